What follows belongs to an exercise in optimizing a design on an open flow for small area; a production flow would make more cautious choices.
RTL that was checked went through simulation tests only; none was proved equivalent to the original.
The runs stand in the order in which they began. Some may have run side by side, so a run need not build on the results above it, and the first need not be the original design.
Some runs may be left out. An edit can pass the tests and still lose a function that they never use.
No functional check of the RTL was part of run 1.

<file path="flow/design.v">
package stream_pkg;
	localparam int unsigned WORD_W = 32;     
	localparam int unsigned CHAN_W = 8;      
	localparam int unsigned SEQ_W  = 16;     
	typedef logic [WORD_W-1:0] word_t;       
	typedef logic [CHAN_W-1:0] chan_id_t;    
	typedef logic [SEQ_W-1:0]  seq_t;        
	localparam logic [7:0] FRAME_TAG = 8'hA5;   
	typedef struct packed
	{
		logic [7:0] tag;     
		chan_id_t   chan;    
		seq_t       seq;     
	} frame_hdr_t;
	typedef union packed
	{
		word_t      raw;     
		frame_hdr_t hdr;     
	} out_word_u;
endpackage
module aoi222 (
	input  logic a0, s0, a1, s1, a2, s2,
	output logic y
);
	assign y = ~((a0 & s0) | (a1 & s1) | (a2 & s2));
endmodule
module word_sel (
	input  logic [2047:0]     words,    
	input  logic [63:0]       s,        
	input  stream_pkg::word_t crc_out,
	input  logic              s_crc,
	input  logic              hdr_chan,
	input  stream_pkg::seq_t  hdr_seq,
	input  logic              s_hdr,
	output stream_pkg::word_t y
);
	stream_pkg::word_t hdr;
	assign hdr = {stream_pkg::FRAME_TAG, 7'd0, hdr_chan, hdr_seq};
	for (genvar b = 0; b < 32; b++)
	begin : g_bit
		logic [20:0] n;      
		for (genvar k = 0; k < 21; k++)
		begin : g_aoi
			aoi222 u_aoi (
				.a0 (words[32*(3*k)   + b]), .s0 (s[3*k]),
				.a1 (words[32*(3*k+1) + b]), .s1 (s[3*k+1]),
				.a2 (words[32*(3*k+2) + b]), .s2 (s[3*k+2]),
				.y  (n[k])
			);
		end
		assign y[b] = ~(&n) | (words[32*63 + b] & s[63]) | (crc_out[b] & s_crc) |
			(hdr[b] & s_hdr);
	end
endmodule
package crc_pkg;
	localparam int unsigned CRC_W = 32;       
	typedef logic [CRC_W-1:0] crc_t;          
	localparam crc_t CRC_POLY   = 32'h04C11DB7;   
	localparam crc_t CRC_INIT   = 32'hFFFFFFFF;   
	localparam crc_t CRC_XOROUT = 32'hFFFFFFFF;   
	function automatic crc_t crc_word(input crc_t crc, input stream_pkg::word_t data);
		crc_t c;
		c = crc;
		for (int i = stream_pkg::WORD_W - 1; i >= 0; i = i - 1)
		begin
			if (c[CRC_W-1] ^ data[i])
				c = {c[CRC_W-2:0], 1'b0} ^ CRC_POLY;   
			else
				c = {c[CRC_W-2:0], 1'b0};              
		end
		crc_word = c;
	endfunction
endpackage
`timescale 1ns/1ps
module channel_block (
	input  logic              clk_125,
	input  logic              rst_crc,
	input  stream_pkg::word_t wr_data,
	input  logic              wr,
	output logic              ovf,
	output logic              block_avail,   
	output logic [1:0]        rd_blk,        
	input  logic [2:0]        rd_off,        
	input  logic              rd_all,        
	input  logic              block_done,    
	output logic [1023:0]     words          
);
	stream_pkg::word_t buf_mem [32];
	logic [5:0] wr_ptr;       
	logic [2:0] done_cnt;     
	logic [2:0] rd_hi;        
	logic       full;
	logic       store;
	assign rd_hi       = done_cnt + {2'b0, rd_all};
	assign full        = (wr_ptr[2:0] == rd_off) && (wr_ptr[5:3] - rd_hi == 3'd4);
	assign store       = wr && !full;
	assign block_avail = wr_ptr[5:3] != done_cnt;
	assign rd_blk      = done_cnt[1:0];
	always_ff @(posedge clk_125)
	begin
		if (store)
			buf_mem[wr_ptr[4:0]] <= wr_data;
	end
	always_ff @(posedge clk_125)
	begin
		if (rst_crc)
		begin
			wr_ptr   <= '0;
			done_cnt <= '0;
			ovf      <= 1'b0;
		end
		else
		begin
			if (store)
				wr_ptr <= wr_ptr + 1'b1;
			if (block_done)
				done_cnt <= done_cnt + 1'b1;
			if (wr && full)
				ovf <= 1'b1;
		end
	end
	always_comb
		for (int i = 0; i < 32; i++)
			words[32*i +: 32] = buf_mem[i];
endmodule
`timescale 1ns/1ps
module frame_combiner (
	input  logic              clk_125,
	input  logic              rst_crc,
	input  logic              time_clr,
	input  logic              credit_return,
	input  logic              ch0_block_avail,
	input  logic [1:0]        ch0_rd_blk,
	input  logic [1023:0]     ch0_words,
	output logic [2:0]        ch0_rd_off,
	output logic              ch0_rd_all,
	output logic              ch0_block_done,
	input  logic              ch1_block_avail,
	input  logic [1:0]        ch1_rd_blk,
	input  logic [1023:0]     ch1_words,
	output logic [2:0]        ch1_rd_off,
	output logic              ch1_rd_all,
	output logic              ch1_block_done,
	output stream_pkg::word_t out_data,
	output logic              out_valid,
	output logic              out_sop,
	output logic              out_eop
);
	localparam logic [3:0] PH_CRC  = 4'd8;
	localparam logic [3:0] PH_IDLE = 4'd12;
	localparam logic [3:0] PH_HDR  = 4'd15;
	logic [3:0]       ph;
	logic             sel;        
	logic             pay;        
	logic             in_crc;
	logic             in_hdr;
	stream_pkg::seq_t seq0, seq1, seq;
	logic [2:0]       credits;
	crc_pkg::crc_t    crc;
	stream_pkg::word_t pay_data;
	assign pay    = !ph[3];
	assign in_crc = ph == PH_CRC;
	assign in_hdr = ph == PH_HDR;
	assign out_valid = (ph != PH_IDLE) && (credits != 3'd0);
	assign out_sop   = out_valid && in_hdr;
	assign out_eop   = out_valid && in_crc;
	always_ff @(posedge clk_125)
	begin
		if (rst_crc)
		begin
			ph  <= PH_IDLE;
			sel <= 1'b1;              
		end
		else if (ph == PH_IDLE)
		begin
			if (ch0_block_avail || ch1_block_avail)
			begin
				sel <= (ch0_block_avail && ch1_block_avail) ? ~sel : ch1_block_avail;
				ph  <= PH_HDR;
			end
		end
		else if (out_valid)
			ph <= in_crc ? PH_IDLE : ph + 1'b1;
	end
	always_ff @(posedge clk_125)
	begin
		if (rst_crc || time_clr)
		begin
			seq0 <= '0;
			seq1 <= '0;
		end
		else if (out_sop)
		begin
			if (sel)
				seq1 <= seq1 + 1'b1;
			else
				seq0 <= seq0 + 1'b1;
		end
	end
	always_ff @(posedge clk_125)
	begin
		if (rst_crc)
			credits <= 3'd4;
		else if (out_valid && !credit_return)
			credits <= credits - 1'b1;
		else if (!out_valid && credit_return)
			credits <= credits + 1'b1;
	end
	logic [63:0] s_word;
	logic [5:0]  rd_idx;
	assign rd_idx = {sel, sel ? ch1_rd_blk : ch0_rd_blk, ph[2:0]};
	always_comb
	begin
		s_word = '0;
		s_word[rd_idx] = pay;
	end
	word_sel u_sel (
		.words    ({ch1_words, ch0_words}),
		.s        (s_word),
		.crc_out  (crc ^ crc_pkg::CRC_XOROUT),
		.s_crc    (in_crc),
		.hdr_chan (sel),
		.hdr_seq  (seq),
		.s_hdr    (in_hdr),
		.y        (out_data)
	);
	assign pay_data = out_data;
	always_ff @(posedge clk_125)
	begin
		if (out_valid && pay)
			crc <= crc_pkg::crc_word((ph[2:0] == 3'd0) ? crc_pkg::CRC_INIT : crc, pay_data);
	end
	assign ch0_rd_off     = (pay && !sel) ? ph[2:0] : 3'd0;
	assign ch1_rd_off     = (pay &&  sel) ? ph[2:0] : 3'd0;
	assign ch0_rd_all     = in_crc && !sel;
	assign ch1_rd_all     = in_crc &&  sel;
	assign ch0_block_done = out_eop && !sel;
	assign ch1_block_done = out_eop &&  sel;
	assign seq = sel ? seq1 : seq0;
endmodule
`timescale 1ns/1ps
module block_stream_top (
	input  logic              clk_125,
	input  logic              rst_crc,
	input  stream_pkg::word_t in0_data,
	input  logic              in0_wr,
	input  stream_pkg::word_t in1_data,
	input  logic              in1_wr,
	input  logic              time_clr,
	input  logic              credit_return,
	output stream_pkg::word_t out_data,
	output logic              out_valid,
	output logic              out_sop,
	output logic              out_eop,
	output logic              ovf0,
	output logic              ovf1
);
	logic              ch0_block_avail, ch1_block_avail;
	logic [1:0]        ch0_rd_blk, ch1_rd_blk;
	logic [2:0]        ch0_rd_off, ch1_rd_off;
	logic              ch0_rd_all, ch1_rd_all;
	logic              ch0_block_done, ch1_block_done;
	logic [1023:0]     ch0_words, ch1_words;
	channel_block u_ch0 (
		.clk_125     (clk_125),
		.rst_crc     (rst_crc),
		.wr_data     (in0_data),
		.wr          (in0_wr),
		.ovf         (ovf0),
		.block_avail (ch0_block_avail),
		.rd_blk      (ch0_rd_blk),
		.rd_off      (ch0_rd_off),
		.rd_all      (ch0_rd_all),
		.block_done  (ch0_block_done),
		.words       (ch0_words)
	);
	channel_block u_ch1 (
		.clk_125     (clk_125),
		.rst_crc     (rst_crc),
		.wr_data     (in1_data),
		.wr          (in1_wr),
		.ovf         (ovf1),
		.block_avail (ch1_block_avail),
		.rd_blk      (ch1_rd_blk),
		.rd_off      (ch1_rd_off),
		.rd_all      (ch1_rd_all),
		.block_done  (ch1_block_done),
		.words       (ch1_words)
	);
	frame_combiner u_comb (
		.clk_125         (clk_125),
		.rst_crc         (rst_crc),
		.time_clr        (time_clr),
		.credit_return   (credit_return),
		.ch0_block_avail (ch0_block_avail),
		.ch0_rd_blk      (ch0_rd_blk),
		.ch0_words       (ch0_words),
		.ch0_rd_off      (ch0_rd_off),
		.ch0_rd_all      (ch0_rd_all),
		.ch0_block_done  (ch0_block_done),
		.ch1_block_avail (ch1_block_avail),
		.ch1_rd_blk      (ch1_rd_blk),
		.ch1_words       (ch1_words),
		.ch1_rd_off      (ch1_rd_off),
		.ch1_rd_all      (ch1_rd_all),
		.ch1_block_done  (ch1_block_done),
		.out_data        (out_data),
		.out_valid       (out_valid),
		.out_sop         (out_sop),
		.out_eop         (out_eop)
	);
endmodule
</file>
<file path="flow/run.sh">
#!/bin/bash
# synth_recipe.tcl (not shown) runs the flow's synth.tcl, then flattens the netlist and writes it again
# the make line also repeats each setting of config.mk as NAME=value (left out here)
make -C /OpenROAD-flow-scripts/flow DESIGN_CONFIG=/design/flow/config.mk WORK_HOME=/design/flow/orfs CLKGATE_MAP_FILE= SYNTH_SCRIPT=/design/flow/synth_recipe.tcl finish
</file>
<file path="flow/config.mk">
export PLATFORM = sky130hd
export DESIGN_NAME = block_stream_top
export DESIGN_NICKNAME = block_stream_top
export VERILOG_FILES = /design/flow/design.v
export SDC_FILE = /design/flow/constraint.sdc
export NUM_CORES = 4
export LEC_CHECK = 0
export CAP_MARGIN = 20
export CORE_MARGIN = 2
export CORE_UTILIZATION = 40
export SLEW_MARGIN = 20
export SYNTH_HIERARCHICAL = 1
</file>
<file path="flow/constraint.sdc">
create_clock -name core_clock -period 6.5 [get_ports {clk_125}]
set_input_delay 1.3000 -clock core_clock [delete_from_list [all_inputs] [get_ports {clk_125}]]
set_output_delay 1.3000 -clock core_clock [all_outputs]
set_load 0.01 [all_outputs]
</file>
==> qor.csv, run 1 <==
stage,metric,value,unit
run_status,status,failed layout checks,
run_status,layout check faults,negative setup slack,
yosys,Simple-Gate Fraction of Synth Area,4.11,%
yosys,syn_nets,4176,
worst_hold_path,Hold Path Class,flop to flop,
clocking,CTS tree,built,
clocking,"Reg clk slew, reported paths",70,ps
place,post-DP HPWL,156000,um
clocking,H-tree levels,4,
clocking,CTS Buf Count,208,
global_route,GRT overflow,0,
final_layout,area growth from synthesis to layout,22.6,%
yosys,largest family of logic cells by synthesized area,compound AO/OA/AOI/OAI gates,
sta,Slew Limit Fails,0,
clocking,Root Buffer,clkbuf_16,
final_layout,Final Net Count,5056,
final_layout,number of fill cells,16200,
worst_setup_path,Worst setup EP type,flop,
global_route,all-layer global routing usage,22.2,%
route,DRC,0,
floorplan,I/O pin count,107,
final_layout,fin area,0.0977,mm2
global_route,first-pass GRT wire length,328000,um
final_layout,fin cells,7780,
route,DRT iter0 DRCs,8448,
sta,RSZ-0062 raised after global routing,yes,
route,DRT Pass-1 Iters,14,
sta,crit share post-route,103,%
route,DRT Wirelength,234000,um
yosys,post-synthesis xor/xnor area fraction,5.18,%
yosys,Seq cells post-synth,2140,
sta,final worst slack,-205,ps
sta,min Tclk post-route,6710,ps
floorplan,Die Ht,450,um
worst_hold_path,Hold Crit Depth,2,
global_route,largest net degree at the start of global routing,42,
route,routed vias/inst,6.06,
worst_setup_path,Reg2Reg Depth,26,
sta,"Hold Vio Cnt, Final",0,
final_layout,share of layout cells above drive strength 1,24.7,%
sta,worst relative slew slack,26.6,%
yosys,Compound-Gate Fraction of Synth Area,9.31,%
yosys,adder-cell share of the synthesized area,0.440,%
place,Placed Cells,7326,
floorplan,core region area,0.198,mm2
route,DR WL/cell,30.1,um
place,Port Buffers,106,
clocking,clk latency of the worst-skew pair,840,ps
run,max cap viols,0,
clocking,Longest Clk Path Bufs,3,
floorplan,initial core utilization,40.3,%
yosys,sequential area share after synthesis,79.9,%
floorplan,row cnt,163,
sta,Least-Margin Pin Slew,1100,ps
yosys,Post-synth top flop,edfxtp_1,
route,Final ANT Viol Nets,0,
global_route,vias in the first global route,45200,
sta,f_max,149,MHz
yosys,Post-Syn Instances,4081,
global_route,initial antenna violation count,8,
yosys,Syn Std Cell Area,0.0797,mm2
clocking,Clock Sinks,2140,
final_layout,fin util,49.4,%
place,worst slack at placement,-387,ps
worst_setup_path,crit-path max FO,21,
sta,clk_skew,37.4,ps
worst_setup_path,crit path DAT,7280,ps
sta,Setup Viol. Count Final,11,
yosys,"Avg Cell Area, Syn",19.5,um2
yosys,Post-synth EDFFs,2080,
worst_setup_path,Setup Crit Path Kind,flop to flop,
worst_setup_path,worst endpoint required time,7070,ps
yosys,Post-synth ARST share,0,%
route,via count,47100,
yosys,Ys Warns,8,
place,GPL Wtd Cong,0.946,
yosys,multiplexer share of the synthesized area,0.443,%
place,Post-DP Area,0.0895,mm2
floorplan,die area,0.203,mm2
worst_setup_path,startpoint class of the critical path,flop,
yosys,synth unique cells,63,
floorplan,DIE WIDTH,450,um
cell usage after synthesis (6+ instances only):
cell type	instances	area share [%]
nand4_1	154	1.2
nor2_1	262	1.2
xor2_2	6	0.12
ha_1	20	0.31
a21oi_1	23	0.14
and4_1	7	0.077
xnor2_4	7	0.24
nand3_1	66	0.41
dfxtp_1	60	1.5
xor2_1	83	0.91
edfxtp_1	2080	78
buf_2	13	0.082
mux2i_1	6	0.075
mux2_2	22	0.31
nor3_1	43	0.27
inv_1	56	0.26
xnor3_2	9	0.27
xnor3_1	34	0.96
nor2b_1	14	0.11
xnor2_2	12	0.24
a222oi_1	672	8.4
and3_1	11	0.086
xnor2_1	177	1.9
and2_1	8	0.063
clkbuf_1	26	0.12
a22oi_1	18	0.17
a221oi_2	13	0.24
nand2_1	75	0.35
buf_4	9	0.085
buf_6	6	0.085
o211ai_1	6	0.057
per-module statistics from Yosys (local to each module, per instance), excerpt:
module          cells  cell area [um2]  copies in the design
word_sel          345             2030                     1
channel_block    1155            31700                     2
frame_combiner    754             7500                     1
aoi222              1             10.0                   672
cells in the final DEF (no fill, tap or decap), drive strengths merged, types with 67 or more instances in the layout:
cell type      count
clkbuf           249
xor2              92
clkinv            93
nand2             75
inv               67
a222oi           672
buf              637
edfxtp          2080
nor2             273
nand4            154
xnor2            196
clkdlybuf4s50     76
per-stage QoR:
stage / TNS (ps) / hold WS (ps)
final: -846 / 481
after global routing: -3190 / 539
after CTS: -271 / 488
after detailed placement: -5960 / 474
after global placement: -4920 / 459
after floorplan: 0 / 474
kinds of logic (layout without fill, tap and decap cells):
family | count (synthesis) | count (layout)
AOI/OAI and AO/OA | 758 | 758
xor gates and xnor gates | 343 | 343
adders and majority gates | 25 | 25
buffers and inverters | 112 | 1159
DFF | 2140 | 2140
muxes | 32 | 32
other | 0 | 4
and+or+nand+nor | 671 | 679
what timing repair did:
action | in CTS | in global routing
pin swaps | 20 | 98
hold buffers | 0 | 0
setup endpoints to repair | 55 | 52
gates cloned | 3 | 5
endpoints found under the hold margin | 0 | 0
setup buffers | 12 | 31
gates resized for setup | 40 | 135
cell type report:
class                           instances  area [um2]  share of cell area [%]
Tap cell                             2640        3300                    3.38
Clock inverter                        136        1230                    1.26
Sequential cell                      2140       63700                    65.2
Multi-Input combinational cell       1837       17200                    17.6
Antenna cell                            4        10.0                  0.0102
Clock buffer                          249        5470                    5.59
Timing Repair Buffer                  718        6620                    6.78
Inverter                               56         210                   0.215
final timing paths:
| path | start | end | slack, ps |
|---|---|---|---|
| setup / recovery | u_comb.ph[1] | u_comb.crc[12] | -210 |
| hold / removal | u_ch0.ovf | u_ch0.ovf | 480 |
| setup reg to reg | u_comb.ph[1] | u_comb.crc[12] | -210 |
| hold reg to reg | u_ch0.ovf | u_ch0.ovf | 480 |
metal layers:
metal | wire (um) | GRT usage [%] | vias to the layer above
li1 | - | - | 19700
met1 | 94400 | 31.9 | 24300
met2 | 107000 | 34.0 | 2725
met3 | 24000 | 3.94 | 373
met4 | 8630 | 7.97 | 2
met5 | 13 | 0 | -
sequential cells by signal, summed over array words and instances, names as in the netlist:
signal	flops
u_ch0.buf_mem	1024
u_ch0.done_cnt	3
u_ch0.ovf	1
u_ch0.wr_ptr	6
u_ch1.buf_mem	1024
u_ch1.done_cnt	3
u_ch1.ovf	1
u_ch1.wr_ptr	6
u_comb.crc	32
u_comb.credits	3
u_comb.ph	4
u_comb.sel	1
u_comb.seq0	16
u_comb.seq1	16
critical path, stage by stage (launching register included):
cell and delay [ps]:
dfxtp_1 350, inv_2 60, ha_4 150, buf_4 140, ha_2 410, buf_4 210
nor2_1 120, nand4_1 180, buf_4 150, nor2_4 40, buf_12 150, buf_12 160
a222oi_1 380, nand4_1 310, nor3_1 250, buf_4 170, nand3_1 80, buf_4 190
xnor2_2 170, xor2_1 290, xnor3_1 490, buf_4 160, xnor3_1 370, xnor3_2 430
xnor3_2 460, xnor2_4 220, xnor3_1 340
Power of run 1 is not shown: the default activity estimate is doubtful for this run.
==> run 2, diff against run 1 <==
--- a/flow/design.v
+++ b/flow/design.v
@@ -71,6 +71,232 @@
 		crc_word = c;
 	endfunction
 endpackage
+module crc_f (
+	input  logic [31:0] x,
+	output logic [31:0] y
+);
+	logic t32, t33, t34, t35, t36, t37, t38, t39, t40, t41, t42, t43, t44, t45, t46, t47;
+	logic t48, t49, t50, t51, t52, t53, t54, t55, t56, t57, t58, t59, t60, t61, t62, t63;
+	logic t64, t65, t66, t67, t68, t69, t70, t71, t72, t73, t74, t75, t76, t77, t78, t79;
+	logic t80, t81, t82, t83, t84, t85, t86, t87, t88, t89, t90, t91, t92, t93, t94, t95;
+	logic t96, t97, t98, t99, t100, t101, s0, s1, s2, s3, s4, s5, s6, s7, s8, s9;
+	logic s10, s11, s12, s13, s14, s15, s16, s17, s18, s19, s20, s21, s22, s23, s24, s25;
+	logic s26, s27, s28, s29, s30, s31, s32, s33, s34, s35, s36, s37, s38, s39, s40, s41;
+	logic s42, s43, s44, s45, s46, s47, s48, s49, s50, s51, s52, s53, s54, s55, s56, s57;
+	logic s58, s59, s60, s61, s62, s63, s64, s65, s66, s67, s68, s69, s70, s71, s72, s73;
+	logic s74, s75, s76, s77, s78, s79, s80, s81, s82, s83, s84, s85, s86, s87, s88, s89;
+	logic s90, s91, s92, s93, s94, s95, s96, s97, s98, s99, s100, s101;
+	crc_xor2 u0 (.a(x[24]), .b(x[29]), .y(t32));
+	crc_xor2 u1 (.a(x[9]), .b(x[31]), .y(t33));
+	crc_xor2 u2 (.a(x[10]), .b(x[28]), .y(t34));
+	crc_xor2 u3 (.a(x[27]), .b(t33), .y(t35));
+	crc_xor2 u4 (.a(x[8]), .b(x[30]), .y(t36));
+	crc_xor2 u5 (.a(x[22]), .b(x[25]), .y(t37));
+	crc_xor2 u6 (.a(x[3]), .b(x[19]), .y(t38));
+	crc_xor2 u7 (.a(x[6]), .b(x[20]), .y(t39));
+	crc_xor2 u8 (.a(x[5]), .b(x[21]), .y(t40));
+	crc_xor2 u9 (.a(x[7]), .b(x[14]), .y(t41));
+	crc_xor2 u10 (.a(x[2]), .b(x[18]), .y(t42));
+	crc_xor2 u11 (.a(x[1]), .b(x[13]), .y(t43));
+	crc_xor2 u12 (.a(x[0]), .b(x[16]), .y(t44));
+	crc_xor2 u13 (.a(x[23]), .b(x[26]), .y(t45));
+	crc_xor2 u14 (.a(x[4]), .b(x[12]), .y(t46));
+	crc_xor2 u15 (.a(x[15]), .b(x[17]), .y(t47));
+	crc_xor2 u16 (.a(x[11]), .b(t32), .y(t48));
+	crc_xor2 u17 (.a(x[26]), .b(t44), .y(t49));
+	crc_xor2 u18 (.a(x[4]), .b(t45), .y(t50));
+	crc_xor2 u19 (.a(x[20]), .b(x[27]), .y(t51));
+	crc_xor2 u20 (.a(x[6]), .b(t43), .y(t52));
+	crc_xor2 u21 (.a(t37), .b(t39), .y(t53));
+	crc_xor2 u22 (.a(x[0]), .b(t46), .y(t54));
+	crc_xor2 u23 (.a(t38), .b(t42), .y(t55));
+	crc_xor2 u24 (.a(t34), .b(t41), .y(t56));
+	crc_xor2 u25 (.a(t36), .b(t40), .y(t57));
+	crc_xor2 u26 (.a(x[3]), .b(x[7]), .y(t58));
+	crc_xor2 u27 (.a(t35), .b(t47), .y(t59));
+	crc_xor2 u28 (.a(x[15]), .b(t58), .y(t60));
+	crc_xor2 u29 (.a(x[9]), .b(t46), .y(t61));
+	crc_xor2 u30 (.a(x[16]), .b(t51), .y(t62));
+	crc_xor2 u31 (.a(x[25]), .b(t36), .y(t63));
+	crc_xor2 u32 (.a(t33), .b(t49), .y(t64));
+	crc_xor2 u33 (.a(x[2]), .b(x[29]), .y(t65));
+	crc_xor2 u34 (.a(x[5]), .b(t35), .y(t66));
+	crc_xor2 u35 (.a(x[24]), .b(t52), .y(t67));
+	crc_xor2 u36 (.a(x[21]), .b(t45), .y(t68));
+	crc_xor2 u37 (.a(x[8]), .b(x[11]), .y(t69));
+	crc_xor2 u38 (.a(t32), .b(t34), .y(t70));
+	crc_xor2 u39 (.a(x[31]), .b(t55), .y(t71));
+	crc_xor2 u40 (.a(x[1]), .b(x[25]), .y(t72));
+	crc_xor2 u41 (.a(x[22]), .b(t32), .y(t73));
+	crc_xor2 u42 (.a(t48), .b(t63), .y(t74));
+	crc_xor2 u43 (.a(x[1]), .b(x[17]), .y(t75));
+	crc_xor2 u44 (.a(x[17]), .b(t73), .y(t76));
+	crc_xor2 u45 (.a(x[22]), .b(t69), .y(t77));
+	crc_xor2 u46 (.a(x[14]), .b(x[28]), .y(t78));
+	crc_xor2 u47 (.a(x[23]), .b(t66), .y(t79));
+	crc_xor2 u48 (.a(x[0]), .b(t38), .y(t80));
+	crc_xor2 u49 (.a(t59), .b(t72), .y(t81));
+	crc_xor2 u50 (.a(x[30]), .b(t42), .y(t82));
+	crc_xor2 u51 (.a(t37), .b(t60), .y(t83));
+	crc_xor2 u52 (.a(t38), .b(t65), .y(t84));
+	crc_xor2 u53 (.a(x[13]), .b(x[26]), .y(t85));
+	crc_xor2 u54 (.a(x[18]), .b(x[24]), .y(t86));
+	crc_xor2 u55 (.a(x[2]), .b(x[24]), .y(t87));
+	crc_xor2 u56 (.a(x[12]), .b(t44), .y(t88));
+	crc_xor2 u57 (.a(t53), .b(t57), .y(t89));
+	crc_xor2 u58 (.a(x[8]), .b(t83), .y(t90));
+	crc_xor2 u59 (.a(t76), .b(t85), .y(t91));
+	crc_xor2 u60 (.a(x[31]), .b(t34), .y(t92));
+	crc_xor2 u61 (.a(x[14]), .b(x[18]), .y(t93));
+	crc_xor2 u62 (.a(x[15]), .b(t74), .y(t94));
+	crc_xor2 u63 (.a(t40), .b(t70), .y(t95));
+	crc_xor2 u64 (.a(x[6]), .b(t68), .y(t96));
+	crc_xor2 u65 (.a(t39), .b(t43), .y(t97));
+	crc_xor2 u66 (.a(x[28]), .b(x[29]), .y(t98));
+	crc_xor2 u67 (.a(x[17]), .b(t67), .y(t99));
+	crc_xor2 u68 (.a(x[19]), .b(t48), .y(t100));
+	crc_xor2 u69 (.a(x[27]), .b(x[28]), .y(t101));
+	crc_xor2 u70 (.a(x[12]), .b(x[25]), .y(s0));
+	crc_xor2 u71 (.a(x[30]), .b(x[6]), .y(s1));
+	crc_xor2 u72 (.a(s0), .b(s1), .y(s2));
+	crc_xor2 u73 (.a(s2), .b(t70), .y(s3));
+	crc_xor2 u74 (.a(s3), .b(t64), .y(y[0]));
+	crc_xor2 u75 (.a(x[11]), .b(x[7]), .y(s4));
+	crc_xor2 u76 (.a(x[9]), .b(s4), .y(s5));
+	crc_xor2 u77 (.a(t101), .b(s5), .y(s6));
+	crc_xor2 u78 (.a(t88), .b(s6), .y(s7));
+	crc_xor2 u79 (.a(s7), .b(t99), .y(y[1]));
+	crc_xor2 u80 (.a(t36), .b(t41), .y(s8));
+	crc_xor2 u81 (.a(t42), .b(s8), .y(s9));
+	crc_xor2 u82 (.a(s9), .b(t64), .y(s10));
+	crc_xor2 u83 (.a(s10), .b(t99), .y(y[2]));
+	crc_xor2 u84 (.a(x[10]), .b(x[8]), .y(s11));
+	crc_xor2 u85 (.a(s11), .b(t41), .y(s12));
+	crc_xor2 u86 (.a(s12), .b(t55), .y(s13));
+	crc_xor2 u87 (.a(s13), .b(t81), .y(y[3]));
+	crc_xor2 u88 (.a(t39), .b(t54), .y(s14));
+	crc_xor2 u89 (.a(s14), .b(t71), .y(s15));
+	crc_xor2 u90 (.a(s15), .b(t94), .y(y[4]));
+	crc_xor2 u91 (.a(x[4]), .b(x[7]), .y(s16));
+	crc_xor2 u92 (.a(s16), .b(t80), .y(s17));
+	crc_xor2 u93 (.a(t97), .b(s17), .y(s18));
+	crc_xor2 u94 (.a(t95), .b(s18), .y(y[5]));
+	crc_xor2 u95 (.a(x[11]), .b(x[1]), .y(s19));
+	crc_xor2 u96 (.a(x[4]), .b(s19), .y(s20));
+	crc_xor2 u97 (.a(t41), .b(t65), .y(s21));
+	crc_xor2 u98 (.a(s20), .b(s21), .y(s22));
+	crc_xor2 u99 (.a(s22), .b(t89), .y(y[6]));
+	crc_xor2 u100 (.a(x[23]), .b(x[2]), .y(s23));
+	crc_xor2 u101 (.a(s23), .b(t44), .y(s24));
+	crc_xor2 u102 (.a(s24), .b(t95), .y(s25));
+	crc_xor2 u103 (.a(s25), .b(t90), .y(y[7]));
+	crc_xor2 u104 (.a(x[23]), .b(x[3]), .y(s26));
+	crc_xor2 u105 (.a(s26), .b(t75), .y(s27));
+	crc_xor2 u106 (.a(s27), .b(t54), .y(s28));
+	crc_xor2 u107 (.a(t77), .b(t92), .y(s29));
+	crc_xor2 u108 (.a(s28), .b(s29), .y(y[8]));
+	crc_xor2 u109 (.a(x[23]), .b(x[5]), .y(s30));
+	crc_xor2 u110 (.a(s30), .b(t42), .y(s31));
+	crc_xor2 u111 (.a(t43), .b(s31), .y(s32));
+	crc_xor2 u112 (.a(t48), .b(t61), .y(s33));
+	crc_xor2 u113 (.a(s32), .b(s33), .y(y[9]));
+	crc_xor2 u114 (.a(x[13]), .b(x[5]), .y(s34));
+	crc_xor2 u115 (.a(s34), .b(t78), .y(s35));
+	crc_xor2 u116 (.a(s35), .b(t84), .y(s36));
+	crc_xor2 u117 (.a(s36), .b(t64), .y(y[10]));
+	crc_xor2 u118 (.a(x[20]), .b(x[24]), .y(s37));
+	crc_xor2 u119 (.a(x[3]), .b(s37), .y(s38));
+	crc_xor2 u120 (.a(t46), .b(t78), .y(s39));
+	crc_xor2 u121 (.a(s38), .b(s39), .y(s40));
+	crc_xor2 u122 (.a(t49), .b(s40), .y(s41));
+	crc_xor2 u123 (.a(s41), .b(t81), .y(y[11]));
+	crc_xor2 u124 (.a(t40), .b(t54), .y(s42));
+	crc_xor2 u125 (.a(t82), .b(s42), .y(s43));
+	crc_xor2 u126 (.a(t59), .b(t67), .y(s44));
+	crc_xor2 u127 (.a(s43), .b(s44), .y(y[12]));
+	crc_xor2 u128 (.a(x[16]), .b(x[5]), .y(s45));
+	crc_xor2 u129 (.a(s45), .b(t37), .y(s46));
+	crc_xor2 u130 (.a(s46), .b(t52), .y(s47));
+	crc_xor2 u131 (.a(t56), .b(s47), .y(s48));
+	crc_xor2 u132 (.a(t71), .b(s48), .y(y[13]));
+	crc_xor2 u133 (.a(t39), .b(t41), .y(s49));
+	crc_xor2 u134 (.a(t47), .b(t69), .y(s50));
+	crc_xor2 u135 (.a(s49), .b(s50), .y(s51));
+	crc_xor2 u136 (.a(t50), .b(t84), .y(s52));
+	crc_xor2 u137 (.a(s51), .b(s52), .y(y[14]));
+	crc_xor2 u138 (.a(t86), .b(t57), .y(s53));
+	crc_xor2 u139 (.a(t60), .b(t61), .y(s54));
+	crc_xor2 u140 (.a(t62), .b(s53), .y(s55));
+	crc_xor2 u141 (.a(s54), .b(s55), .y(y[15]));
+	crc_xor2 u142 (.a(x[19]), .b(t54), .y(s56));
+	crc_xor2 u143 (.a(t57), .b(s56), .y(s57));
+	crc_xor2 u144 (.a(s57), .b(t91), .y(y[16]));
+	crc_xor2 u145 (.a(x[30]), .b(t43), .y(s58));
+	crc_xor2 u146 (.a(t93), .b(s58), .y(s59));
+	crc_xor2 u147 (.a(t53), .b(s59), .y(s60));
+	crc_xor2 u148 (.a(s60), .b(t79), .y(y[17]));
+	crc_xor2 u149 (.a(x[15]), .b(x[19]), .y(s61));
+	crc_xor2 u150 (.a(x[31]), .b(s61), .y(s62));
+	crc_xor2 u151 (.a(t87), .b(s62), .y(s63));
+	crc_xor2 u152 (.a(t56), .b(s63), .y(s64));
+	crc_xor2 u153 (.a(t96), .b(s64), .y(y[18]));
+	crc_xor2 u154 (.a(t48), .b(t62), .y(s65));
+	crc_xor2 u155 (.a(s65), .b(t90), .y(y[19]));
+	crc_xor2 u156 (.a(x[16]), .b(x[17]), .y(s66));
+	crc_xor2 u157 (.a(x[28]), .b(s66), .y(s67));
+	crc_xor2 u158 (.a(s67), .b(t61), .y(s68));
+	crc_xor2 u159 (.a(t63), .b(t68), .y(s69));
+	crc_xor2 u160 (.a(s68), .b(s69), .y(y[20]));
+	crc_xor2 u161 (.a(x[10]), .b(x[18]), .y(s70));
+	crc_xor2 u162 (.a(s70), .b(t66), .y(s71));
+	crc_xor2 u163 (.a(s71), .b(t91), .y(y[21]));
+	crc_xor2 u164 (.a(t45), .b(t93), .y(s72));
+	crc_xor2 u165 (.a(s72), .b(t35), .y(s73));
+	crc_xor2 u166 (.a(t88), .b(s73), .y(s74));
+	crc_xor2 u167 (.a(t100), .b(s74), .y(y[22]));
+	crc_xor2 u168 (.a(x[19]), .b(x[29]), .y(s75));
+	crc_xor2 u169 (.a(s75), .b(t49), .y(s76));
+	crc_xor2 u170 (.a(t97), .b(s76), .y(s77));
+	crc_xor2 u171 (.a(t59), .b(s77), .y(y[23]));
+	crc_xor2 u172 (.a(x[21]), .b(t75), .y(s78));
+	crc_xor2 u173 (.a(s78), .b(t56), .y(s79));
+	crc_xor2 u174 (.a(t62), .b(t82), .y(s80));
+	crc_xor2 u175 (.a(s79), .b(s80), .y(y[24]));
+	crc_xor2 u176 (.a(x[21]), .b(t47), .y(s81));
+	crc_xor2 u177 (.a(t98), .b(s81), .y(s82));
+	crc_xor2 u178 (.a(t77), .b(s82), .y(s83));
+	crc_xor2 u179 (.a(t71), .b(s83), .y(y[25]));
+	crc_xor2 u180 (.a(t86), .b(t50), .y(s84));
+	crc_xor2 u181 (.a(t53), .b(t80), .y(s85));
+	crc_xor2 u182 (.a(t92), .b(s84), .y(s86));
+	crc_xor2 u183 (.a(s85), .b(s86), .y(y[26]));
+	crc_xor2 u184 (.a(x[7]), .b(t40), .y(s87));
+	crc_xor2 u185 (.a(t51), .b(t72), .y(s88));
+	crc_xor2 u186 (.a(s87), .b(s88), .y(s89));
+	crc_xor2 u187 (.a(t50), .b(s89), .y(s90));
+	crc_xor2 u188 (.a(t100), .b(s90), .y(y[27]));
+	crc_xor2 u189 (.a(x[12]), .b(x[26]), .y(s91));
+	crc_xor2 u190 (.a(s91), .b(t101), .y(s92));
+	crc_xor2 u191 (.a(t87), .b(s92), .y(s93));
+	crc_xor2 u192 (.a(s93), .b(t89), .y(y[28]));
+	crc_xor2 u193 (.a(x[13]), .b(t37), .y(s94));
+	crc_xor2 u194 (.a(t58), .b(t98), .y(s95));
+	crc_xor2 u195 (.a(s94), .b(s95), .y(s96));
+	crc_xor2 u196 (.a(t35), .b(s96), .y(s97));
+	crc_xor2 u197 (.a(t96), .b(s97), .y(y[29]));
+	crc_xor2 u198 (.a(x[27]), .b(t36), .y(s98));
+	crc_xor2 u199 (.a(s98), .b(t50), .y(s99));
+	crc_xor2 u200 (.a(t56), .b(t73), .y(s100));
+	crc_xor2 u201 (.a(s100), .b(s99), .y(y[30]));
+	crc_xor2 u202 (.a(x[28]), .b(t79), .y(s101));
+	crc_xor2 u203 (.a(t94), .b(s101), .y(y[31]));
+endmodule
+module crc_xor2 (
+	input  logic a, b,
+	output logic y
+);
+	assign y = a ^ b;
+endmodule
 `timescale 1ns/1ps
 module channel_block (
 	input  logic              clk_125,
@@ -225,10 +451,16 @@
 		.y        (out_data)
 	);
 	assign pay_data = out_data;
+	crc_pkg::crc_t crc_x, crc_nxt;
+	assign crc_x = ((ph[2:0] == 3'd0) ? crc_pkg::CRC_INIT : crc) ^ pay_data;
+	crc_f u_crc (
+		.x (crc_x),
+		.y (crc_nxt)
+	);
 	always_ff @(posedge clk_125)
 	begin
 		if (out_valid && pay)
-			crc <= crc_pkg::crc_word((ph[2:0] == 3'd0) ? crc_pkg::CRC_INIT : crc, pay_data);
+			crc <= crc_nxt;
 	end
 	assign ch0_rd_off     = (pay && !sel) ? ph[2:0] : 3'd0;
 	assign ch1_rd_off     = (pay &&  sel) ? ph[2:0] : 3'd0;
--- a/flow/config.mk
+++ b/flow/config.mk
@@ -7,6 +7,9 @@
 export LEC_CHECK = 0
 export CAP_MARGIN = 20
 export CORE_MARGIN = 2
-export CORE_UTILIZATION = 40
+export CORE_UTILIZATION = 65
+export CTS_BUF_LIST = sky130_fd_sc_hd__clkbuf_8
+export CTS_CLUSTER_DIAMETER = 60
+export CTS_CLUSTER_SIZE = 16
 export SLEW_MARGIN = 20
 export SYNTH_HIERARCHICAL = 1
==> run 2 against run 1 <==
The run now finishes clean. Routed wire length decreased by 7.5%. Hold slack improved by 5.1 ps. Area after synthesis decreased by 1.7%. Global-route usage increased by 13 points. Clock skew decreased by 0.93 ps. Highest routed layer unchanged.
==> qor.csv, run 2 <==
stage,metric,value,unit
final_layout,area growth from synthesis to layout,11.4,%
sta,Least-Margin Pin Slew,1130,ps
floorplan,row cnt,127,
sta,Slew Limit Fails,0,
global_route,first-pass GRT wire length,306000,um
clocking,Root Buffer,clkbuf_8,
floorplan,core region area,0.120,mm2
final_layout,share of layout cells above drive strength 1,16.2,%
sta,min Tclk post-route,6400,ps
sta,final worst slack,103,ps
place,post-DP HPWL,141000,um
route,DRC,0,
floorplan,DIE WIDTH,351,um
route,DRT Pass-1 Iters,13,
route,met1 wire length,82200,um
global_route,initial antenna violation count,6,
yosys,Post-synth top flop,edfxtp_1,
place,GPL Wtd Cong,0.985,
route,met3 wire len,26000,um
route,Final ANT Viol Nets,0,
yosys,most numerous cell in the Yosys netlist,edfxtp_1,
clocking,Longest Clk Path Bufs,3,
route,DR WL/cell,34.6,um
yosys,Syn Std Cell Area,0.0783,mm2
yosys,Area contributors post-synth,"edfxtp_1 80%, a222oi_1 8.6%, xor2_1 2.4%, dfxtp_1 1.5%, nand4_1 1.3%",
floorplan,Die Ht,351,um
clocking,"Reg clk slew, reported paths",100,ps
sta,crit share post-route,98.4,%
global_route,largest net degree at the start of global routing,46,
worst_setup_path,crit-path max FO,21,
route,DRT iter0 DRCs,8731,
route,routed vias/inst,7.28,
place,worst slack at placement,278,ps
floorplan,I/O pin count,107,
worst_setup_path,crit path DAT,5100,ps
yosys,syn_nets,4162,
final_layout,Final Net Count,4684,
sta,Setup Viol. Count Final,0,
sta,clk_skew,36.5,ps
worst_setup_path,startpoint class of the critical path,flop,
yosys,most frequent cells after synthesis,"2,080 x edfxtp_1, 672 x a222oi_1, 245 x nor2_1",
worst_setup_path,Setup Crit Path Kind,flop to output port,
sta,worst relative slew slack,24.9,%
sta,setup TNS,0,ps
route,DRT Wirelength,216000,um
yosys,Ys Warns,8,
global_route,vias in the first global route,42700,
yosys,Post-synth ARST share,0,%
yosys,Post-synth EDFFs,2080,
floorplan,die area,0.123,mm2
yosys,cell taking the most area after synthesis,edfxtp_1,
run_status,status,finished clean,
route,DR WL met2,102000,um
final_layout,number of fill cells,7456,
worst_hold_path,Hold Path Class,flop to flop,
floorplan,initial core utilization,65.4,%
global_route,GRT overflow,0,
clocking,clk latency of the worst-skew pair,930,ps
place,Port Buffers,106,
global_route,all-layer global routing usage,35.1,%
worst_setup_path,Worst setup EP type,output port,
sta,RSZ-0062 raised after global routing,no,
clocking,H-tree levels,4,
yosys,Post-Syn Instances,4067,
clocking,Clock Sinks,2140,
final_layout,"commonest non-fill, non-tap cell in the layout",edfxtp_1,
run,max cap viols,0,
final_layout,"commonest cells after routing, fill and taps aside","2,080 x edfxtp_1, 672 x a222oi_1, 281 x buf_4",
yosys,"Avg Cell Area, Syn",19.3,um2
yosys,Yosys top cell area share,79.7,%
route,via count,45600,
worst_setup_path,worst endpoint required time,5200,ps
sta,f_max,156,MHz
sta,"Hold Vio Cnt, Final",0,
yosys,Seq cells post-synth,2140,
clocking,hold buffers post-CTS,0,
yosys,synth unique cells,64,
clocking,CTS tree,built,
yosys,sequential area share after synthesis,81.3,%
clocking,CTS Buf Count,158,
route,highest routed layer,met5,
==> run 2: cell types whose count changed after synthesis, sizes merged, moves of 13 or more <==
cell,before,now
nand2,75,61
xnor3,45,2
xnor2,196,56
nor2,265,245
xor2,92,211
o21ai,5,22
a21oi,23,44
nand3,66,79
==> run 2: cell families after synthesis <==
logic type / Yosys count / synth area share [%]
flops: 2140 / 81.3
compound gates: 812 / 9.87
simple gates: 676 / 4.33
xor+xnor: 269 / 3.04
buf+inv: 116 / 0.640
mux: 29 / 0.404
fa+ha+maj: 25 / 0.447
==> run 2: layout make-up <==
cell class / count / area (um2) / share of cell area [%]
multi-input combinational: 1811 / 15200 / 17.4
inverter: 64 / 240 / 0.275
antenna: 6 / 15.0 / 0.0172
timing repair buffer: 414 / 3480 / 3.98
tap: 1612 / 2020 / 2.31
clock buffer: 161 / 2220 / 2.54
sequential: 2140 / 63700 / 73.0
clock inverter: 51 / 423 / 0.485
==> run 2: what timing repair did <==
item / in CTS / in global routing
setup endpoints to repair: 32 / 26
setup buffers: 3 / 4
resized for setup: 62 / 31
pin swaps: 24 / 27
==> run 2: layer usage <==
| layer | vias up | GRT usage (%) |
|---|---|---|
| li1 | 18800 | - |
| met1 | 23400 | 51.2 |
| met2 | 3016 | 54.2 |
| met3 | 324 | 7.36 |
| met4 | 6 | 11.1 |
| met5 | - | 0 |
==> run 2: modules after synthesis, one instance, submodules excluded, excerpt <==
module / flops+latches / cells
word_sel: 0 / 345
aoi222: 0 / 1
frame_combiner: 72 / 536
channel_block: 1034 / 1155
crc_xor2: 0 / 1
==> run 2: path summary, 6_finish.rpt <==
path                     startpoint       endpoint  slack, ps  cells past startpoint
setup / recovery  u_ch1.done_cnt[0]   out_data[30]        100                     10
hold / removal            u_ch1.ovf      u_ch1.ovf        490                      2
hold reg to reg           u_ch1.ovf      u_ch1.ovf        490                      2
setup reg to reg       u_comb.ph[0]  u_comb.crc[1]        630                     20
==> run 2: critical path, stage by stage (launching register included) <==
cell and delay [ps]:
dfxtp_1 450, mux2i_2 510, xor2_4 360, nand3_1 420, nor2_4 630, buf_4 410, a222oi_1 180, nand4_1 170
nor2_1 110, nand3_1 180, clkdlybuf4s50_1 720
==> run 2: through the flow <==
step | std cells | utilization, % | instance area (um2) | hold slack, ps
after floorplan | 4067 | - | 78300 | 448
after global placement | 6030 | 70.3 | 84200 | 447
after detailed placement | 6031 | 70.3 | 84200 | 462
after CTS | 6246 | 72.7 | 87100 | 484
after global routing | 6256 | 72.8 | 87200 | 530
final | 6259 | 72.8 | 87300 | 486
Power of run 2 is not shown: the default activity estimate is doubtful for this run.
==> run 3, diff against run 2 <==
==> flow/flow/run.sh (new file) <==
#!/bin/bash
# Standard ORFS layout with two changes: ports are buffered with buf_2
# instead of the default delay-cell buffer, and clock tree synthesis adds
# no dummy loads. Each tool's output goes to a log file in this folder;
# ORFS also keeps its per-step logs under orfs/logs/.
set -euo pipefail
export BUFFER_PORTS_ARGS="-buffer_cell sky130_fd_sc_hd__buf_2"
export CTS_ARGS="-sink_clustering_enable -repair_clock_nets -dont_use_dummy_load -sink_clustering_size 16 -sink_clustering_max_diameter 60 -buf_list sky130_fd_sc_hd__clkbuf_8"
bash standard.sh finish > standard_flow.log 2>&1
==> flow/standard.sh (new file) <==
#!/bin/bash
# synth_recipe.tcl (not shown) runs the flow's synth.tcl, then flattens the netlist and writes it again
# the make line also repeats each setting of config.mk as NAME=value (left out here)
make -C /OpenROAD-flow-scripts/flow DESIGN_CONFIG=/design/flow/config.mk WORK_HOME=/design/flow/orfs CLKGATE_MAP_FILE= SYNTH_SCRIPT=/design/flow/synth_recipe.tcl "${@:-finish}"
removed: flow/run.sh
==> run 3 against run 2 <==
Still clean. Final area fell by 1.6%. Final cell count fell by 1.5%. Critical path depth rose by 2. Core utilization fell by 1.1 points. Global-route usage rose by 0.055 points. Non-clock buffer count fell by 38. Synthesized cell count did not move. Clock-buffer cell count fell by 4. First-iteration DRC count rose by 2.1%. Critical endpoint is now out_data[26]. Highest routed layer unchanged.
==> qor.csv, run 3 <==
stage,metric,value,unit
clocking,Longest Clk Path Bufs,3,
worst_setup_path,worst endpoint required time,5200,ps
floorplan,row cnt,127,
place,Port Buffers,106,
sta,Least-Margin Pin Slew,1170,ps
clocking,Clock Sinks,2140,
worst_setup_path,worst-path cell chain,mux2i_1 > xor2_1 > buf_4 > nand3_1 > nor2_2 > buf_4 > a222oi_1 > nand4_1 > nor3_1 > buf_4 > nand3_1 > buf_2,
yosys,Seq cells post-synth,2140,
final_layout,number of fill cells,7517,
worst_hold_path,Hold Path Class,flop to flop,
clocking,CTS tree,built,
global_route,vias in the first global route,42100,
sta,f_max,156,MHz
yosys,most numerous cell in the Yosys netlist,edfxtp_1,
route,DR WL/cell,35.1,um
floorplan,die area,0.123,mm2
sta,Slew Limit Fails,0,
floorplan,initial core utilization,65.4,%
clocking,Root Buffer,clkbuf_8,
run_status,status,finished clean,
yosys,sequential area share after synthesis,81.3,%
floorplan,I/O pin count,107,
sta,"Hold Vio Cnt, Final",0,
place,Post-DP Area,0.0835,mm2
worst_setup_path,crit-path leading delay family,simple AND/OR/NAND/NOR gates,
sta,clk_skew,65.4,ps
final_layout,area occupied by multi-input gates,0.0150,mm2
floorplan,Die Ht,351,um
global_route,largest net degree at the start of global routing,46,
worst_setup_path,crit-path most repeated cell,buf_4,
clocking,CTS Buf Count,157,
worst_setup_path,Critical-path top delay cell,a222oi_1,
clocking,H-tree levels,4,
yosys,most frequent cells after synthesis,"2,080 x edfxtp_1, 672 x a222oi_1, 245 x nor2_1",
final_layout,fin util,71.7,%
run,max cap viols,0,
final_layout,area growth from synthesis to layout,9.64,%
clocking,clk latency of the worst-skew pair,910,ps
final_layout,Final Net Count,4645,
place,post-DP HPWL,142000,um
final_layout,share of layout cells above drive strength 1,16.1,%
final_layout,"commonest cells after routing, fill and taps aside","2,080 x edfxtp_1, 672 x a222oi_1, 253 x buf_4",
yosys,Area contributors post-synth,"edfxtp_1 80%, a222oi_1 8.6%, xor2_1 2.4%, dfxtp_1 1.5%, nand4_1 1.3%",
worst_setup_path,crit-path max FO,24,
yosys,Post-synth top flop,edfxtp_1,
route,via count,45200,
worst_setup_path,Worst setup EP type,output port,
route,DRT Pass-1 Iters,11,
final_layout,"commonest non-fill, non-tap cell in the layout",edfxtp_1,
yosys,"Avg Cell Area, Syn",19.3,um2
route,DRC,0,
sta,crit share post-route,98.3,%
final_layout,fin cells,6166,
yosys,cell taking the most area after synthesis,edfxtp_1,
clocking,"Reg clk slew, reported paths",80,ps
worst_setup_path,max incr delay on CP,670,ps
yosys,syn_nets,4162,
sta,setup TNS,0,ps
route,DRT iter0 DRCs,8915,
global_route,first-pass GRT wire length,305000,um
yosys,Yosys top cell area share,79.7,%
route,DRT Wirelength,216000,um
route,routed vias/inst,7.32,
global_route,initial antenna violation count,8,
yosys,Ys Warns,8,
final_layout,storage element area,0.0637,mm2
sta,min Tclk post-route,6390,ps
route,Final ANT Viol Nets,0,
sta,RSZ-0062 raised after global routing,no,
yosys,Post-Syn Instances,4067,
floorplan,DIE WIDTH,351,um
global_route,all-layer global routing usage,35.2,%
place,Placed Cells,6000,
yosys,Syn Std Cell Area,0.0783,mm2
yosys,Post-synth EDFFs,2080,
final_layout,fin area,0.0859,mm2
global_route,GRT overflow,0,
worst_setup_path,Setup Crit Path Kind,flop to output port,
floorplan,core region area,0.120,mm2
worst_setup_path,crit path DAT,5090,ps
worst_setup_path,Buf/Inv on CP,4,
yosys,Post-synth ARST share,0,%
worst_setup_path,startpoint class of the critical path,flop,
clocking,post-CTS setup buffer count,0,
sta,worst relative slew slack,21.6,%
place,GPL Wtd Cong,0.997,
yosys,synth unique cells,64,
sta,Setup Viol. Count Final,0,
[run 3: changes by cell type in the layout (fill, tap and decap cells not counted), sizes merged, moves of 9 or more]
cell           before  now
clkdlybuf4s50      68    0
clkinvlp           10    1
inv                92   63
buf               338  376
clkinv              9    0
[run 3: worst paths after layout]
| path | start | end | slack (ps) | cells past startpoint |
|---|---|---|---|---|
| max reg2reg | u_ch1.done_cnt[0] | u_comb.crc[31] | 320 | 17 |
| min | u_ch0.ovf | u_ch0.ovf | 470 | 2 |
| max | u_ch1.done_cnt[0] | out_data[26] | 110 | 12 |
| min reg2reg | u_ch0.ovf | u_ch0.ovf | 470 | 2 |
[run 3: layout make-up]
cell class                 count  share of cell area, %
antenna                        6                 0.0175
multi-input combinational   1811                   17.5
inverter                      64                  0.284
timing repair buffer         376                   3.21
tap                         1612                   2.35
sequential                  2140                   74.1
clock buffer                 157                   2.52
[run 3: metal layers]
| metal | track usage (%) | vias up | part of all wire [%] |
|---|---|---|---|
| li1 | - | 18700 | - |
| met1 | 50.3 | 23100 | 37 |
| met2 | 55.9 | 3030 | 48 |
| met3 | 7.11 | 342 | 12 |
| met4 | 10.1 | 6 | 3.0 |
| met5 | 0 | - | 0.016 |
[run 3: what timing repair did]
item	CTS	global route
endpoints found under the setup margin	22	34
hold buffers	0	0
pin swaps	1	1
resized for setup	15	17
endpoints found under the hold margin	0	0
[run 3: cells by family (layout without fill, tap and decap cells)]
family	Yosys count	count (layout)	share of synthesized area, %
flip-flops	2140	2140	81.3
AO/OA/AOI/OAI	812	812	9.87
AND/OR/NAND/NOR	676	676	4.33
XOR/XNOR	269	269	3.04
buffers and inverters	116	597	0.640
multiplexers	29	29	0.404
adder cells (fa/ha/maj)	25	25	0.447
other	0	6	0
[run 3: worst min-delay path: cells and delay by family (launching register included)]
family	cells	cell delay (ps)
AOI/OAI and AO/OA	1	40
DFF	1	330
and+or+nand+nor	1	70
[run 3: through the flow]
stage | worst slack [ps] | hold slack [ps]
2_1_floorplan | 52.3 | 448
3_3_place_gp | 280 | 451
3_5_place_dp | 247 | 460
4_1_cts | -62.7 | 479
5_1_grt | 18.1 | 520
6_report | 108 | 469
[run 3: modules after synthesis, one instance, submodules excluded, excerpt]
module	flops+latches	times used
aoi222	0	672
crc_xor2	0	204
frame_combiner	72	1
word_sel	0	1
channel_block	1034	2
Power of run 3 is not shown: the default activity estimate is doubtful for this run.
==> run 4, diff against run 3 <==
--- a/flow/design.v
+++ b/flow/design.v
@@ -52,6 +52,12 @@
 			(hdr[b] & s_hdr);
 	end
 endmodule
+module sel_nor2 (
+	input  logic a, b,
+	output logic y
+);
+	assign y = ~(a | b);
+endmodule
 package crc_pkg;
 	localparam int unsigned CRC_W = 32;       
 	typedef logic [CRC_W-1:0] crc_t;          
@@ -377,6 +383,8 @@
 	localparam logic [3:0] PH_HDR  = 4'd15;
 	logic [3:0]       ph;
 	logic             sel;        
+	logic             pick;       
+	logic [1:0]       blk;        
 	logic             pay;        
 	logic             in_crc;
 	logic             in_hdr;
@@ -385,6 +393,7 @@
 	crc_pkg::crc_t    crc;
 	stream_pkg::word_t pay_data;
 	assign pay    = !ph[3];
+	assign pick   = (ch0_block_avail && ch1_block_avail) ? ~sel : ch1_block_avail;
 	assign in_crc = ph == PH_CRC;
 	assign in_hdr = ph == PH_HDR;
 	assign out_valid = (ph != PH_IDLE) && (credits != 3'd0);
@@ -401,7 +410,8 @@
 		begin
 			if (ch0_block_avail || ch1_block_avail)
 			begin
-				sel <= (ch0_block_avail && ch1_block_avail) ? ~sel : ch1_block_avail;
+				sel <= pick;
+				blk <= pick ? ch1_rd_blk : ch0_rd_blk;
 				ph  <= PH_HDR;
 			end
 		end
@@ -433,12 +443,20 @@
 			credits <= credits + 1'b1;
 	end
 	logic [63:0] s_word;
-	logic [5:0]  rd_idx;
-	assign rd_idx = {sel, sel ? ch1_rd_blk : ch0_rd_blk, ph[2:0]};
+	logic [7:0]  hi_n, lo_n;
 	always_comb
-	begin
-		s_word = '0;
-		s_word[rd_idx] = pay;
+		for (int k = 0; k < 8; k++)
+		begin
+			hi_n[k] = !({sel, blk} == 3'(k));
+			lo_n[k] = !(pay && ph[2:0] == 3'(k));
+		end
+	for (genvar i = 0; i < 64; i++)
+	begin : g_sel
+		sel_nor2 u_nor (
+			.a (hi_n[i / 8]),
+			.b (lo_n[i % 8]),
+			.y (s_word[i])
+		);
 	end
 	word_sel u_sel (
 		.words    ({ch1_words, ch0_words}),
==> flow/run.sh (new file) <==
#!/bin/bash
# synth_recipe.tcl (not shown) runs the flow's synth.tcl, then flattens the netlist and writes it again
# the make line also repeats each setting of config.mk as NAME=value (left out here)
make -C /OpenROAD-flow-scripts/flow DESIGN_CONFIG=/design/flow/config.mk WORK_HOME=/design/flow/orfs CLKGATE_MAP_FILE= SYNTH_SCRIPT=/design/flow/synth_recipe.tcl finish
removed: flow/flow/run.sh
removed: flow/standard.sh
==> run 4 against run 3 <==
Die area is 0.16% higher. Non-clock buffer count increased by 8. Clock-buffer cell count up 8. Critical path type unchanged.
==> qor.csv, run 4 <==
stage,metric,value,unit
final_layout,number of fill cells,7430,
floorplan,I/O pin count,107,
sta,Setup Viol. Count Final,0,
yosys,Area contributors post-synth,"edfxtp_1 80%, a222oi_1 8.6%, xor2_1 2.4%, dfxtp_1 1.5%, nand4_1 1.3%",
yosys,synth unique cells,67,
route,DRT iter0 DRCs,9052,
worst_setup_path,Setup Crit Path Kind,flop to output port,
global_route,vias in the first global route,42500,
global_route,GRT overflow,0,
yosys,Ys Warns,8,
final_layout,share of layout cells above drive strength 1,15.5,%
route,via count,45500,
sta,Slew Limit Fails,0,
sta,Least-Margin Pin Slew,1120,ps
yosys,syn_nets,4125,
floorplan,Die Ht,351,um
clocking,H-tree levels,4,
place,worst slack at placement,524,ps
yosys,Post-Syn Instances,4027,
sta,RSZ-0062 raised after global routing,no,
place,Placed Cells,5977,
place,GPL Wtd Cong,0.959,
floorplan,core region area,0.120,mm2
final_layout,Final Net Count,4628,
final_layout,fin cells,6196,
sta,worst relative slew slack,25.2,%
yosys,Post-synth EDFFs,2082,
yosys,Post-synth ARST share,0,%
sta,clk_skew,36.2,ps
route,DR WL/cell,34.9,um
clocking,"Reg clk slew, reported paths",90,ps
sta,f_max,155,MHz
route,DRT Wirelength,216000,um
sta,min Tclk post-route,6440,ps
floorplan,row cnt,127,
sta,final worst slack,61.8,ps
yosys,Seq cells post-synth,2142,
floorplan,DIE WIDTH,351,um
sta,"Hold Vio Cnt, Final",0,
sta,setup TNS,0,ps
route,routed vias/inst,7.34,
sta,crit share post-route,99.0,%
place,Port Buffers,106,
yosys,sequential area share after synthesis,81.2,%
clocking,clk latency of the worst-skew pair,900,ps
yosys,"Avg Cell Area, Syn",19.5,um2
worst_setup_path,startpoint class of the critical path,flop,
final_layout,fin util,72.4,%
clocking,Longest Clk Path Bufs,3,
yosys,most frequent cells after synthesis,"2,082 x edfxtp_1, 672 x a222oi_1, 242 x nor2_1",
run_status,status,finished clean,
clocking,CTS Buf Count,161,
yosys,Yosys top cell area share,79.7,%
clocking,post-CTS setup buffer count,0,
clocking,CTS tree,built,
clocking,Clock Sinks,2142,
route,DRC,0,
yosys,most numerous cell in the Yosys netlist,edfxtp_1,
final_layout,"commonest non-fill, non-tap cell in the layout",edfxtp_1,
worst_setup_path,crit path DAT,5140,ps
global_route,first-pass GRT wire length,305000,um
final_layout,area growth from synthesis to layout,10.6,%
worst_hold_path,Hold Path Class,flop to flop,
place,post-DP HPWL,143000,um
yosys,Post-synth top flop,edfxtp_1,
yosys,Syn Std Cell Area,0.0785,mm2
global_route,all-layer global routing usage,35.1,%
floorplan,initial core utilization,65.5,%
worst_setup_path,Worst setup EP type,output port,
run,max cap viols,0,
worst_setup_path,worst endpoint required time,5200,ps
final_layout,"commonest cells after routing, fill and taps aside","2,082 x edfxtp_1, 672 x a222oi_1, 267 x buf_4",
yosys,cell taking the most area after synthesis,edfxtp_1,
worst_setup_path,crit-path max FO,22,
route,DRT Pass-1 Iters,13,
floorplan,die area,0.124,mm2
global_route,largest net degree at the start of global routing,45,
route,Final ANT Viol Nets,0,
global_route,initial antenna violation count,10,
clocking,Root Buffer,clkbuf_8,
run 4: cell types whose count changed after synthesis, sizes merged, moves of 4 or more:
cell,delta
nor3,-6
clkbuf,-12
a21oi,-5
nand3,-16
o21ai,-7
buf,+4
run 4: layout make-up:
class	count	area, um2	area share (%)
Clock inverter	51	387	0.446
Sequential cell	2142	63700	73.4
Timing Repair Buffer	384	3160	3.64
Antenna cell	1	2.50	0.00288
Inverter	60	225	0.260
Tap cell	1612	2020	2.32
Clock buffer	165	2270	2.62
Multi-Input combinational cell	1781	15000	17.3
run 4: logic make-up after synthesis:
logic type	Yosys count	synth area share (%)
compound gates	797	9.84
xor+xnor	268	3.12
buf+inv	104	0.617
flops	2142	81.2
mux	30	0.440
fa+ha+maj	28	0.494
simple gates	658	4.28
run 4: worst paths after layout:
check | from | end | slack [ps] | cells after the start
max | u_comb.ph[2] | out_data[26] | 60 | 11
min reg2reg | u_comb.seq1[15] | u_comb.seq1[15] | 480 | 2
max reg2reg | u_comb.ph[2] | u_comb.crc[3] | 280 | 16
min | u_comb.seq1[15] | u_comb.seq1[15] | 480 | 2
run 4: through the flow:
step                      area (um2)  hold slack [ps]
after floorplan                78500              448
after global placement         84100              450
after detailed placement       84100              461
after CTS                      86800              481
after global routing           86800              510
final                          86800              482
run 4: per-module statistics from Yosys (local to each module, per instance), excerpt:
module          flops+latches  times used  area (um2)
crc_xor2                    0         204        8.76
aoi222                      0         672        10.0
sel_nor2                    0          64        3.75
channel_block            1034           2       31800
frame_combiner             74           1        4050
word_sel                    0           1        2030
run 4: repair_timing:
| item | 4_1_cts | 5_1_grt |
|---|---|---|
| hold buffers | 0 | 0 |
| resized for setup | 0 | 10 |
| setup endpoints to repair | 0 | 10 |
| hold endpoints to repair | 0 | 0 |
run 4: per-layer routing:
metal,share of wire (%),GRT usage (%)
met4,3.1,11.2
met2,47,54.4
met1,38,51.2
met3,12,6.78
met5,0.0060,0
run 4: worst max-delay path: stages (launching register included):
cell and delay [ps]:
dfxtp_1 590, nor2_1 130, nand2_1 550, buf_4 240, nor2_2 60, buf_4 240, buf_4 260, a222oi_1 360
nand4_1 220, nor3_1 700, nand3_1 250, clkdlybuf4s50_1 610
Power of run 4 is not shown: the default activity estimate is doubtful for this run.
==> run 5, diff against run 4 <==
--- a/flow/design.v
+++ b/flow/design.v
@@ -52,12 +52,6 @@
 			(hdr[b] & s_hdr);
 	end
 endmodule
-module sel_nor2 (
-	input  logic a, b,
-	output logic y
-);
-	assign y = ~(a | b);
-endmodule
 package crc_pkg;
 	localparam int unsigned CRC_W = 32;       
 	typedef logic [CRC_W-1:0] crc_t;          
@@ -383,8 +377,6 @@
 	localparam logic [3:0] PH_HDR  = 4'd15;
 	logic [3:0]       ph;
 	logic             sel;        
-	logic             pick;       
-	logic [1:0]       blk;        
 	logic             pay;        
 	logic             in_crc;
 	logic             in_hdr;
@@ -393,7 +385,6 @@
 	crc_pkg::crc_t    crc;
 	stream_pkg::word_t pay_data;
 	assign pay    = !ph[3];
-	assign pick   = (ch0_block_avail && ch1_block_avail) ? ~sel : ch1_block_avail;
 	assign in_crc = ph == PH_CRC;
 	assign in_hdr = ph == PH_HDR;
 	assign out_valid = (ph != PH_IDLE) && (credits != 3'd0);
@@ -410,8 +401,7 @@
 		begin
 			if (ch0_block_avail || ch1_block_avail)
 			begin
-				sel <= pick;
-				blk <= pick ? ch1_rd_blk : ch0_rd_blk;
+				sel <= (ch0_block_avail && ch1_block_avail) ? ~sel : ch1_block_avail;
 				ph  <= PH_HDR;
 			end
 		end
@@ -443,20 +433,12 @@
 			credits <= credits + 1'b1;
 	end
 	logic [63:0] s_word;
-	logic [7:0]  hi_n, lo_n;
+	logic [5:0]  rd_idx;
+	assign rd_idx = {sel, sel ? ch1_rd_blk : ch0_rd_blk, ph[2:0]};
 	always_comb
-		for (int k = 0; k < 8; k++)
-		begin
-			hi_n[k] = !({sel, blk} == 3'(k));
-			lo_n[k] = !(pay && ph[2:0] == 3'(k));
-		end
-	for (genvar i = 0; i < 64; i++)
-	begin : g_sel
-		sel_nor2 u_nor (
-			.a (hi_n[i / 8]),
-			.b (lo_n[i % 8]),
-			.y (s_word[i])
-		);
+	begin
+		s_word = '0;
+		s_word[rd_idx] = pay;
 	end
 	word_sel u_sel (
 		.words    ({ch1_words, ch0_words}),
==> flow/flow/run.sh (new file) <==
#!/bin/bash
# Standard ORFS layout with two changes: ports are buffered with buf_2
# instead of the default delay-cell buffer, and clock tree synthesis adds
# no dummy loads. Global routing downsizes gates off the critical paths
# (RECOVER_POWER). Each tool's output goes to a log file in this folder;
# ORFS also keeps its per-step logs under orfs/logs/.
set -euo pipefail
export BUFFER_PORTS_ARGS="-buffer_cell sky130_fd_sc_hd__buf_2"
export RECOVER_POWER=100
export CTS_ARGS="-sink_clustering_enable -repair_clock_nets -dont_use_dummy_load -sink_clustering_size 16 -sink_clustering_max_diameter 60 -buf_list sky130_fd_sc_hd__clkbuf_8"
bash standard.sh finish > standard_flow.log 2>&1
==> flow/standard.sh (new file) <==
#!/bin/bash
# synth_recipe.tcl (not shown) runs the flow's synth.tcl, then flattens the netlist and writes it again
# the make line also repeats each setting of config.mk as NAME=value (left out here)
make -C /OpenROAD-flow-scripts/flow DESIGN_CONFIG=/design/flow/config.mk WORK_HOME=/design/flow/orfs CLKGATE_MAP_FILE= SYNTH_SCRIPT=/design/flow/synth_recipe.tcl "${@:-finish}"
removed: flow/run.sh
==> run 5 against run 4 <==
The layout now fails its checks (max-capacitance violations, max-slew violations). Global-route usage grew 0.095 points. Final cell count down 0.52%. Worst setup slack worse by 0.99 ps. Register-to-register slack about the same. Core utilization down 1.0 points. Critical endpoint unchanged.
==> qor.csv, run 5 <==
stage,metric,value,unit
worst_hold_path,hold_sp,u_ch0.ovf,
clocking,CTS Buf Count,157,
floorplan,initial core utilization,65.4,%
global_route,GRT overflow,0,
worst_setup_path,r2r endpoint,u_ch0.buf_mem[3][30],
final_layout,number of fill cells,7618,
worst_setup_path,worst endpoint required time,5200,ps
worst_setup_path,Worst R2R Start,u_comb.ph[0],
route,DRT iter0 DRCs,8980,
global_route,vias in the first global route,42100,
place,Placed Cells,6000,
worst_hold_path,Hold Path Class,flop to flop,
clocking,Longest Clk Path Bufs,3,
floorplan,die area,0.123,mm2
route,DRT Wirelength,216000,um
clocking,Root Buffer,clkbuf_8,
final_layout,"commonest non-fill, non-tap cell in the layout",edfxtp_1,
yosys,Compound-Gate Fraction of Synth Area,9.87,%
worst_setup_path,crit path DAT,5140,ps
final_layout,area occupied by multi-input gates,0.0150,mm2
yosys,Yosys top cell area share,79.7,%
route,met1 wire length,80400,um
yosys,Post-synth EDFFs,2080,
global_route,first-pass GRT wire length,305000,um
route,DR WL met2,104000,um
clocking,H-tree levels,4,
sta,Least-Margin Pin Slew,2380,ps
place,GPL Wtd Cong,0.997,
yosys,Post-Syn Instances,4067,
route,via count,45100,
run,max cap viols,56,
worst_hold_path,Hold Path End,u_ch0.ovf,
route,highest routed layer,met5,
yosys,adder-cell share of the synthesized area,0.447,%
final_layout,share of layout cells above drive strength 1,14.0,%
clocking,clk latency of the worst-skew pair,910,ps
sta,Setup Viol. Count Final,0,
yosys,Post-synth top flop,edfxtp_1,
worst_setup_path,startpoint class of the critical path,flop,
sta,clk_skew,65.4,ps
route,Final ANT Viol Nets,0,
final_layout,fin cells,6164,
yosys,Seq cells post-synth,2140,
yosys,Ys Warns,8,
yosys,synth unique cells,64,
clocking,Clock Sinks,2140,
sta,crit share post-route,99.1,%
place,post-DP HPWL,142000,um
yosys,Area contributors post-synth,"edfxtp_1 80%, a222oi_1 8.6%, xor2_1 2.4%, dfxtp_1 1.5%, nand4_1 1.3%",
yosys,most numerous cell in the Yosys netlist,edfxtp_1,
route,DR WL/cell,35.1,um
worst_setup_path,Reg2Reg Depth,16,
run_status,layout check faults,"max-capacitance violations, max-slew violations",
worst_setup_path,r2r setup slk,270,ps
final_layout,storage element area,0.0637,mm2
yosys,largest family of logic cells by synthesized area,compound AO/OA/AOI/OAI gates,
global_route,largest net degree at the start of global routing,46,
yosys,cell taking the most area after synthesis,edfxtp_1,
place,Post-DP Area,0.0835,mm2
clocking,CTS tree,built,
yosys,multiplexer share of the synthesized area,0.404,%
route,met3 wire len,25600,um
global_route,all-layer global routing usage,35.2,%
yosys,Syn Std Cell Area,0.0783,mm2
yosys,syn_nets,4162,
final_layout,area growth from synthesis to layout,9.17,%
sta,"Hold Vio Cnt, Final",0,
sta,f_max,155,MHz
worst_setup_path,crit-path max FO,24,
final_layout,"commonest cells after routing, fill and taps aside","2,080 x edfxtp_1, 672 x a222oi_1, 211 x xor2_1",
yosys,Post-synth ARST share,0,%
worst_setup_path,Worst setup EP type,output port,
floorplan,I/O pin count,107,
worst_setup_path,Setup Crit Path Kind,flop to output port,
clocking,"Reg clk slew, reported paths",80,ps
floorplan,DIE WIDTH,351,um
yosys,most frequent cells after synthesis,"2,080 x edfxtp_1, 672 x a222oi_1, 245 x nor2_1",
sta,final worst slack,60.8,ps
floorplan,core region area,0.120,mm2
place,worst slack at placement,247,ps
floorplan,row cnt,127,
sta,RSZ-0062 raised after global routing,no,
sta,min Tclk post-route,6440,ps
route,DRT Pass-1 Iters,13,
global_route,initial antenna violation count,8,
run_status,status,failed layout checks,
final_layout,fin area,0.0855,mm2
yosys,sequential area share after synthesis,81.3,%
yosys,"Avg Cell Area, Syn",19.3,um2
place,Port Buffers,106,
clocking,post-CTS setup buffer count,0,
worst_hold_path,Hold Crit Depth,2,
yosys,Simple-Gate Fraction of Synth Area,4.33,%
floorplan,Die Ht,351,um
sta,worst relative slew slack,-58.9,%
sta,Slew Limit Fails,1658,
yosys,post-synthesis xor/xnor area fraction,3.04,%
route,DRC,0,
worst_setup_path,critical path startpoint,u_ch1.done_cnt[0],
final_layout,Final Net Count,4645,
route,routed vias/inst,7.32,
[run 5: final cells by class]
type	instances	area share [%]
inverters	64	0.285
diodes	4	0.0117
well taps	1612	2.36
repair buffers	376	2.89
flip-flops and latches	2140	74.4
multi-input cells	1811	17.5
clock buffers	157	2.53
[run 5: critical path, cell delays in order, from the launching register on]
cell      delay, ps
dfxtp_1         450
mux2i_1         500
xor2_1          270
buf_4           230
nand3_1         350
nor2_2          210
buf_4           310
a222oi_1        700
nand4_1         350
nor3_1          270
buf_4           180
nand3_1         170
buf_2           200
[run 5: how the worst max path moves through the flow]
| stage | end | depth (start not counted) | slack [ps] |
|---|---|---|---|
| 6_report | out_data[26] | 12 | 60 |
| 5_1_grt | out_data[20] | 13 | 30 |
| 4_1_cts | out_data[20] | 12 | -60 |
| 3_5_place_dp | u_comb.crc[6] | 18 | 250 |
| 3_3_place_gp | u_comb.crc[4] | 19 | 280 |
| 2_1_floorplan | u_comb.crc[31] | 16 | 50 |
[run 5: logic make-up after synthesis]
group / count (synthesis)
simple gates: 676
compound gates: 812
xor+xnor: 269
mux: 29
flops: 2140
fa+ha+maj: 25
buf+inv: 116
[run 5: through the flow]
stage / setup TNS (ps) / util (%) / hold WS [ps]
2_1_floorplan: 0 / - / 448
3_3_place_gp: 0 / 69.7 / 451
3_5_place_dp: 0 / 69.7 / 460
4_1_cts: -62.7 / 71.6 / 479
5_1_grt: 0 / 71.4 / 520
6_report: 0 / 71.4 / 474
[run 5: what timing repair did]
| action | 4_1_cts | 5_1_grt |
|---|---|---|
| pin swaps | 1 | 1 |
| cloned | 0 | 0 |
| resized for setup | 15 | 17 |
| setup endpoints to repair | 22 | 34 |
| hold buffers | 0 | 0 |
[run 5: layer usage]
| layer | vias up | track usage (%) |
|---|---|---|
| li1 | 18700 | - |
| met1 | 23100 | 50.3 |
| met2 | 2953 | 55.9 |
| met3 | 329 | 7.11 |
| met4 | 6 | 10.1 |
| met5 | - | 0 |
[run 5: modules after synthesis (local to each module, per instance), excerpt]
module | copies in the design | flops+latches | area (um2) | cells
channel_block | 2 | 1034 | 31700 | 1155
aoi222 | 672 | 0 | 10.0 | 1
frame_combiner | 1 | 72 | 4360 | 536
word_sel | 1 | 0 | 2030 | 345
crc_xor2 | 204 | 0 | 8.76 | 1
Power of run 5 is not shown: the default activity estimate is doubtful for this run.
==> run 6, diff against run 5 <==
--- a/flow/design.v
+++ b/flow/design.v
@@ -52,6 +52,12 @@
 			(hdr[b] & s_hdr);
 	end
 endmodule
+module sel_nor2 (
+	input  logic a, b,
+	output logic y
+);
+	assign y = ~(a | b);
+endmodule
 package crc_pkg;
 	localparam int unsigned CRC_W = 32;       
 	typedef logic [CRC_W-1:0] crc_t;          
@@ -377,6 +383,8 @@
 	localparam logic [3:0] PH_HDR  = 4'd15;
 	logic [3:0]       ph;
 	logic             sel;        
+	logic             pick;       
+	logic [1:0]       blk;        
 	logic             pay;        
 	logic             in_crc;
 	logic             in_hdr;
@@ -385,6 +393,7 @@
 	crc_pkg::crc_t    crc;
 	stream_pkg::word_t pay_data;
 	assign pay    = !ph[3];
+	assign pick   = (ch0_block_avail && ch1_block_avail) ? ~sel : ch1_block_avail;
 	assign in_crc = ph == PH_CRC;
 	assign in_hdr = ph == PH_HDR;
 	assign out_valid = (ph != PH_IDLE) && (credits != 3'd0);
@@ -401,7 +410,8 @@
 		begin
 			if (ch0_block_avail || ch1_block_avail)
 			begin
-				sel <= (ch0_block_avail && ch1_block_avail) ? ~sel : ch1_block_avail;
+				sel <= pick;
+				blk <= pick ? ch1_rd_blk : ch0_rd_blk;
 				ph  <= PH_HDR;
 			end
 		end
@@ -433,12 +443,20 @@
 			credits <= credits + 1'b1;
 	end
 	logic [63:0] s_word;
-	logic [5:0]  rd_idx;
-	assign rd_idx = {sel, sel ? ch1_rd_blk : ch0_rd_blk, ph[2:0]};
+	logic [7:0]  hi_n, lo_n;
 	always_comb
-	begin
-		s_word = '0;
-		s_word[rd_idx] = pay;
+		for (int k = 0; k < 8; k++)
+		begin
+			hi_n[k] = !({sel, blk} == 3'(k));
+			lo_n[k] = !(pay && ph[2:0] == 3'(k));
+		end
+	for (genvar i = 0; i < 64; i++)
+	begin : g_sel
+		sel_nor2 u_nor (
+			.a (hi_n[i / 8]),
+			.b (lo_n[i % 8]),
+			.y (s_word[i])
+		);
 	end
 	word_sel u_sel (
 		.words    ({ch1_words, ch0_words}),
==> flow/flow/run.sh (replaced) <==
#!/bin/bash
# Standard ORFS layout with two changes: ports are buffered with buf_2
# instead of the default delay-cell buffer, and clock tree synthesis adds
# no dummy loads. Each tool's output goes to a log file in this folder;
# ORFS also keeps its per-step logs under orfs/logs/.
set -euo pipefail
export BUFFER_PORTS_ARGS="-buffer_cell sky130_fd_sc_hd__buf_2"
export CTS_ARGS="-sink_clustering_enable -repair_clock_nets -dont_use_dummy_load -sink_clustering_size 16 -sink_clustering_max_diameter 60 -buf_list sky130_fd_sc_hd__clkbuf_8"
bash standard.sh finish > standard_flow.log 2>&1
==> run 6 against run 5 <==
Now clean on timing, DRC and antenna. Highest routed layer unchanged. Largest cell class unchanged. Non-clock buffer count shrank 59. Sequential share of layout area grew 0.22 points. Clock skew grew 22 ps. Critical path depth shrank 2. Register-to-register slack lost 60 ps. Hold slack gained 4.5 ps. Core utilization shrank 0.14 points. Worst setup slack gained 95 ps. Critical endpoint is now out_data[6]. Final area shrank 0.20%. Die area grew 0.16%. First-iteration DRC count grew 0.68%.
==> qor.csv, run 6 <==
stage,metric,value,unit
yosys,adder-cell share of the synthesized area,0.494,%
final_layout,Final Net Count,4562,
yosys,most frequent cells after synthesis,"2,082 x edfxtp_1, 672 x a222oi_1, 242 x nor2_1",
worst_hold_path,Hold Path End,u_ch0.ovf,
worst_setup_path,Reg2Reg Depth,17,
sta,min Tclk post-route,6340,ps
yosys,Area contributors post-synth,"edfxtp_1 80%, a222oi_1 8.6%, xor2_1 2.4%, dfxtp_1 1.5%, nand4_1 1.3%",
worst_setup_path,Worst setup EP type,output port,
sta,f_max,158,MHz
clocking,Root Buffer,clkbuf_8,
floorplan,core region area,0.120,mm2
final_layout,number of fill cells,7567,
sta,clk_skew,87.2,ps
place,Port Buffers,106,
worst_setup_path,crit-path most repeated cell,nand4_1,
yosys,Ys Warns,8,
worst_setup_path,r2r endpoint,u_comb.crc[31],
sta,Setup Viol. Count Final,0,
route,DRT Pass-1 Iters,13,
run_status,status,finished clean,
route,routed vias/inst,7.40,
final_layout,share of layout cells above drive strength 1,15.3,%
yosys,sequential area share after synthesis,81.2,%
floorplan,DIE WIDTH,351,um
clocking,hold buffers post-CTS,0,
global_route,all-layer global routing usage,35.1,%
yosys,Yosys top cell area share,79.7,%
yosys,Post-synth ARST share,0,%
worst_setup_path,crit-path max FO,18,
yosys,Simple-Gate Fraction of Synth Area,4.28,%
clocking,clk latency of the worst-skew pair,920,ps
worst_setup_path,critical path startpoint,u_comb.ph[1],
sta,worst relative slew slack,26.9,%
worst_setup_path,Setup Crit Path Kind,flop to output port,
global_route,initial antenna violation count,5,
yosys,Syn Std Cell Area,0.0785,mm2
route,DRT Wirelength,216000,um
clocking,CTS tree,built,
worst_setup_path,r2r setup slk,210,ps
route,via count,45000,
final_layout,storage element area,0.0637,mm2
yosys,Post-synth top flop,edfxtp_1,
yosys,largest family of logic cells by synthesized area,compound AO/OA/AOI/OAI gates,
yosys,Compound-Gate Fraction of Synth Area,9.84,%
final_layout,area growth from synthesis to layout,8.78,%
clocking,CTS Buf Count,162,
route,DRT iter0 DRCs,9041,
clocking,H-tree levels,4,
worst_setup_path,worst-path cell chain,inv_1 > ha_1 > nand2_1 > nor2_2 > buf_4 > a222oi_1 > nand4_1 > nor3_1 > nand4_1 > buf_2,
worst_hold_path,hold_sp,u_ch0.ovf,
sta,RSZ-0062 raised after global routing,no,
yosys,Seq cells post-synth,2142,
global_route,vias in the first global route,42600,
yosys,multiplexer share of the synthesized area,0.440,%
worst_setup_path,max incr delay on CP,700,ps
floorplan,die area,0.124,mm2
global_route,GRT overflow,0,
route,DRC,0,
clocking,Clock Sinks,2142,
sta,Slew Limit Fails,0,
floorplan,Die Ht,351,um
worst_hold_path,Hold Crit Depth,2,
sta,"Hold Vio Cnt, Final",0,
final_layout,"commonest cells after routing, fill and taps aside","2,082 x edfxtp_1, 672 x a222oi_1, 212 x xor2_1",
global_route,largest net degree at the start of global routing,45,
yosys,most numerous cell in the Yosys netlist,edfxtp_1,
route,Final ANT Viol Nets,0,
final_layout,"commonest non-fill, non-tap cell in the layout",edfxtp_1,
yosys,syn_nets,4125,
final_layout,area occupied by multi-input gates,0.0150,mm2
worst_setup_path,crit path DAT,5040,ps
worst_setup_path,Worst R2R Start,u_comb.ph[0],
worst_setup_path,Critical-path top delay cell,nand2_1,
run,max cap viols,0,
sta,crit share post-route,97.6,%
floorplan,row cnt,127,
worst_hold_path,Hold Path Class,flop to flop,
global_route,first-pass GRT wire length,306000,um
route,DR WL/cell,35.5,um
floorplan,initial core utilization,65.5,%
yosys,post-synthesis xor/xnor area fraction,3.12,%
sta,Least-Margin Pin Slew,1090,ps
yosys,Post-Syn Instances,4027,
worst_setup_path,worst endpoint required time,5200,ps
clocking,Longest Clk Path Bufs,3,
clocking,"Reg clk slew, reported paths",90,ps
yosys,synth unique cells,67,
place,post-DP HPWL,140000,um
yosys,Post-synth EDFFs,2082,
floorplan,I/O pin count,107,
yosys,"Avg Cell Area, Syn",19.5,um2
sta,setup TNS,0,ps
yosys,cell taking the most area after synthesis,edfxtp_1,
place,GPL Wtd Cong,0.949,
worst_setup_path,startpoint class of the critical path,flop,
==> run 6: changes by cell type in the layout (fill, tap and decap cells not counted), moves of 8 or more <==
| cell | before | now |
|---|---|---|
| o21ai_0 | 20 | 11 |
| a21oi_1 | 44 | 35 |
| buf_12 | 14 | 6 |
| buf_2 | 38 | 106 |
| clkbuf_2 | 52 | 0 |
| xnor2_1 | 56 | 48 |
| buf_4 | 186 | 204 |
| nor2_2 | 48 | 56 |
| o211ai_2 | 0 | 8 |
| nor2_1 | 122 | 113 |
| o211ai_1 | 9 | 1 |
| nor3_2 | 11 | 1 |
| clkbuf_1 | 81 | 0 |
| nand3_1 | 79 | 63 |
==> run 6: cell type report <==
class	instances	area share [%]
antenna	5	0.0147
timing repair buffer	317	2.57
sequential	2142	74.7
clock buffer	162	2.61
multi-input combinational	1781	17.5
inverter	60	0.264
tap	1612	2.36
==> run 6: logic make-up (layout without fill, tap and decap cells) <==
logic type                 Yosys count  after routing
DFF                               2142           2142
AOI/OAI and AO/OA                  797            797
and+or+nand+nor                    658            658
xor gates and xnor gates           268            268
buffers and inverters              104            539
muxes                               30             30
adders and majority gates           28             28
other                                0              5
==> run 6: worst max-delay path by stage <==
stage | end | depth (start not counted)
floorplan | u_ch1.buf_mem[16][0] | 16
global placement | u_comb.crc[28] | 15
detailed placement | u_comb.crc[31] | 17
CTS | out_data[6] | 10
global route | out_data[6] | 10
finish | out_data[6] | 10
==> run 6: metal layers <==
metal	GRT usage (%)	vias up	part of all wire (%)
met1	51.7	23000	38
li1	-	18500	-
met2	54.4	3078	47
met4	11.1	2	3.2
met5	0	-	0.0042
met3	6.58	391	12
==> run 6: repair_timing <==
action	4_1_cts	5_1_grt
setup endpoints to repair	0	8
gates resized for setup	0	3
setup buffers	0	0
==> run 6: worst max-delay path, delay by kind of cell, from the launching register on <==
family	cells	cell delay [ps]
flip-flops	1	430
AND/OR/NAND/NOR	5	2450
AO/OA/AOI/OAI	1	300
buffers and inverters	3	750
adder cells (fa/ha/maj)	1	230
==> run 6: stage by stage <==
stage          util [%]  hold WS (ps)  instance area (um2)  setup WS, ps  cells
6_report           71.2           479                85400           156   6079
5_1_grt            71.2           517                85300          5.31   6075
4_1_cts            71.2           480                85300          40.5   6072
3_5_place_dp       69.3           458                83100           370   5910
3_3_place_gp       69.3           450                83100           386   5910
2_1_floorplan         -           448                78500          1170   4027
==> run 6: Yosys stat by module (local to each module, per instance), excerpt <==
| module | flops+latches | copies in the design | cells inside |
|---|---|---|---|
| aoi222 | 0 | 672 | 1 |
| channel_block | 1034 | 2 | 1153 |
| crc_xor2 | 0 | 204 | 1 |
| frame_combiner | 74 | 1 | 436 |
| sel_nor2 | 0 | 64 | 1 |
| word_sel | 0 | 1 | 345 |
Power of run 6 is not shown: the default activity estimate is doubtful for this run.
==> run 7, diff against run 6 <==
--- a/flow/config.mk
+++ b/flow/config.mk
@@ -7,7 +7,7 @@
 export LEC_CHECK = 0
 export CAP_MARGIN = 20
 export CORE_MARGIN = 2
-export CORE_UTILIZATION = 65
+export CORE_UTILIZATION = 75
 export CTS_BUF_LIST = sky130_fd_sc_hd__clkbuf_8
 export CTS_CLUSTER_DIAMETER = 60
 export CTS_CLUSTER_SIZE = 16
==> run 7 against run 6 <==
Global-route usage is 5.4 points higher. Hold slack worse by 19 ps. Sequential share of layout area is 0.54 points higher. Routed wire length is 0.13% lower. Die area is 13% lower. Synthesized cell count stayed put. Clock skew is 15 ps higher. First-iteration DRC count is 9.2% higher. Critical path depth stayed put. Core utilization is 11 points higher. Maximum frequency is 0.35% lower.
==> qor.csv, run 7 <==
stage,metric,value,unit
route,via count,46200,
worst_setup_path,worst endpoint required time,5200,ps
yosys,Yosys top cell area share,79.7,%
global_route,GRT overflow,0,
final_layout,"commonest non-fill, non-tap cell in the layout",edfxtp_1,
clocking,CTS resizes,0,
worst_hold_path,hold_sp,u_ch1.ovf,
clocking,Longest Clk Path Bufs,3,
yosys,cell taking the most area after synthesis,edfxtp_1,
worst_setup_path,crit-path max FO,30,
sta,Least-Margin Pin Slew,1150,ps
route,DRT iter0 DRCs,9869,
yosys,most frequent cells after synthesis,"2,082 x edfxtp_1, 672 x a222oi_1, 242 x nor2_1",
final_layout,share of layout cells above drive strength 1,14.6,%
route,DRT Pass-1 Iters,14,
worst_setup_path,crit path DAT,5070,ps
place,post-DP HPWL,138000,um
yosys,Post-synth EDFFs,2082,
place,Placed Cells,5650,
run_status,status,finished clean,
worst_setup_path,startpoint class of the critical path,flop,
clocking,post-CTS setup buffer count,0,
global_route,first-pass GRT wire length,307000,um
yosys,Area contributors post-synth,"edfxtp_1 80%, a222oi_1 8.6%, xor2_1 2.4%, dfxtp_1 1.5%, nand4_1 1.3%",
clocking,clk latency of the worst-skew pair,890,ps
worst_hold_path,Hold Path Class,flop to flop,
yosys,Seq cells post-synth,2142,
worst_setup_path,worst-path cell chain,inv_1 > ha_1 > nand2_1 > nor2_2 > buf_4 > a222oi_1 > nand4_1 > nor3_1 > nand4_1 > buf_2,
worst_setup_path,Worst R2R Start,u_comb.ph[0],
yosys,"Avg Cell Area, Syn",19.5,um2
global_route,vias in the first global route,44100,
worst_setup_path,Reg2Reg Depth,15,
sta,worst relative slew slack,22.9,%
sta,"Hold Vio Cnt, Final",0,
place,GPL Wtd Cong,0.976,
yosys,Ys Warns,8,
clocking,CTS tree,built,
floorplan,core region area,0.104,mm2
worst_setup_path,r2r endpoint,u_comb.crc[2],
clocking,hold buffers post-CTS,0,
floorplan,Die Ht,327,um
worst_setup_path,Setup Crit Path Kind,flop to output port,
place,Post-DP Area,0.0825,mm2
yosys,most numerous cell in the Yosys netlist,edfxtp_1,
sta,setup TNS,0,ps
sta,Slew Limit Fails,0,
sta,f_max,157,MHz
floorplan,DIE WIDTH,327,um
yosys,Post-synth ARST share,0,%
sta,clk_skew,102,ps
worst_setup_path,Worst setup EP type,output port,
global_route,largest net degree at the start of global routing,45,
clocking,Root Buffer,clkbuf_8,
worst_hold_path,Hold Crit Depth,2,
worst_setup_path,max incr delay on CP,750,ps
route,DR WL/cell,37.0,um
floorplan,initial core utilization,75.7,%
yosys,syn_nets,4125,
final_layout,fin cells,5817,
global_route,all-layer global routing usage,40.5,%
final_layout,area growth from synthesis to layout,8.00,%
yosys,Syn Std Cell Area,0.0785,mm2
final_layout,fin area,0.0847,mm2
route,DRT Wirelength,215000,um
run,max cap viols,0,
floorplan,die area,0.107,mm2
sta,crit share post-route,97.9,%
worst_setup_path,Critical-path top delay cell,nor3_1,
floorplan,row cnt,118,
route,routed vias/inst,7.94,
worst_setup_path,r2r setup slk,390,ps
sta,RSZ-0062 raised after global routing,no,
route,DRC,0,
place,Port Buffers,106,
final_layout,Final Net Count,4529,
global_route,initial antenna violation count,7,
final_layout,"commonest cells after routing, fill and taps aside","2,082 x edfxtp_1, 672 x a222oi_1, 212 x xor2_1",
sta,Setup Viol. Count Final,0,
floorplan,I/O pin count,107,
worst_setup_path,crit-path most repeated cell,nand4_1,
yosys,Post-synth top flop,edfxtp_1,
worst_hold_path,Hold Path End,u_ch1.ovf,
clocking,"Reg clk slew, reported paths",90,ps
route,Final ANT Viol Nets,0,
clocking,CTS Buf Count,158,
sta,min Tclk post-route,6370,ps
yosys,synth unique cells,67,
yosys,sequential area share after synthesis,81.2,%
yosys,Post-Syn Instances,4027,
clocking,H-tree levels,4,
clocking,Clock Sinks,2142,
==> run 7: stage by stage <==
| stage | hold WS, ps | worst slack, ps | utilization, % |
|---|---|---|---|
| final | 459 | 133 | 81.8 |
| after CTS | 466 | 349 | 81.7 |
| after global routing | 514 | 146 | 81.7 |
| after floorplan | 448 | 1170 | - |
| after detailed placement | 452 | 703 | 79.6 |
| after global placement | 445 | 833 | 79.6 |
==> run 7: layout make-up <==
| class | count | area, um2 |
|---|---|---|
| clock buffer | 158 | 2170 |
| sequential | 2142 | 63700 |
| tap | 1380 | 1730 |
| multi-input combinational | 1781 | 14900 |
| inverter | 60 | 225 |
| antenna | 8 | 20.0 |
| fill | 5034 | 18900 |
| timing repair buffer | 288 | 1930 |
==> run 7: logic make-up after synthesis <==
group                      Yosys count  synth area share [%]
buffers and inverters              104                 0.617
DFF                               2142                  81.2
AOI/OAI and AO/OA                  797                  9.84
and+or+nand+nor                    658                  4.28
xor gates and xnor gates           268                  3.12
adders and majority gates           28                 0.494
muxes                               30                 0.440
==> run 7: worst max path at each step <==
stage                 start              endpoint  slack [ps]
2_1_floorplan  u_comb.ph[0]  u_ch1.buf_mem[16][0]        1170
3_3_place_gp   u_comb.ph[0]         u_comb.crc[6]         830
3_5_place_dp   u_comb.ph[0]        u_comb.crc[31]         700
4_1_cts        u_comb.ph[0]           out_data[6]         350
5_1_grt        u_comb.ph[0]          out_data[10]         150
6_report       u_comb.ph[0]           out_data[6]         130
==> run 7: worst max-delay path, delay by kind of cell, from the launching register on <==
kind | cells | cell delay, ps
AND/OR/NAND/NOR | 5 | 2020
flip-flops | 1 | 450
buffers and inverters | 3 | 670
AO/OA/AOI/OAI | 1 | 740
adder cells (fa/ha/maj) | 1 | 300
==> run 7: per-module statistics from Yosys (local to each module, per instance), excerpt <==
module / cells inside / flip-flops and latches / copies in the design
word_sel: 345 / 0 / 1
aoi222: 1 / 0 / 672
sel_nor2: 1 / 0 / 64
crc_xor2: 1 / 0 / 204
channel_block: 1153 / 1034 / 2
frame_combiner: 436 / 74 / 1
==> run 7: layer usage <==
layer / GRT usage, % / vias to the layer above / wire (um)
met5: 0 / - / 27
met4: 12.8 / 4 / 7810
met3: 9.92 / 491 / 33400
met2: 64.0 / 4351 / 103000
met1: 57.3 / 22900 / 71800
li1: - / 18400 / -
Power of run 7 is not shown: the default activity estimate is doubtful for this run.

==> re-timing with driven ports <==
How much do the figures lean on ideal ports? The routed layouts below were timed once more, with nothing changed but the port constraints. Step 1 (the two cells are an assumption about what drives the block):
set clk [get_ports {clk_125}]
set_driving_cell -lib_cell sky130_fd_sc_hd__clkbuf_16 $clk
set_driving_cell -lib_cell sky130_fd_sc_hd__buf_2 [delete_from_list [all_inputs] $clk]
Step 2, shift: input delay + t, output delay - t, t = (earliest + latest rising clock arrival at the registers) / 2. This alone moves slack from input paths to output paths. Slacks: ideal / step 1 / step 2; pairs: ideal / step 1.
| run | t, ns | slack for setup (ns) | worst hold slack (ns) | slew at the worst register clock pin (ns) | max-slew violations | pins driven straight from the clock port |
|---|---|---|---|---|---|---|
| run 1 | 0.909 | -0.205 / -0.205 / -0.205 | 0.481 / 0.481 / 0.481 | 0.07 / 0.07 | 0 / 0 | 1 |
| run 2 | 0.986 | 0.103 / 0.032 / 0.627 | 0.486 / 0.486 / 0.486 | 0.10 / 0.10 | 0 / 0 | 1 |
| run 3 | 0.947 | 0.108 / 0.037 / 0.324 | 0.469 / 0.469 / 0.469 | 0.10 / 0.10 | 0 / 0 | 1 |
| run 4 | 0.957 | 0.062 / -0.014 / 0.276 | 0.482 / 0.482 / 0.482 | 0.11 / 0.11 | 0 / 0 | 1 |
| run 5 | 0.949 | 0.061 / -0.011 / 0.274 | 0.474 / 0.474 / 0.474 | 0.10 / 0.10 | 1658 / 1728 | 1 |
| run 6 | 0.949 | 0.156 / 0.086 / 0.206 | 0.478 / 0.478 / 0.478 | 0.11 / 0.11 | 0 / 0 | 1 |
| run 7 | 0.910 | 0.133 / 0.064 / 0.389 | 0.459 / 0.459 / 0.459 | 0.10 / 0.10 | 0 / 0 | 1 |
The drivers bring new slew violations in run 5.
